This is an optimization exercise on Yosys and OpenROAD, whose aim is small area, a short achievable clock period and few clock cycles per item, not a production implementation. In this exercise RTL edits were held to simulation tests only and were not proved equivalent to the original. Runs are listed by start time; runs that overlapped did not see each other's results, and the first one shown may already differ from the original design. The series may have gaps, and a smaller design here may also do less where the tests do not look. No activity file was given, so power comes from the tool's default toggle rates.

## config.mk

```make
export PLATFORM = sky130hd
export DESIGN_NAME = cc_game
export DESIGN_NICKNAME = cc_game
export VERILOG_FILES = /design/flow/design.v
export SDC_FILE = /design/flow/constraint.sdc
export NUM_CORES = 8
export LEC_CHECK = 0
export CAP_MARGIN = 20
export CORE_MARGIN = 2
export CORE_UTILIZATION = 25
export PLACE_DENSITY = 0.45
export SLEW_MARGIN = 20
```

## constraint.sdc

```tcl
create_clock -name core_clock -period 12.0 [get_ports {clk}]
set_input_delay 2.4000 -clock core_clock [delete_from_list [all_inputs] [get_ports {clk}]]
set_output_delay 2.4000 -clock core_clock [all_outputs]
set_load 0.01 [all_outputs]
```

## design.v

```verilog
package cc_game_pkg;
  localparam int BOARD_DIM = 6;
  localparam int CELLS = 36;
  localparam int N_ACTIONS = 10;
  localparam int N_STRIPE_LOADS = 4;
  localparam logic [2:0] EMPTY = 3'd0;
  typedef enum logic [1:0] {
    ACT_UP    = 2'd0,
    ACT_DOWN  = 2'd1,
    ACT_LEFT  = 2'd2,
    ACT_RIGHT = 2'd3
  } action_e;
  typedef enum logic {
    STRIPE_H = 1'b0,
    STRIPE_V = 1'b1
  } stripe_e;
  typedef enum logic [3:0] {
    S_IDLE, S_LOAD, S_WAIT_ACT, S_ACT, S_SWAP, S_MATCH, S_CLEAR, S_FALL, S_DONE
  } state_e;
  typedef struct packed {
    logic [5:0] pos;
    action_e    dir;
  } action_t;
  function automatic logic [5:0] cell_idx(input logic [2:0] row, input logic [2:0] col);
    cell_idx = 6'({3'b000, row} * 6'd6 + {3'b000, col});
  endfunction
endpackage
import cc_game_pkg::*;
module cc_match (
  input  logic [3*CELLS-1:0] color,
  input  logic [CELLS-1:0]   stripe_en,
  input  logic [CELLS-1:0]   stripe_type,
  output logic [CELLS-1:0]   mark
);
  localparam int CHAIN_PASSES = N_STRIPE_LOADS + 1;
  logic [2:0]       c [CELLS];
  logic [CELLS-1:0] acc;
  logic [CELLS-1:0] nxt;
  always_comb begin
    for (int i = 0; i < CELLS; i++) c[i] = color[3*i +: 3];
  end
  always_comb begin
    acc = '0;
    nxt = '0;
    for (int r = 0; r < BOARD_DIM; r++) begin
      for (int k = 0; k <= BOARD_DIM - 3; k++) begin
        if (c[r*BOARD_DIM+k] != EMPTY && c[r*BOARD_DIM+k] == c[r*BOARD_DIM+k+1] &&
            c[r*BOARD_DIM+k] == c[r*BOARD_DIM+k+2])
          acc[r*BOARD_DIM+k +: 3] = 3'b111;
        if (c[k*BOARD_DIM+r] != EMPTY && c[k*BOARD_DIM+r] == c[(k+1)*BOARD_DIM+r] &&
            c[k*BOARD_DIM+r] == c[(k+2)*BOARD_DIM+r]) begin
          acc[k*BOARD_DIM+r]     = 1'b1;
          acc[(k+1)*BOARD_DIM+r] = 1'b1;
          acc[(k+2)*BOARD_DIM+r] = 1'b1;
        end
      end
    end
    for (int p = 0; p < CHAIN_PASSES; p++) begin
      nxt = acc;
      for (int i = 0; i < CELLS; i++) begin
        if (acc[i] && stripe_en[i]) begin
          for (int j = 0; j < CELLS; j++) begin
            if (c[j] != EMPTY &&
                ((stripe_type[i] == STRIPE_V) ? (j % BOARD_DIM == i % BOARD_DIM)
                                              : (j / BOARD_DIM == i / BOARD_DIM)))
              nxt[j] = 1'b1;
          end
        end
      end
      acc = nxt;
    end
    mark = acc;
  end
endmodule
import cc_game_pkg::*;
module cc_game (
  input  logic       clk,
  input  logic       rst_n,
  input  logic       in_valid_1,
  input  logic [2:0] in_color,
  input  logic [5:0] in_starting_pos,
  input  logic       in_stripe,
  input  logic       in_valid_2,
  input  logic [1:0] in_action,
  output logic       out_valid,
  output logic [6:0] out_score
);
  localparam logic [3:0] ST_IDLE = 4'd0, ST_LOAD = 4'd1, ST_WAIT_ACT = 4'd2, ST_ACT = 4'd3,
                         ST_SWAP = 4'd4, ST_MATCH = 4'd5, ST_CLEAR = 4'd6, ST_FALL = 4'd7,
                         ST_DONE = 4'd8;
  localparam logic [1:0] A_UP = 2'd0, A_DOWN = 2'd1, A_LEFT = 2'd2, A_RIGHT = 2'd3;
  logic [3:0]           state_q, state_d;
  logic [3*CELLS-1:0]   color_q, color_d;
  logic [CELLS-1:0]     sten_q, sten_d, styp_q, styp_d;
  logic [8*N_ACTIONS-1:0] act_q, act_d;
  logic [5:0]           cnt_q, cnt_d;
  logic [3:0]           act_idx_q, act_idx_d;
  logic [6:0]           score_q, score_d;
  logic [CELLS-1:0]     mark_q, mark_d, mark_c;
  logic       act_start, s_ok, nb_ok, swap_ok;
  logic [5:0] s_idx, a_idx, n_idx, fall_src, fall_dst;
  logic [2:0] a_row, a_col, n_row, n_col, fall_w;
  logic [7:0] cur;
  logic [1:0] cur_dir;
  function automatic logic [5:0] idx6(input logic [2:0] row, input logic [2:0] col);
    idx6 = {3'b000, row} * 6'd6 + {3'b000, col};
  endfunction
  cc_match u_match (
    .color       (color_q),
    .stripe_en   (sten_q),
    .stripe_type (styp_q),
    .mark        (mark_c)
  );
  assign act_start = in_valid_2 &&
                     (state_q == ST_WAIT_ACT || (state_q == ST_LOAD && !in_valid_1));
  assign s_idx = idx6(in_starting_pos[5:3], in_starting_pos[2:0]);
  assign s_ok  = (in_starting_pos[5:3] < 3'd6) && (in_starting_pos[2:0] < 3'd6);
  always_comb begin
    cur     = (act_idx_q < 4'd10) ? act_q[8*act_idx_q +: 8] : 8'd0;
    a_row   = cur[7:5];
    a_col   = cur[4:2];
    cur_dir = cur[1:0];
    n_row   = a_row;
    n_col   = a_col;
    nb_ok   = (a_row < 3'd6) && (a_col < 3'd6);
    case (cur_dir)
      A_UP:    begin nb_ok = nb_ok && (a_row != 3'd0); n_row = a_row - 3'd1; end
      A_DOWN:  begin nb_ok = nb_ok && (a_row != 3'd5); n_row = a_row + 3'd1; end
      A_LEFT:  begin nb_ok = nb_ok && (a_col != 3'd0); n_col = a_col - 3'd1; end
      default: begin nb_ok = nb_ok && (a_col != 3'd5); n_col = a_col + 3'd1; end
    endcase
    a_idx   = idx6(a_row, a_col);
    n_idx   = idx6(n_row, n_col);
    swap_ok = nb_ok && (color_q[3*a_idx +: 3] != EMPTY) && (color_q[3*n_idx +: 3] != EMPTY);
  end
  always_ff @(posedge clk) begin
    if (rst_n) state_q <= ST_IDLE;
    else       state_q <= state_d;
  end
  always_comb begin
    state_d = state_q;
    case (state_q)
      ST_IDLE:     if (in_valid_1) state_d = ST_LOAD;
      ST_LOAD:     if (!in_valid_1) state_d = act_start ? ST_ACT : ST_WAIT_ACT;
      ST_WAIT_ACT: if (act_start) state_d = ST_ACT;
      ST_ACT:      if (!in_valid_2) state_d = ST_SWAP;
      ST_SWAP:     state_d = (act_idx_q == 4'd10) ? ST_DONE : ST_MATCH;
      ST_MATCH:    state_d = (|mark_c) ? ST_CLEAR : ST_SWAP;
      ST_CLEAR:    state_d = ST_FALL;
      ST_FALL:     state_d = ST_MATCH;
      ST_DONE:     state_d = ST_IDLE;
      default:     state_d = ST_IDLE;
    endcase
  end
  always_comb begin
    out_valid = 1'b0;
    out_score = '0;
    if (state_q == ST_DONE) begin
      out_valid = 1'b1;
      out_score = score_q;
    end
  end
  always_comb begin
    color_d   = color_q;
    sten_d    = sten_q;
    styp_d    = styp_q;
    act_d     = act_q;
    cnt_d     = cnt_q;
    act_idx_d = act_idx_q;
    score_d   = score_q;
    mark_d    = mark_q;
    fall_w    = '0;
    fall_src  = '0;
    fall_dst  = '0;
    if (act_start) begin
      act_d[7:0] = {in_starting_pos, in_action};
      cnt_d      = 6'd1;
      act_idx_d  = '0;
    end
    case (state_q)
      ST_IDLE: if (in_valid_1) begin
        color_d[2:0] = in_color;
        sten_d       = '0;
        styp_d       = '0;
        if (s_ok) begin
          sten_d[s_idx] = 1'b1;
          styp_d[s_idx] = in_stripe;
        end
        cnt_d   = 6'd1;
        score_d = '0;
      end
      ST_LOAD: if (in_valid_1 && cnt_q < 6'd36) begin
        color_d[3*cnt_q +: 3] = in_color;
        if (cnt_q < 6'd4 && s_ok) begin
          sten_d[s_idx] = 1'b1;
          styp_d[s_idx] = in_stripe;
        end
        cnt_d = cnt_q + 6'd1;
      end
      ST_ACT: if (in_valid_2 && cnt_q < 6'd10) begin
        act_d[8*cnt_q[3:0] +: 8] = {in_starting_pos, in_action};
        cnt_d = cnt_q + 6'd1;
      end
      ST_SWAP: if (act_idx_q < 4'd10) begin
        if (swap_ok) begin
          color_d[3*a_idx +: 3] = color_q[3*n_idx +: 3];
          color_d[3*n_idx +: 3] = color_q[3*a_idx +: 3];
          sten_d[a_idx]         = sten_q[n_idx];
          sten_d[n_idx]         = sten_q[a_idx];
          styp_d[a_idx]         = styp_q[n_idx];
          styp_d[n_idx]         = styp_q[a_idx];
        end
        act_idx_d = act_idx_q + 4'd1;
      end
      ST_MATCH: mark_d = mark_c;
      ST_CLEAR: begin
        score_d = score_q + 7'($countones(mark_q));
        for (int i = 0; i < CELLS; i++) begin
          if (mark_q[i]) begin
            color_d[3*i +: 3] = EMPTY;
            sten_d[i]         = 1'b0;
            styp_d[i]         = 1'b0;
          end
        end
      end
      ST_FALL: begin
        for (int c = 0; c < BOARD_DIM; c++) begin
          for (int r = 0; r < BOARD_DIM; r++) begin
            color_d[3*(r*6+c) +: 3] = EMPTY;
            sten_d[r*6+c]           = 1'b0;
            styp_d[r*6+c]           = 1'b0;
          end
          fall_w = 3'd5;
          for (int r = BOARD_DIM - 1; r >= 0; r--) begin
            fall_src = 6'(r*6+c);
            if (color_q[3*fall_src +: 3] != EMPTY) begin
              fall_dst                = idx6(fall_w, 3'(c));
              color_d[3*fall_dst +: 3] = color_q[3*fall_src +: 3];
              sten_d[fall_dst]        = sten_q[fall_src];
              styp_d[fall_dst]        = styp_q[fall_src];
              fall_w                  = fall_w - 3'd1;
            end
          end
        end
      end
      default: ;
    endcase
  end
  always_ff @(posedge clk) begin
    if (rst_n) begin
      color_q   <= '0;
      sten_q    <= '0;
      styp_q    <= '0;
      act_q     <= '0;
      cnt_q     <= '0;
      act_idx_q <= '0;
      score_q   <= '0;
      mark_q    <= '0;
    end else begin
      color_q   <= color_d;
      sten_q    <= sten_d;
      styp_q    <= styp_d;
      act_q     <= act_d;
      cnt_q     <= cnt_d;
      act_idx_q <= act_idx_d;
      score_q   <= score_d;
      mark_q    <= mark_d;
    end
  end
endmodule
```

## run.sh

```bash
#!/bin/bash
# synth_recipe.tcl (not shown) runs the flow's synth.tcl, then flattens the netlist and writes it again
# the make line also repeats each setting of config.mk as NAME=value (left out here)
make -C /OpenROAD-flow-scripts/flow DESIGN_CONFIG=/design/flow/config.mk WORK_HOME=/design/flow/orfs CLKGATE_MAP_FILE= SYNTH_SCRIPT=/design/flow/synth_recipe.tcl finish
```

==> metrics.log, run 1 <==
[metrics] data required time at the worst endpoint: 12570 ps
[metrics] result of the run: no timing/DRC/antenna violations
[metrics] HP Class: reg -> reg
[metrics] crit-path max cell delay: 750 ps
[metrics] synthesized area per cell: 6.75 um2
[metrics] critical path class: reg -> reg
[metrics] Die Width: 503 um
[metrics] clock slew at the register clock pins of the worst setup and hold paths: 80 ps
[metrics] max cap viols: 0
[metrics] unrepaired setup endpoints after global routing: false
[metrics] overall track demand over capacity in global routing: 0.462
[metrics] Top cell by count, worst path: inv_1
[metrics] vias in the first global route: 81800
[metrics] CP Data Arrival Time: 11300 ps
[metrics] Filler Cells Inserted: 27600
[metrics] number of non-filler instances in the completed layout: 12800
[metrics] Post-synth EDFFs: 0
[metrics] grt peak-use layer: met2
[metrics] Max VDD drop: 0.128 mV
[metrics] number of buffers created by CTS: 41
[metrics] post-route fraction of the period consumed by the critical path: 0.894
[metrics] depth of the worst register-to-register path: 41
[metrics] post-route minimum period: 10730 ps
[metrics] area of the die: 253000 um2
[metrics] library cell occupying the most area in the post-synthesis netlist: dfxtp_1
[metrics] transition time at the pin with the least slew margin: 1330 ps
[metrics] Post-DRT Antenna Nets: 0
[metrics] global routing usage on met1: 0.557
[metrics] nets in the synthesized netlist: 9567
[metrics] type of origin of the critical path: flip-flop
[metrics] fraction of final layout cells sized beyond drive strength 1: 0.139
[metrics] hold buffers post-CTS: 0
[metrics] largest net degree at the start of global routing: 136
[metrics] worst setup path end: color_q[36]
[metrics] wire length per cell: 47.9 um
[metrics] cell row count: 183
[metrics] number of instances in the synthesized netlist: 9238
[metrics] number of antenna violations at the first check in global routing: 59
[metrics] Crit Reg-Reg Endpoint: color_q[36]
[metrics] setup tns final: 0 ps
[metrics] number of search-and-repair iterations in the first detailed-routing pass: 13
[metrics] number of buffers inserted to repair setup after CTS: 0
[metrics] I/O pins: 24
[metrics] sort of element at the end of the critical path: flip-flop
[metrics] fmax: 0.0932 GHz
[metrics] relative contribution of combinational cells to total power: 0.741
[metrics] initial DRC count: 16700
[metrics] total congestion overflow after global routing: 0
[metrics] global-route wire length before repair: 791000 um
[metrics] port buffer count: 23
[metrics] predominant post-synthesis flop cell: dfxtp_1
[metrics] Warnings, synthesis: 3
[metrics] Clock Skews: 50.7 ps
[metrics] clock buffer depth: 3
[metrics] slack of the worst reg-to-reg path: 1270 ps
[metrics] die boundary height: 503 um
[metrics] register bit total from synthesis: 317
[metrics] share of the yosys chip area belonging to registers: 0.102
[metrics] post-route design area: 71900 um2
[metrics] Final Setup Violations: 0
[metrics] CP max stage cell: fa_1
[metrics] root buffer cell: clkbuf_16
[metrics] core area: 248000 um2
[metrics] met2 GRT Util: 0.660
[metrics] sequential cell fraction of total power: 0.126
[metrics] Switch Pwr: 6470 uW
[metrics] net count reported at finish: 9710
[metrics] CTS tree: done
[metrics] drt drc: 0
[metrics] top post-synthesis cells by area: dfxtp_1 (10%), nor2_1 (6.5%), nand2_1 (6.4%), o22ai_1 (5.0%), ha_1 (5.0%)
[metrics] final-report hold violation count: 0
[metrics] vias per inst: 7.12
[metrics] Initial Util: 0.251
[metrics] ranking of synthesized cells by instance count: nor2_1 (1086), nand2_1 (1063), a21oi_1 (599)
[metrics] share of total power in the clock network: 0.133
[metrics] peak fanout along the critical path: 14
[metrics] most frequent cell after synthesis: nor2_1
[metrics] Switching Fraction: 0.629
[metrics] placed insts: 12700
[metrics] Max transition margin: 0.104
[metrics] number of H-tree branching levels: 2
[metrics] estimated wirelength of the detail-placed design: 491000 um
[metrics] Final Wtd Congestion: 1.11
[metrics] max-slew violation count: 0
[metrics] met3 Usage GRT: 0.162
[metrics] WL final: 613000 um
[metrics] Leakage Power: 0.0245 uW
[metrics] number of instances resized during post-cts repair: 0
[metrics] number of unique standard cell types used by synthesis: 129
[metrics] internal power component: 3820 uW
[metrics] source of the worst register-to-register timing path: color_q[74]
[metrics] vias after detailed routing: 91200
[metrics] Post-Synthesis Cell Area: 62300 um2
[metrics] TritonCTS sink count: 317
[metrics] cell area reported after detailed placement: 70300 um2
[metrics] Area growth, synth to finish: 15.4%
[metrics] proportion of netlist area held by the largest area contributor: 0.102
[metrics] Synth async-reset ratio: 0
[metrics] origin of the worst setup path: color_q[74]
[metrics] PD cells: 143 nW/um2
[metrics] worst skew pair latency: 670 ps
## critical path, delay by kind of cell (launching register included)
kind	cells	cell delay [ps]
flops	1	300
simple gates	8	1760
fa+ha+maj	7	3060
compound gates	16	3560
buf+inv	9	1720
xor+xnor	1	170
## sequential cells by signal, indices dropped and copies added, names as in the netlist
name and cells:
score_q 7, styp_q 36, mark_q 36, color_q 108, act_idx_q 4, act_q 80, state_q 4, cnt_q 6
sten_q 36
## worst min-delay path by stage
| stage | start | end | slack [ps] | depth (start not counted) |
|---|---|---|---|---|
| floorplan | act_q[52] | act_q[52] | 430 | 2 |
| global placement | act_q[48] | act_q[48] | 440 | 2 |
| detailed placement | act_q[49] | act_q[49] | 440 | 2 |
| CTS | act_q[49] | act_q[49] | 450 | 2 |
| global route | act_q[45] | act_q[45] | 470 | 2 |
| finish | act_q[49] | act_q[49] | 450 | 2 |
## per-stage QoR
stage,hold WS (ps),power [uW],util,setup slack [ps]
after floorplan,429,5070,-,2690
after global routing,474,10400,0.289,621
after CTS,450,9800,0.289,1550
final,451,10300,0.290,1270
after global placement,436,8490,0.283,1630
after detailed placement,441,8420,0.283,1600
## cells in the final DEF (no fill, tap or decap), types with 64 or more instances in the layout
| cell type | synthesis | final |
|---|---|---|
| and3_1 | 81 | 81 |
| a221oi_1 | 102 | 102 |
| inv_1 | 218 | 217 |
| dfxtp_1 | 317 | 310 |
| xnor2_1 | 98 | 93 |
| nand3_1 | 441 | 440 |
| nor3_1 | 276 | 252 |
| o31ai_1 | 73 | 67 |
| o211ai_1 | 64 | 64 |
| a22oi_1 | 398 | 397 |
| a211oi_1 | 170 | 170 |
| nor4_1 | 88 | 82 |
| ha_1 | 247 | 247 |
| a31oi_1 | 137 | 126 |
| and2_1 | 111 | 111 |
| a22o_1 | 75 | 75 |
| buf_4 | 3 | 818 |
| or3_1 | 155 | 154 |
| nand4_1 | 84 | 84 |
| nand2_1 | 1063 | 1060 |
| mux2i_1 | 241 | 241 |
| mux4_2 | 124 | 124 |
| o21ai_0 | 439 | 428 |
| fa_1 | 66 | 66 |
| nor2b_1 | 89 | 79 |
| o22ai_1 | 497 | 496 |
| nand2b_1 | 74 | 73 |
| a32oi_1 | 218 | 216 |
| a21oi_1 | 599 | 598 |
| nor2_1 | 1086 | 1068 |
## layout make-up
class / count / area (um2) / share of cell area
clock buffer: 56 / 1180 / 0.0165
inverter: 233 / 875 / 0.0122
sequential: 317 / 6350 / 0.0884
antenna: 59 / 148 / 0.00205
clock inverter: 17 / 160 / 0.00223
timing repair buffer: 851 / 6490 / 0.0902
multi-input combinational: 7937 / 52600 / 0.731
tap: 3330 / 4170 / 0.0579
## metal layers
| metal | wire (um) | part of all wire |
|---|---|---|
| met4 | 60500 | 0.099 |
| met2 | 245000 | 0.40 |
| met3 | 74200 | 0.12 |
| met5 | 871 | 0.0014 |
| met1 | 233000 | 0.38 |
## logic make-up (layout without fill, tap and decap cells)
group	count (synthesis)	in the layout	share of synthesized area
simple gates	3748	3748	0.282
compound gates	3343	3343	0.372
buf+inv	984	1157	0.0649
mux	377	377	0.0861
flops	317	317	0.102
fa+ha+maj	313	313	0.0708
xor+xnor	155	155	0.0225
other cells	1	60	0.0000601
## power groups by stage
stage / Combinational (uW) / Sequential [uW] / Clock, uW
after detailed placement: 7130 / 1290 / 0
after global routing: 7710 / 1280 / 1390
after global placement: 7200 / 1290 / 0
final: 7620 / 1300 / 1370
after floorplan: 3890 / 1180 / 0
after CTS: 7170 / 1270 / 1360
Testbench counts, summed over its fixed seeds: cycles 88,905, games 1,200.
==> inputs of run 2 (changes only) <==
==> design.v (replaced) <==
package cc_game_pkg;
  localparam int BOARD_DIM = 6;
  localparam int CELLS = 36;
  localparam int N_ACTIONS = 10;
  localparam int N_STRIPE_LOADS = 4;
  localparam logic [2:0] EMPTY = 3'd0;
endpackage
import cc_game_pkg::*;
module cc_match (
  input  logic [3*CELLS-1:0] color,
  output logic [CELLS-1:0]   mark,
  output logic               any
);
  logic [CELLS-1:0][2:0] c;
  logic [CELLS-1:0] ne;
  logic [CELLS-1:0] heq;   
  logic [CELLS-1:0] veq;   
  logic [CELLS-1:0] ht;    
  logic [CELLS-1:0] vt;    
  always_comb begin
    for (int i = 0; i < CELLS; i++) begin
      c[i]  = color[3*i +: 3];
      ne[i] = |c[i];
    end
    for (int i = 0; i < CELLS; i++) begin
      heq[i] = (i % 6 < 5) ? (c[i] == c[(i % 6 < 5) ? i + 1 : i]) : 1'b0;
      veq[i] = (i < 30) ? (c[i] == c[(i < 30) ? i + 6 : i]) : 1'b0;
    end
    for (int i = 0; i < CELLS; i++) begin
      ht[i] = (i % 6 < 4) ? (ne[i] && heq[i] && heq[(i % 6 < 4) ? i + 1 : i]) : 1'b0;
      vt[i] = (i < 24) ? (ne[i] && veq[i] && veq[(i < 24) ? i + 6 : i]) : 1'b0;
    end
    any = 1'b0;
    for (int i = 0; i < CELLS; i++) begin
      mark[i] = ht[i] || vt[i];
      if (i % 6 >= 1) mark[i] = mark[i] || ht[i - 1];
      if (i % 6 >= 2) mark[i] = mark[i] || ht[i - 2];
      if (i >= 6)     mark[i] = mark[i] || vt[i - 6];
      if (i >= 12)    mark[i] = mark[i] || vt[i - 12];
      any = any || ht[i] || vt[i];
    end
  end
endmodule
import cc_game_pkg::*;
module cc_game (
  input  logic       clk,
  input  logic       rst_n,
  input  logic       in_valid_1,
  input  logic [2:0] in_color,
  input  logic [5:0] in_starting_pos,
  input  logic       in_stripe,
  input  logic       in_valid_2,
  input  logic [1:0] in_action,
  output logic       out_valid,
  output logic [6:0] out_score
);
  localparam int QD = 9;   
  logic       rst_q, v1_q, v2_q, stp_q;
  logic [2:0] col_q;
  logic [7:0] in_q;   
  always_ff @(posedge clk) begin
    rst_q <= rst_n;
    v1_q  <= in_valid_1;
    v2_q  <= in_valid_2;
    col_q <= in_color;
    stp_q <= in_stripe;
    in_q  <= {in_starting_pos, in_action};
  end
  logic [CELLS-1:0][2:0] b_c;    
  logic [CELLS-1:0] b_se;    
  logic [CELLS-1:0] b_st;    
  logic [5:0] lrow, lcol;      
  logic       busy, started;
  logic [2:0] sp;              
  logic [QD-1:0][7:0] q;
  logic [3:0] qn;
  logic       ov_q;
  logic [6:0] os_q;
  assign out_valid = ov_q;
  assign out_score = os_q;
  logic [3*CELLS-1:0] flat;
  logic [CELLS-1:0]   tm;
  logic               any_tm;
  logic [CELLS-1:0]   ne;
  logic [CELLS-1:0]   be;   
  always_comb begin
    for (int i = 0; i < CELLS; i++) begin
      flat[3*i +: 3] = b_c[i];
      ne[i] = |b_c[i];
    end
    for (int col = 0; col < 6; col++) begin
      be[30 + col] = !ne[30 + col];
      for (int r = 4; r >= 0; r--) be[r*6 + col] = be[(r+1)*6 + col] || !ne[r*6 + col];
    end
  end
  cc_match u_match (.color(flat), .mark(tm), .any(any_tm));
  logic holes, lany;
  always_comb begin
    holes = 1'b0;
    for (int i = 0; i < 30; i++) holes = holes || (ne[i] && !ne[i+6]);
    lany = (|lrow) || (|lcol);
  end
  logic       rise, acc, qnz, go, grav, mchk, done, ld, swe;
  logic [7:0] head;
  logic [2:0] hr, hc;
  logic [1:0] hd;
  assign rise = v1_q && !busy;
  assign ld   = v1_q;
  assign swe  = rise || (|sp);
  assign acc  = busy && !v1_q && v2_q;
  assign qnz  = (qn != 4'd0);
  assign head = qnz ? q[0] : in_q;
  assign hr   = head[7:5];
  assign hc   = head[4:2];
  assign hd   = head[1:0];
  assign mchk = started && !holes && !lany;
  assign go   = (qnz || acc) && !holes && !lany && !(started && any_tm);
  assign grav = started && holes && !lany;
  assign done = busy && started && !v2_q && !qnz && !holes && !lany && !any_tm;
  logic [CELLS-1:0] dec;
  logic [CELLS-1:0] swh;   
  logic [CELLS-1:0] swv;   
  always_comb begin
    for (int r = 0; r < 6; r++)
      for (int c = 0; c < 6; c++)
        dec[r*6+c] = (hr == 3'(r)) && (hc == 3'(c));
    for (int r = 0; r < 6; r++)
      for (int c = 0; c < 6; c++) begin
        swh[r*6+c] = 1'b0;
        swv[r*6+c] = 1'b0;
        if (c < 5)
          swh[r*6+c] = go && ne[r*6+c] && ne[r*6+c+1] &&
                       ((dec[r*6+c] && hd == 2'd3) || (dec[r*6+c+1] && hd == 2'd2));
        if (r < 5)
          swv[r*6+c] = go && ne[r*6+c] && ne[r*6+c+6] &&
                       ((dec[r*6+c] && hd == 2'd1) || (dec[r*6+c+6] && hd == 2'd0));
      end
  end
  logic [CELLS-1:0] clr;
  logic [5:0] nlrow, nlcol;
  always_comb begin
    nlrow = '0;
    nlcol = '0;
    for (int r = 0; r < 6; r++)
      for (int c = 0; c < 6; c++) begin
        clr[r*6+c] = lrow[r] || lcol[c] || (tm[r*6+c] && mchk);
        if (clr[r*6+c] && b_se[r*6+c]) begin
          if (b_st[r*6+c]) nlcol[c] = 1'b1;
          else             nlrow[r] = 1'b1;
        end
      end
  end
  for (genvar r = 0; r < 6; r++) begin : g_row
    for (genvar c = 0; c < 6; c++) begin : g_col
      localparam int I  = r*6 + c;
      localparam int UP = (r > 0) ? I - 6 : I;
      localparam int DN = (r < 5) ? I + 6 : I;
      localparam int RT = (c < 5) ? I + 1 : I;
      localparam int LF = (c > 0) ? I - 1 : I;
      localparam int NX = (I < 35) ? I + 1 : I;
      always_ff @(posedge clk) begin
        if (ld) begin
          if (I == 35) b_c[I] <= col_q;
          else         b_c[I] <= b_c[NX];
          if (swe) begin
            if (dec[I]) begin
              b_se[I] <= 1'b1;
              b_st[I] <= stp_q;
            end else if (rise) begin
              b_se[I] <= 1'b0;
              b_st[I] <= 1'b0;
            end
          end
        end else if (grav && be[I]) begin
          if (r == 0) begin
            b_c[I] <= '0; b_se[I] <= 1'b0; b_st[I] <= 1'b0;
          end else begin
            b_c[I] <= b_c[UP]; b_se[I] <= b_se[UP]; b_st[I] <= b_st[UP];
          end
        end else if (r > 0 && swv[UP]) begin
          b_c[I] <= b_c[UP]; b_se[I] <= b_se[UP]; b_st[I] <= b_st[UP];
        end else if (r < 5 && swv[I]) begin
          b_c[I] <= b_c[DN]; b_se[I] <= b_se[DN]; b_st[I] <= b_st[DN];
        end else if (c < 5 && swh[I]) begin
          b_c[I] <= b_c[RT]; b_se[I] <= b_se[RT]; b_st[I] <= b_st[RT];
        end else if (c > 0 && swh[LF]) begin
          b_c[I] <= b_c[LF]; b_se[I] <= b_se[LF]; b_st[I] <= b_st[LF];
        end else if (clr[I]) begin
          b_c[I] <= '0; b_se[I] <= 1'b0; b_st[I] <= 1'b0;
        end
      end
    end
  end
  logic pop;
  assign pop = go && qnz;
  always_ff @(posedge clk) begin
    for (int i = 0; i < QD; i++) begin
      if (pop) begin
        if (acc && qn == 4'(i + 1)) q[i] <= in_q;
        else if (i < QD - 1)        q[i] <= q[(i < QD - 1) ? i + 1 : i];
      end else if (acc && qn == 4'(i)) begin
        q[i] <= in_q;
      end
    end
  end
  logic [6:0] empties;
  always_comb begin
    empties = '0;
    for (int c = 0; c < 6; c++)
      for (int r = 0; r < 6; r++)
        empties = empties + 7'(!ne[r*6+c]);
  end
  always_ff @(posedge clk) begin
    if (rst_q) begin
      busy    <= 1'b0;
      started <= 1'b0;
      sp      <= '0;
      qn      <= '0;
      lrow    <= '0;
      lcol    <= '0;
    end else begin
      sp   <= {sp[1:0], rise};
      lrow <= nlrow;
      lcol <= nlcol;
      if (rise) busy <= 1'b1;
      if (go && busy) started <= 1'b1;
      if (done) begin
        busy    <= 1'b0;
        started <= 1'b0;
      end
      if (acc && !(go && !qnz) && !pop) qn <= qn + 4'd1;
      else if (pop && !acc)             qn <= qn - 4'd1;
    end
    ov_q <= done && !rst_q && !rst_n;
    os_q <= (done && !rst_q && !rst_n) ? empties : 7'd0;
  end
endmodule
==> run 2 against run 1 <==
Effect of this change: sequential power up 65%; largest cell class unchanged; still clean; sequential share of layout area up 21 points; first-iteration DRC count down 73%; cell area down 63%; highest routed layer unchanged; synthesized area down 61%; largest power group unchanged; clock power down 8%; non-clock buffer count down 765; critical path type unchanged.
==> metrics.log, run 2 <==
[metrics] result of the run: no timing/DRC/antenna violations
[metrics] mux share of post-synthesis cell area: 0.0319 (-0.0542)
[metrics] crit-path max cell delay: 670 ps (-80 ps)
[metrics] worst path cell trace: nor3_1 > inv_1 > fa_1 > fa_1 > fa_1 > fa_1 > fa_1 > inv_1 > fa_1 > ha_1 > inv_1 > fa_1 > inv_1 > a21o_1 > a21oi_1 > xnor2_1 > nor2_1
[metrics] I/O pins: 24 (unchanged)
[metrics] number of instances resized during post-cts repair: 0 (unchanged)
[metrics] post-route fraction of the period consumed by the critical path: 0.494 (-0.400)
[metrics] most common cell after layout, fill and taps aside: nand2_1
[metrics] Synth async-reset ratio: 0 (unchanged)
[metrics] port buffer count: 22 (-4.3%)
[metrics] PD cells: 287 nW/um2 (+100%)
[metrics] TritonCTS sink count: 295 (-6.9%)
[metrics] clock buffer depth: 3 (unchanged)
[metrics] hold path cells: 2 (unchanged)
[metrics] hold buffers post-CTS: 0 (unchanged)
[metrics] number of buffers inserted to repair setup after CTS: 0 (unchanged)
[metrics] proportion of netlist area held by the largest area contributor: 0.245 (+0.143)
[metrics] depth of the worst register-to-register path: 17 (-59%)
[metrics] transition time at the pin with the least slew margin: 1200 ps (-127 ps)
[metrics] Filler Cells Inserted: 10200 (-63%)
[metrics] fraction of final layout cells sized beyond drive strength 1: 0.0928 (-0.0462)
[metrics] root buffer cell: clkbuf_16
[metrics] predominant post-synthesis flop cell: edfxtp_1
[metrics] adder-cell share of the synthesized area: 0.0306 (-0.0402)
[metrics] number of H-tree branching levels: 2 (unchanged)
[metrics] total power after layout: 7690 uW (-25%)
[metrics] CP Data Arrival Time: 6420 ps (-4880 ps)
[metrics] post-route design area: 26700 um2 (-63%)
[metrics] wire length on met1: 53000 um (-77%)
[metrics] Max VDD drop: 0.645 mV (+400%)
[metrics] most used cells in the layout excluding fill and tap cells: nand2_1 (236), edfxtp_1 (196), nor2_1 (168), inv_1 (155), nand3_1 (120)
[metrics] max cap viols: 0 (unchanged)
[metrics] die boundary height: 314 um (-38%)
[metrics] number of antenna violations at the first check in global routing: 5 (-92%)
[metrics] most frequent cell after synthesis: nand2_1
[metrics] nets in the synthesized netlist: 2854 (-70%)
[metrics] estimated wirelength of the detail-placed design: 97200 um (-80%)
[metrics] Post-DRT Antenna Nets: 0 (unchanged)
[metrics] Simple-Gate Fraction of Synth Area: 0.199 (-0.0822)
[metrics] post-synthesis xor/xnor area fraction: 0.0626 (+0.0402)
[metrics] post-route minimum period: 5920 ps (-4800 ps)
[metrics] routed wire length on met3: 18200 um (-75%)
[metrics] vias in the first global route: 24500 (-70%)
[metrics] area of the die: 98700 um2 (-61%)
[metrics] critical path class: reg -> reg
[metrics] number of buffers created by CTS: 39 (-4.9%)
[metrics] setup tns final: 0 ps (unchanged)
[metrics] peak fanout along the critical path: 7 (-7)
[metrics] final worst setup slack: 6080 ps (+4800 ps)
[metrics] met2 routed WL: 55700 um (-77%)
[metrics] Post-Synthesis Cell Area: 24100 um2 (-61%)
[metrics] max reg flops: 108 (unchanged)
[metrics] Leakage Power: 0.00957 uW (-61%)
[metrics] dominant combinational cell family by area after synthesis: compound AO/OA/AOI/OAI gates
[metrics] Final Wtd Congestion: 1.02 (-7.9%)
[metrics] cell area reported after detailed placement: 25400 um2 (-64%)
[metrics] Clock Skews: 46.9 ps (-3.84 ps)
[metrics] Max transition margin: 0.194 (+0.0907)
[metrics] number of unique standard cell types used by synthesis: 97 (-25%)
[metrics] ranking of synthesized cells by instance count: nand2_1 (239), edfxtp_1 (196), nor2_1 (168)
[metrics] unrepaired setup endpoints after global routing: false
[metrics] core area: 95200 um2 (-62%)
[metrics] data required time at the worst endpoint: 12500 ps (-70 ps)
[metrics] Warnings, synthesis: 2 (-1)
[metrics] type of origin of the critical path: flip-flop
[metrics] vias after detailed routing: 25900 (-72%)
[metrics] synthesized area per cell: 8.61 um2 (+28%)
[metrics] drt drc: 0 (unchanged)
[metrics] Area growth, synth to finish: 11.1%
[metrics] global-route wire length before repair: 190000 um (-76%)
[metrics] net count reported at finish: 2743 (-72%)
[metrics] worst skew pair latency: 630 ps (-40 ps)
[metrics] Initial Util: 0.253 (+0.00168)
[metrics] Die Width: 314 um (-38%)
[metrics] highest signal layer in the routed design: met5
[metrics] largest net degree at the start of global routing: 57 (-58%)
[metrics] clock slew at the register clock pins of the worst setup and hold paths: 60 ps (-20 ps)
[metrics] slack of the worst reg-to-reg path: 6080 ps (+4800 ps)
[metrics] fmax: 0.169 GHz (+81%)
[metrics] vias per inst: 6.50 (-8.7%)
[metrics] Top cell by count, worst path: fa_1
[metrics] WL final: 137000 um (-78%)
[metrics] wire length per cell: 34.3 um (-28%)
[metrics] register bit total from synthesis: 295 (-6.9%)
[metrics] number of instances in the synthesized netlist: 2796 (-70%)
[metrics] Crit path buffers/inverters: 4 (-5)
[metrics] initial DRC count: 4500 (-73%)
[metrics] HP Class: reg -> reg
[metrics] max-slew violation count: 0 (unchanged)
[metrics] top post-synthesis cells by area: edfxtp_1 (24%), dfxtp_1 (8.2%), a222oi_1 (4.7%), nand2_1 (3.7%), xor2_1 (3.3%)
[metrics] cell row count: 113 (-38%)
[metrics] Final Setup Violations: 0 (unchanged)
[metrics] sort of element at the end of the critical path: flip-flop
[metrics] area fraction in compound gates after synthesis: 0.279 (-0.0936)
[metrics] Post-synth EDFFs: 196 (+196)
[metrics] Setup Slack @ Placement: 6280 ps (+4670 ps)
[metrics] CP max stage cell: nor3_1
[metrics] overall track demand over capacity in global routing: 0.267 (-0.195)
[metrics] CTS tree: done
[metrics] total congestion overflow after global routing: 0 (unchanged)
[metrics] final-report hold violation count: 0 (unchanged)
[metrics] share of the yosys chip area belonging to registers: 0.327 (+0.225)
[metrics] library cell occupying the most area in the post-synthesis netlist: edfxtp_1
[metrics] number of search-and-repair iterations in the first detailed-routing pass: 10 (-3)
[metrics] kind of cell with the highest combined delay on the critical path: adder cells
[metrics] logic depth of the worst path, buffers included: 17 (-59%)
[run 2: layer usage]
| metal | GRT usage | up-vias |
|---|---|---|
| met1 | 0.349 | 12600 |
| li1 | - | 10600 |
| met2 | 0.380 | 2129 |
| met4 | 0.163 | 4 |
| met3 | 0.0847 | 545 |
| met5 | 0 | - |
[run 2: logic make-up after synthesis]
group	Yosys count
adders and majority gates	42
xor gates and xnor gates	172
DFF	295
and+or+nand+nor	943
muxes	71
other	1
buffers and inverters	403
AOI/OAI and AO/OA	869
[run 2: final cells by class]
type	count	area (um2)	area share
clock buffers	56	1160	0.0435
clock inverters	15	183	0.00683
flip-flops and latches	295	7870	0.294
diodes	4	10.0	0.000374
multi-input cells	2098	14600	0.546
repair buffers	86	701	0.0262
well taps	1265	1580	0.0592
inverters	165	622	0.0233
[run 2: worst paths after layout]
kind	from	to
worst max-delay path	b_c[90]	os_q[4]
worst min-delay path	q[36]	q[28]
worst max register to register	b_c[90]	os_q[4]
worst min register to register	q[36]	q[28]
[run 2: per-stage QoR]
stage / cells / util / hold WS, ps
floorplan: 2796 / - / 438
global placement: 3909 / 0.267 / 457
detailed placement: 3909 / 0.267 / 458
CTS: 3980 / 0.281 / 466
global route: 3980 / 0.281 / 489
finish: 3984 / 0.281 / 470
[run 2: worst register-to-register path, delay by kind of cell (launching register included)]
family	cells	cell delay (ps)
AO/OA/AOI/OAI	2	170
adder cells (fa/ha/maj)	8	3690
buffers and inverters	4	560
XOR/XNOR	1	150
flip-flops	1	530
AND/OR/NAND/NOR	2	720
[run 2: power by group]
part           total (uW)  internal, uW  switching [uW]  leakage [uW]
sequential           2140          1370             766       0.00283
combinational        4290          1670            2620       0.00608
clock                1260           726             536      0.000657
total                7690          3770            3920       0.00957
Testbench counts for the RTL of run 2, summed over its fixed seeds: cycles 65,870, games 1,200.
==> inputs of run 3 (changes only) <==
--- a/design.v
+++ b/design.v
@@ -73,5 +73,5 @@
   logic       busy, started;
   logic [2:0] sp;              
-  logic [QD-1:0][7:0] q;
+  logic [QD-1:0][6:0] q;    
   logic [3:0] qn;
   logic       ov_q;
@@ -102,7 +102,7 @@
   end
   logic       rise, acc, qnz, go, grav, mchk, done, ld, swe;
-  logic [7:0] head;
+  logic [6:0] code, head;
   logic [2:0] hr, hc;
-  logic [1:0] hd;
+  logic       hv;
   assign rise = v1_q && !busy;
   assign ld   = v1_q;
@@ -110,16 +110,21 @@
   assign acc  = busy && !v1_q && v2_q;
   assign qnz  = (qn != 4'd0);
-  assign head = qnz ? q[0] : in_q;
-  assign hr   = head[7:5];
-  assign hc   = head[4:2];
-  assign hd   = head[1:0];
+  assign code = {!in_q[1],
+                 (in_q[1:0] == 2'd0 && !ld) ? in_q[7:5] - 3'd1 : in_q[7:5],
+                 (in_q[1:0] == 2'd2 && !ld) ? in_q[4:2] - 3'd1 : in_q[4:2]};
+  assign head = qnz ? q[0] : code;
+  assign hv   = head[6];
+  assign hr   = head[5:3];
+  assign hc   = head[2:0];
   assign mchk = started && !holes && !lany;
   assign go   = (qnz || acc) && !holes && !lany && !(started && any_tm);
   assign grav = started && holes && !lany;
   assign done = busy && started && !v2_q && !qnz && !holes && !lany && !any_tm;
-  logic [CELLS-1:0] dec;
-  logic [CELLS-1:0] swh;   
-  logic [CELLS-1:0] swv;   
-  always_comb begin
+  logic [CELLS-1:0] dec, pr, clr;
+  logic [5:0]       nlrow, nlcol;
+  logic [4:0]       cv [CELLS];
+  logic [4:0]       pv [CELLS];
+  always_comb begin
+    for (int i = 0; i < CELLS; i++) cv[i] = {b_c[i], b_se[i], b_st[i]};
     for (int r = 0; r < 6; r++)
       for (int c = 0; c < 6; c++)
@@ -127,17 +132,13 @@
     for (int r = 0; r < 6; r++)
       for (int c = 0; c < 6; c++) begin
-        swh[r*6+c] = 1'b0;
-        swv[r*6+c] = 1'b0;
-        if (c < 5)
-          swh[r*6+c] = go && ne[r*6+c] && ne[r*6+c+1] &&
-                       ((dec[r*6+c] && hd == 2'd3) || (dec[r*6+c+1] && hd == 2'd2));
-        if (r < 5)
-          swv[r*6+c] = go && ne[r*6+c] && ne[r*6+c+6] &&
-                       ((dec[r*6+c] && hd == 2'd1) || (dec[r*6+c+6] && hd == 2'd0));
-      end
-  end
-  logic [CELLS-1:0] clr;
-  logic [5:0] nlrow, nlcol;
-  always_comb begin
+        automatic logic hl, hr_, vt, vb;
+        hl  = (c < 5) && !hv && dec[r*6+c]                        && ne[r*6+c] && ne[(c < 5) ? r*6+c+1 : 0];
+        hr_ = (c > 0) && !hv && dec[(c > 0) ? r*6+c-1 : 0]        && ne[r*6+c] && ne[(c > 0) ? r*6+c-1 : 0];
+        vt  = (r < 5) &&  hv && dec[r*6+c]                        && ne[r*6+c] && ne[(r < 5) ? r*6+c+6 : 0];
+        vb  = (r > 0) &&  hv && dec[(r > 0) ? r*6+c-6 : 0]        && ne[r*6+c] && ne[(r > 0) ? r*6+c-6 : 0];
+        pr[r*6+c] = hl || hr_ || vt || vb;
+        pv[r*6+c] = ({5{hl}}  & cv[(c < 5) ? r*6+c+1 : 0]) | ({5{hr_}} & cv[(c > 0) ? r*6+c-1 : 0]) |
+                    ({5{vt}}  & cv[(r < 5) ? r*6+c+6 : 0]) | ({5{vb}}  & cv[(r > 0) ? r*6+c-6 : 0]);
+      end
     nlrow = '0;
     nlcol = '0;
@@ -155,38 +156,19 @@
       localparam int I  = r*6 + c;
       localparam int UP = (r > 0) ? I - 6 : I;
-      localparam int DN = (r < 5) ? I + 6 : I;
-      localparam int RT = (c < 5) ? I + 1 : I;
-      localparam int LF = (c > 0) ? I - 1 : I;
       localparam int NX = (I < 35) ? I + 1 : I;
+      logic       gb, keep;
+      logic [2:0] lc;
+      logic [4:0] up, ns;
+      logic       se_l, st_l;
+      assign gb   = grav && be[I];
+      assign keep = !(clr[I] || gb || ld);
+      assign lc   = (I == 35) ? col_q : b_c[NX];
+      assign up   = (r > 0) ? cv[UP] : 5'd0;
+      assign se_l = swe ? (dec[I] || b_se[I] && !rise) : b_se[I];
+      assign st_l = swe ? (dec[I] ? stp_q : b_st[I] && !rise) : b_st[I];
+      assign ns   = ({5{keep}} & cv[I]) | ({5{gb}} & up) | ({5{ld}} & {lc, se_l, st_l});
       always_ff @(posedge clk) begin
-        if (ld) begin
-          if (I == 35) b_c[I] <= col_q;
-          else         b_c[I] <= b_c[NX];
-          if (swe) begin
-            if (dec[I]) begin
-              b_se[I] <= 1'b1;
-              b_st[I] <= stp_q;
-            end else if (rise) begin
-              b_se[I] <= 1'b0;
-              b_st[I] <= 1'b0;
-            end
-          end
-        end else if (grav && be[I]) begin
-          if (r == 0) begin
-            b_c[I] <= '0; b_se[I] <= 1'b0; b_st[I] <= 1'b0;
-          end else begin
-            b_c[I] <= b_c[UP]; b_se[I] <= b_se[UP]; b_st[I] <= b_st[UP];
-          end
-        end else if (r > 0 && swv[UP]) begin
-          b_c[I] <= b_c[UP]; b_se[I] <= b_se[UP]; b_st[I] <= b_st[UP];
-        end else if (r < 5 && swv[I]) begin
-          b_c[I] <= b_c[DN]; b_se[I] <= b_se[DN]; b_st[I] <= b_st[DN];
-        end else if (c < 5 && swh[I]) begin
-          b_c[I] <= b_c[RT]; b_se[I] <= b_se[RT]; b_st[I] <= b_st[RT];
-        end else if (c > 0 && swh[LF]) begin
-          b_c[I] <= b_c[LF]; b_se[I] <= b_se[LF]; b_st[I] <= b_st[LF];
-        end else if (clr[I]) begin
-          b_c[I] <= '0; b_se[I] <= 1'b0; b_st[I] <= 1'b0;
-        end
+        if (go && pr[I]) {b_c[I], b_se[I], b_st[I]} <= pv[I];
+        else             {b_c[I], b_se[I], b_st[I]} <= ns;
       end
     end
@@ -196,18 +178,19 @@
   always_ff @(posedge clk) begin
     for (int i = 0; i < QD; i++) begin
-      if (pop) begin
-        if (acc && qn == 4'(i + 1)) q[i] <= in_q;
-        else if (i < QD - 1)        q[i] <= q[(i < QD - 1) ? i + 1 : i];
-      end else if (acc && qn == 4'(i)) begin
-        q[i] <= in_q;
-      end
-    end
-  end
+      automatic logic [6:0] nxt, stay;
+      nxt  = (acc && qn == 4'(i + 1)) ? code : (i < QD - 1) ? q[(i < QD - 1) ? i + 1 : i] : 7'd0;
+      stay = (acc && qn == 4'(i)) ? code : q[i];
+      q[i] <= pop ? nxt : stay;
+    end
+  end
+  logic [2:0] ecol [6];
   logic [6:0] empties;
   always_comb begin
-    empties = '0;
-    for (int c = 0; c < 6; c++)
-      for (int r = 0; r < 6; r++)
-        empties = empties + 7'(!ne[r*6+c]);
+    for (int c = 0; c < 6; c++) begin
+      ecol[c][0] = (!ne[c] && ne[6+c]) || (!ne[12+c] && ne[18+c]) || (!ne[24+c] && ne[30+c]);
+      ecol[c][1] = (!ne[6+c] && ne[18+c]) || !ne[30+c];
+      ecol[c][2] = !ne[18+c];
+    end
+    empties = 7'(ecol[0]) + 7'(ecol[1]) + 7'(ecol[2]) + 7'(ecol[3]) + 7'(ecol[4]) + 7'(ecol[5]);
   end
   always_ff @(posedge clk) begin
==> flow/run.sh (new file) <==
#!/bin/bash
set -uo pipefail
MARGIN=8.5
bash standard.sh synth > synth.log 2>&1 || { echo "synthesis failed"; exit 1; }
sed 's|"\${@:-finish}"|SETUP_SLACK_MARGIN='"$MARGIN"' "${@:-finish}"|' standard.sh > tight.sh
grep -q "SETUP_SLACK_MARGIN=$MARGIN" tight.sh || { echo "could not set the margin"; exit 1; }
bash tight.sh finish > layout.log 2>&1 || { echo "layout failed"; exit 1; }
==> standard.sh (new file) <==
#!/bin/bash
# synth_recipe.tcl (not shown) runs the flow's synth.tcl, then flattens the netlist and writes it again
# the make line also repeats each setting of config.mk as NAME=value (left out here)
make -C /OpenROAD-flow-scripts/flow DESIGN_CONFIG=/design/flow/config.mk WORK_HOME=/design/flow/orfs CLKGATE_MAP_FILE= SYNTH_SCRIPT=/design/flow/synth_recipe.tcl "${@:-finish}"
removed: run.sh
==> run 3 against run 2 <==
Effect of this change: combinational power decreased by 4%; clock skew decreased by 8.1 ps; synthesized area decreased by 5.3%; flip-flop and latch count decreased by 9; highest routed layer unchanged; register-to-register slack improved by 2300 ps; cell area increased by 14%; still clean on timing, DRC and antenna; first-iteration DRC count increased by 26%; sequential share of layout area decreased by 9.5 points; wire length increased by 3.5%; worst setup slack improved by 2300 ps.
==> metrics.log, run 3 <==
[metrics] Reg area: 6050 um2 (-23%)
[metrics] post-synthesis xor/xnor area fraction: 0.0723 (+0.00968)
[metrics] cell row count: 110 (-2.7%)
[metrics] global-route wire length before repair: 198000 um (+4.1%)
[metrics] proportion of netlist area held by the largest area contributor: 0.245 (+0.000602)
[metrics] Warnings, synthesis: 5 (+3)
[metrics] met2 GRT Util: 0.420 (+0.0399)
[metrics] total power after layout: 6900 uW (-10%)
[metrics] worst skew pair latency: 630 ps (about the same)
[metrics] Final Setup Violations: 0 (unchanged)
[metrics] vias per inst: 6.82 (+5.0%)
[metrics] clock slew at the register clock pins of the worst setup and hold paths: 60 ps (about the same)
[metrics] result of the run: no timing/DRC/antenna violations
[metrics] Post-Synthesis Cell Area: 22800 um2 (-5.3%)
[metrics] CTS tree: done
[metrics] post-route fraction of the period consumed by the critical path: 0.301 (-0.193)
[metrics] total congestion overflow after global routing: 0 (unchanged)
[metrics] port buffer count: 22 (unchanged)
[metrics] nets in the synthesized netlist: 2785 (-2.4%)
[metrics] final-report hold violation count: 0 (unchanged)
[metrics] Leakage Power: 0.0115 uW (+20%)
[metrics] type of origin of the critical path: flip-flop
[metrics] grt peak-use layer: met2
[metrics] number of buffers created by CTS: 39 (unchanged)
[metrics] cell area reported after detailed placement: 24400 um2 (-3.8%)
[metrics] Die Width: 306 um (-2.7%)
[metrics] WL final: 141000 um (+3.5%)
[metrics] Synth async-reset ratio: 0 (unchanged)
[metrics] unrepaired setup endpoints after global routing: true
[metrics] global routing usage on met1: 0.371 (+0.0226)
[metrics] ranking of synthesized cells by instance count: dfxtp_1 (279), a222oi_1 (232), clkbuf_1 (219)
[metrics] adder-cell share of the synthesized area: 0.0155 (-0.0151)
[metrics] estimated wirelength of the detail-placed design: 92000 um (-5.4%)
[metrics] Max transition margin: 0.133 (-0.0618)
[metrics] library cell occupying the most area in the post-synthesis netlist: dfxtp_1
[metrics] max reg flops: 108 (unchanged)
[metrics] I/O pins: 24 (unchanged)
[metrics] number of instances in the synthesized netlist: 2748 (-1.7%)
[metrics] HP Class: reg -> reg
[metrics] Max VDD drop: 0.211 mV (-67%)
[metrics] root buffer cell: clkbuf_16
[metrics] Filler Cells Inserted: 9239 (-9.8%)
[metrics] Final Wtd Congestion: 1.02 (+0.13%)
[metrics] Initial Util: 0.253 (about the same)
[metrics] Post-DRT Antenna Nets: 0 (unchanged)
[metrics] mux share of post-synthesis cell area: 0.0770 (+0.0450)
[metrics] max-slew violation count: 0 (unchanged)
[metrics] sort of element at the end of the critical path: flip-flop
[metrics] CP Data Arrival Time: 4080 ps (-2340 ps)
[metrics] most used cells in the layout excluding fill and tap cells: buf_4 (338), a222oi_1 (232), dfxtp_1 (187), mux2i_1 (150), nor2_1 (139)
[metrics] critical path class: reg -> reg
[metrics] met3 Usage GRT: 0.0768 (-0.00786)
[metrics] area of the die: 93500 um2 (-5.3%)
[metrics] hold buffers post-CTS: 0 (unchanged)
[metrics] die boundary height: 306 um (-2.7%)
[metrics] peak fanout along the critical path: 12 (+5)
[metrics] Simple-Gate Fraction of Synth Area: 0.168 (-0.0313)
[metrics] clock buffer depth: 3 (unchanged)
[metrics] register bit total from synthesis: 286 (-3.1%)
[metrics] post-route design area: 30400 um2 (+14%)
[metrics] most frequent cell after synthesis: dfxtp_1
[metrics] post-route minimum period: 3610 ps (-2310 ps)
[metrics] vias after detailed routing: 28000 (+8.0%)
[metrics] Clock Skews: 38.8 ps (-8.08 ps)
[metrics] largest net degree at the start of global routing: 129 (+130%)
[metrics] dominant combinational cell family by area after synthesis: compound AO/OA/AOI/OAI gates
[metrics] top post-synthesis cells by area: dfxtp_1 (25%), a222oi_1 (10%), mux2i_1 (6.9%), xnor2_1 (4.5%), clkbuf_1 (3.6%)
[metrics] core area: 90100 um2 (-5.3%)
[metrics] net count reported at finish: 2930 (+6.8%)
[metrics] share of the yosys chip area belonging to registers: 0.254 (-0.0725)
[metrics] max cap viols: 0 (unchanged)
[metrics] predominant post-synthesis flop cell: dfxtp_1
[metrics] area fraction in compound gates after synthesis: 0.347 (+0.0687)
[metrics] number of unique standard cell types used by synthesis: 97 (unchanged)
[metrics] wire length per cell: 34.5 um (+0.53%)
[metrics] vias in the first global route: 26400 (+7.8%)
[metrics] number of search-and-repair iterations in the first detailed-routing pass: 15 (+5)
[metrics] fmax: 0.277 GHz (+64%)
[metrics] synthesized area per cell: 8.29 um2 (-3.7%)
[metrics] data required time at the worst endpoint: 12470 ps (-30 ps)
[metrics] drt drc: 0 (unchanged)
[metrics] fraction of final layout cells sized beyond drive strength 1: 0.310 (+0.217)
[metrics] number of antenna violations at the first check in global routing: 3 (-2)
[metrics] initial DRC count: 5663 (+26%)
[metrics] Area growth, synth to finish: 33.3%
[metrics] footprint of the multi-input gates: 17700 um2 (+21%)
[metrics] Post-synth EDFFs: 7 (-96%)
[metrics] most common cell after layout, fill and taps aside: buf_4
[metrics] transition time at the pin with the least slew margin: 1290 ps (+90.0 ps)
[metrics] overall track demand over capacity in global routing: 0.286 (+0.0194)
[metrics] PD cells: 227 nW/um2 (-21%)
[metrics] setup tns final: 0 ps (unchanged)
[metrics] number of H-tree branching levels: 2 (unchanged)
[metrics] TritonCTS sink count: 286 (-3.1%)
==> run 3: layer usage <==
layer | part of all wire | routed length (um) | vias to the layer above
met1 | 0.38 | 53500 | 13700
met4 | 0.078 | 11000 | 2
met2 | 0.41 | 58500 | 2382
met3 | 0.13 | 18300 | 590
li1 | - | - | 11300
met5 | 0.000057 | 8 | -
==> run 3: stage by stage <==
stage,hold slack [ps],setup WS [ps],instances,util
after floorplan,442,8510,2748,-
after global placement,456,6330,3749,0.270
after detailed placement,455,6180,3751,0.271
after CTS,472,8440,3984,0.320
after global routing,479,8360,4099,0.337
final,470,8390,4101,0.337
==> run 3: logic make-up after synthesis <==
logic type,count (synthesis)
buf+inv,380
simple gates,729
mux,173
flops,286
fa+ha+maj,21
xor+xnor,188
compound gates,970
other cells,1
==> run 3: critical path, stage by stage, from the launching register on <==
cell       delay, ps
dfxtp_2          540
nor3_1           110
buf_4            210
o21ai_0          560
o2111ai_2        230
buf_6            200
a2111oi_4        190
buf_4            200
nand4_4          190
buf_4            210
buf_4            140
nand2_4          240
o41ai_4          130
buf_4            190
mux2i_1          120
==> run 3: path summary, 6_finish.rpt <==
check             startpoint       to  slack (ps)  cells after the start
hold reg to reg        q[58]    q[58]         470                      1
setup reg to reg     b_c[52]  b_c[68]        8390                     14
setup / recovery     b_c[52]  b_c[68]        8390                     14
hold / removal         q[58]    q[58]         470                      1
==> run 3: area by class of cell <==
cell class / count / area share
Clock buffer: 53 / 0.0359
Clock inverter: 18 / 0.00857
Timing Repair Buffer: 406 / 0.116
Sequential cell: 286 / 0.199
Multi-Input combinational cell: 2087 / 0.582
Tap cell: 1176 / 0.0485
Inverter: 73 / 0.00927
Antenna cell: 2 / 0.000165
==> run 3: report_power, final <==
part | internal [uW] | switching, uW | total, uW
registers | 1160 | 364 | 1520
clock network | 731 | 526 | 1260
logic | 1580 | 2540 | 4120
total | 3470 | 3430 | 6900
==> run 3: what timing repair did <==
action	4_1_cts	5_1_grt
endpoints found under the hold margin	0	0
setup buffers	156	110
cloned	6	4
resized for setup	441	124
setup endpoints to repair	282	262
pin swaps	57	61
Testbench counts for the RTL of run 3, summed over its fixed seeds: cycles 65,870, games 1,200.
==> inputs of run 4 (changes only) <==
==> design.v (replaced) <==
package cc_game_pkg;
  localparam int BOARD_DIM = 6;
  localparam int CELLS = 36;
  localparam int N_ACTIONS = 10;
  localparam int N_STRIPE_LOADS = 4;
  localparam logic [2:0] EMPTY = 3'd0;
endpackage
import cc_game_pkg::*;
module cc_cell #(
  parameter bit HAS_U = 1, HAS_D = 1, HAS_L = 1, HAS_R = 1
) (
  input  logic [4:0] self, up, dn, lf, rt,
  input  logic [2:0] nx,
  input  logic       keep, keep_s, s_u, s_d, s_l, s_r, ld, set_s, stp,
  output logic [4:0] nv
);
  logic [4:0] from_u, from_d, from_l, from_r;
  logic [2:0] from_n;
  assign from_u = HAS_U ? ({5{s_u}} & up) : 5'd0;
  assign from_d = HAS_D ? ({5{s_d}} & dn) : 5'd0;
  assign from_l = HAS_L ? ({5{s_l}} & lf) : 5'd0;
  assign from_r = HAS_R ? ({5{s_r}} & rt) | {{3{ld}} & rt[4:2], 2'b00} : 5'd0;
  assign from_n = HAS_R ? 3'd0 : {3{ld}} & nx;
  assign nv     = {{3{keep}} & self[4:2], {2{keep_s}} & self[1:0]} |
                  from_u | from_d | from_l | from_r | {from_n, set_s, set_s && stp};
endmodule
import cc_game_pkg::*;
module cc_game (
  input  logic       clk,
  input  logic       rst_n,
  input  logic       in_valid_1,
  input  logic [2:0] in_color,
  input  logic [5:0] in_starting_pos,
  input  logic       in_stripe,
  input  logic       in_valid_2,
  input  logic [1:0] in_action,
  output logic       out_valid,
  output logic [6:0] out_score
);
  localparam int QD = 9;   
  logic       v1_q, stp_q;
  logic [2:0] col_q;
  always_ff @(posedge clk) begin
    v1_q  <= in_valid_1;
    col_q <= in_color;
    stp_q <= in_stripe;
  end
  logic [CELLS-1:0][2:0] b_c;    
  logic [CELLS-1:0]      b_se;   
  logic [CELLS-1:0]      b_st;   
  logic [5:0]            lrow, lcol;   
  logic                  busy, started, cl_q;   
  logic [2:0]            sp;     
  logic [QD-1:0][6:0]    q;      
  logic [3:0]            qn;     
  logic                  qnz;    
  logic [5:0]            hrow, hcol;   
  logic                  hv;           
  logic                  qp;     
  logic [6:0]            emp_q;  
  logic                  ov_q;
  logic [6:0]            os_q;
  assign out_valid = ov_q;
  assign out_score = os_q;
  logic [CELLS-1:0]   tm;
  logic               any_tm;
  logic [CELLS-1:0]   ne;
  logic [CELLS-1:0]   be;   
  logic [4:0]         cv [CELLS];
  always_comb begin
    for (int i = 0; i < CELLS; i++) begin
      ne[i] = |b_c[i];
      cv[i] = {b_c[i], b_se[i], b_st[i]};
    end
    for (int col = 0; col < 6; col++) begin
      be[30 + col] = !ne[30 + col];
      for (int r = 4; r >= 0; r--) be[r*6 + col] = be[(r+1)*6 + col] || !ne[r*6 + col];
    end
  end
  logic [CELLS-1:0] heq;   
  logic [CELLS-1:0] veq;   
  logic [CELLS-1:0] ht;    
  logic [CELLS-1:0] vt;    
  always_comb begin
    for (int i = 0; i < CELLS; i++) begin
      heq[i] = (i % 6 < 5) ? (b_c[i] == b_c[(i % 6 < 5) ? i + 1 : i]) : 1'b0;
      veq[i] = (i < 30) ? (b_c[i] == b_c[(i < 30) ? i + 6 : i]) : 1'b0;
    end
    for (int i = 0; i < CELLS; i++) begin
      ht[i] = (i % 6 < 4) ? (ne[i] && heq[i] && heq[(i % 6 < 4) ? i + 1 : i]) : 1'b0;
      vt[i] = (i < 24) ? (ne[i] && veq[i] && veq[(i < 24) ? i + 6 : i]) : 1'b0;
    end
    any_tm = 1'b0;
    for (int i = 0; i < CELLS; i++) begin
      tm[i] = ht[i] || vt[i];
      if (i % 6 >= 1) tm[i] = tm[i] || ht[i - 1];
      if (i % 6 >= 2) tm[i] = tm[i] || ht[i - 2];
      if (i >= 6)     tm[i] = tm[i] || vt[i - 6];
      if (i >= 12)    tm[i] = tm[i] || vt[i - 12];
      any_tm = any_tm || ht[i] || vt[i];
    end
  end
  logic holes, lany;
  always_comb begin
    holes = 1'b0;
    for (int i = 0; i < 30; i++) holes = holes || (ne[i] && !ne[i+6]);
    lany = (|lrow) || (|lcol);
  end
  logic       rise, acc, go, grav, mchk, done, ld, swe;
  logic [6:0] code;
  logic       push;
  assign rise = v1_q && !busy;
  assign ld   = v1_q;
  assign swe  = rise || (|sp);
  assign acc  = busy && !in_valid_1 && in_valid_2;
  assign code = {!in_action[1],
                 (in_action == 2'd0 && !in_valid_1) ? in_starting_pos[5:3] - 3'd1 : in_starting_pos[5:3],
                 (in_action == 2'd2 && !in_valid_1) ? in_starting_pos[2:0] - 3'd1 : in_starting_pos[2:0]};
  assign mchk = started && !holes && !lany;
  assign go   = qnz && !holes && !lany && !(started && any_tm);
  assign grav = started && holes && !lany;
  assign done = busy && started && !in_valid_2 && !qnz && !cl_q && !holes && !lany && !any_tm;
  logic [CELLS-1:0] dec, clr, eh, ev;
  logic [5:0]       nlrow, nlcol;
  always_comb begin
    for (int r = 0; r < 6; r++)
      for (int c = 0; c < 6; c++)
        dec[r*6+c] = hrow[r] && hcol[c];
    for (int r = 0; r < 6; r++)
      for (int c = 0; c < 6; c++) begin
        eh[r*6+c] = (c < 5) && !hv && dec[r*6+c] && ne[r*6+c] && ne[(c < 5) ? r*6+c+1 : 0];
        ev[r*6+c] = (r < 5) &&  hv && dec[r*6+c] && ne[r*6+c] && ne[(r < 5) ? r*6+c+6 : 0];
      end
    nlrow = '0;
    nlcol = '0;
    for (int r = 0; r < 6; r++)
      for (int c = 0; c < 6; c++) begin
        clr[r*6+c] = lrow[r] || lcol[c] || (tm[r*6+c] && mchk);
        if (clr[r*6+c] && b_se[r*6+c]) begin
          if (b_st[r*6+c]) nlcol[c] = 1'b1;
          else             nlrow[r] = 1'b1;
        end
      end
  end
  for (genvar r = 0; r < 6; r++) begin : g_row
    for (genvar c = 0; c < 6; c++) begin : g_col
      localparam int I  = r*6 + c;
      localparam int UP = (r > 0) ? I - 6 : I;
      localparam int DN = (r < 5) ? I + 6 : I;
      localparam int RT = (c < 5) ? I + 1 : I;
      localparam int LF = (c > 0) ? I - 1 : I;
      localparam int NX = (I < 35) ? I + 1 : I;
      logic       gb, p_u, p_d, p_l, p_r, s_u, s_d, s_l, s_r, keep, keep_s, set_s;
      logic [4:0] nv;
      assign gb     = grav && be[I];
      assign p_u    = (r > 0) && ev[UP];
      assign p_d    = (r < 5) && ev[I];
      assign p_r    = (c < 5) && eh[I];
      assign p_l    = (c > 0) && eh[LF];
      assign s_u    = gb || go && p_u;
      assign s_d    = go && p_d;
      assign s_r    = go && p_r;
      assign s_l    = go && p_l;
      assign keep   = !(clr[I] || gb || ld) && !(go && (p_u || p_d || p_l || p_r));
      assign set_s  = ld && swe && dec[I];
      assign keep_s = ld ? !(swe && (dec[I] || rise)) : keep;
      cc_cell #(.HAS_U(r > 0), .HAS_D(r < 5), .HAS_L(c > 0), .HAS_R(c < 5)) u_cell (
        .self (cv[I]), .up (cv[UP]), .dn (cv[DN]), .lf (cv[LF]), .rt (cv[RT]),
        .nx   ((I == 35) ? col_q : b_c[NX]),
        .keep (keep), .keep_s (keep_s), .s_u (s_u), .s_d (s_d), .s_l (s_l), .s_r (s_r),
        .ld   (ld), .set_s (set_s), .stp (stp_q),
        .nv   (nv)
      );
      always_ff @(posedge clk) begin
        b_c[I]  <= nv[4:2];
        b_se[I] <= nv[1];
        b_st[I] <= nv[0];
      end
    end
  end
  logic       pop;
  logic [6:0] nh0, nh1;
  logic [5:0] r0, c0, r1, c1;
  assign pop  = go;
  assign push = acc || in_valid_1;
  assign nh0  = (push && qn == 4'd0) ? code : qp ? q[1] : q[0];
  assign nh1  = (push && qn == 4'd1) ? code : qp ? q[2] : q[1];
  always_comb begin
    for (int k = 0; k < 6; k++) begin
      r0[k] = (nh0[5:3] == 3'(k));
      c0[k] = (nh0[2:0] == 3'(k));
      r1[k] = (nh1[5:3] == 3'(k));
      c1[k] = (nh1[2:0] == 3'(k));
    end
  end
  always_ff @(posedge clk) begin
    for (int i = 0; i < QD; i++) begin
      if (push && qn == 4'(i)) q[i] <= code;
      else if (qp)             q[i] <= (i < QD - 1) ? q[(i < QD - 1) ? i + 1 : i] : 7'd0;
    end
    hrow <= pop ? r1 : r0;
    hcol <= pop ? c1 : c0;
    hv   <= pop ? nh1[6] : nh0[6];
  end
  logic [2:0] ecol [6];
  logic [6:0] empties;
  always_comb begin
    for (int c = 0; c < 6; c++) begin
      ecol[c][0] = (!ne[c] && ne[6+c]) || (!ne[12+c] && ne[18+c]) || (!ne[24+c] && ne[30+c]);
      ecol[c][1] = (!ne[6+c] && ne[18+c]) || !ne[30+c];
      ecol[c][2] = !ne[18+c];
    end
    empties = 7'(ecol[0]) + 7'(ecol[1]) + 7'(ecol[2]) + 7'(ecol[3]) + 7'(ecol[4]) + 7'(ecol[5]);
  end
  always_ff @(posedge clk) begin
    if (rst_n) begin
      busy    <= 1'b0;
      started <= 1'b0;
      sp      <= '0;
      qn      <= '0;
      qnz     <= 1'b0;
      qp      <= 1'b0;
      lrow    <= '0;
      lcol    <= '0;
      cl_q    <= 1'b0;
    end else begin
      sp   <= {sp[1:0], rise};
      lrow <= nlrow;
      lcol <= nlcol;
      cl_q <= lany || holes || any_tm;
      qp   <= pop;
      if (rise) busy <= 1'b1;
      if (go && busy) started <= 1'b1;
      if (done) begin
        busy    <= 1'b0;
        started <= 1'b0;
      end
      qn  <= pop ? (acc ? qn : qn - 4'd1) : (acc ? qn + 4'd1 : qn);
      qnz <= pop ? (acc || qn > 4'd1) : (acc || qn != 4'd0);
    end
    emp_q <= empties;
    ov_q  <= done && !rst_n;
    os_q  <= (done && !rst_n) ? emp_q : 7'd0;
  end
endmodule
--- a/flow/run.sh
+++ b/flow/run.sh
@@ -1,5 +1,5 @@
 #!/bin/bash
 set -uo pipefail
-MARGIN=8.5
+MARGIN=8.3
 bash standard.sh synth > synth.log 2>&1 || { echo "synthesis failed"; exit 1; }
 sed 's|"\${@:-finish}"|SETUP_SLACK_MARGIN='"$MARGIN"' "${@:-finish}"|' standard.sh > tight.sh
==> run 4 against run 3 <==
Effect of this change: still clean on timing, DRC and antenna; non-clock buffer count is 220 lower; via count shrank 12%; cell count down 6.3%; fmax shrank 3.4%; core utilization is 3.0 points lower; wire length is 11% lower; combinational power decreased by 48%; critical path type unchanged.
==> metrics.log, run 4 <==
[metrics] slack of the worst reg-to-reg path: 8260 ps (-130 ps)
[metrics] number of H-tree branching levels: 2 (unchanged)
[metrics] number of buffers created by CTS: 40 (+2.6%)
[metrics] post-route design area: 26000 um2 (-14%)
[metrics] most used cells in the layout excluding fill and tap cells: nand2_1 (359), dfxtp_1 (158), o21ai_0 (147), a22oi_1 (143), buf_4 (142)
[metrics] footprint of the multi-input gates: 14500 um2 (-18%)
[metrics] cell area reported after detailed placement: 22500 um2 (-7.7%)
[metrics] grt peak-use layer: met2
[metrics] die boundary height: 296 um (-3.3%)
[metrics] net count reported at finish: 2706 (-7.6%)
[metrics] top post-synthesis cells by area: dfxtp_1 (23%), edfxtp_1 (6.9%), nand2_1 (6.5%), a22oi_1 (5.1%), xor2_1 (4.4%)
[metrics] area of the die: 87500 um2 (-6.5%)
[metrics] Post-synth EDFFs: 49 (+42)
[metrics] ant diodes: 0 (-2)
[metrics] Post-DRT Antenna Nets: 0 (unchanged)
[metrics] Crit Reg-Reg Endpoint: b_st[17]
[metrics] estimated wirelength of the detail-placed design: 86000 um (-6.5%)
[metrics] largest net degree at the start of global routing: 58 (-55%)
[metrics] met3 Usage GRT: 0.0621 (-0.0147)
[metrics] TritonCTS sink count: 298 (+4.2%)
[metrics] synthesized area per cell: 7.92 um2 (-4.4%)
[metrics] most frequent cell after synthesis: nand2_1
[metrics] worst setup path end: b_st[17]
[metrics] post-route fraction of the period consumed by the critical path: 0.311 (+0.0107)
[metrics] global routing usage on met1: 0.361 (-0.00966)
[metrics] Switch Pwr: 2210 uW (-36%)
[metrics] Reg area: 6650 um2 (+9.8%)
[metrics] data required time at the worst endpoint: 12480 ps (about the same)
[metrics] worst skew pair latency: 620 ps (about the same)
[metrics] clock slew at the register clock pins of the worst setup and hold paths: 60 ps (about the same)
[metrics] fraction of final layout cells sized beyond drive strength 1: 0.199 (-0.111)
[metrics] Warnings, synthesis: 5 (unchanged)
[metrics] Die Width: 296 um (-3.3%)
[metrics] register bit total from synthesis: 298 (+4.2%)
[metrics] initial DRC count: 3803 (-33%)
[metrics] sort of element at the end of the critical path: flip-flop
[metrics] internal power component: 2640 uW (-24%)
[metrics] number of search-and-repair iterations in the first detailed-routing pass: 7 (-8)
[metrics] number of unique standard cell types used by synthesis: 95 (-2.1%)
[metrics] max cap viols: 0 (unchanged)
[metrics] Final Setup Violations: 0 (unchanged)
[metrics] unrepaired setup endpoints after global routing: true
[metrics] critical path class: reg -> reg
[metrics] CTS tree: done
[metrics] share of the yosys chip area belonging to registers: 0.303 (+0.0489)
[metrics] Final Wtd Congestion: 1.01 (-0.90%)
[metrics] share of total power in the clock network: 0.258 (+0.076)
[metrics] vias per inst: 6.41 (-6.1%)
[metrics] result of the run: no timing/DRC/antenna violations
[metrics] met2 GRT Util: 0.418 (-0.00159)
[metrics] HP Class: reg -> reg
[metrics] origin of the worst setup path: b_c[3]
[metrics] PD cells: 186 nW/um2 (-18%)
[metrics] number of antenna violations at the first check in global routing: 1 (-2)
[metrics] hold buffers post-CTS: 0 (unchanged)
[metrics] vias after detailed routing: 24600 (-12%)
[metrics] Initial Util: 0.251 (-0.00152)
[metrics] most common cell after layout, fill and taps aside: nand2_1
[metrics] source of the worst register-to-register timing path: b_c[3]
[metrics] Filler Cells Inserted: 9030 (-2.3%)
[metrics] ranking of synthesized cells by instance count: nand2_1 (367), dfxtp_1 (249), o21ai_0 (169)
[metrics] max reg flops: 108 (unchanged)
[metrics] transition time at the pin with the least slew margin: 1090 ps (-203 ps)
[metrics] cell row count: 107 (-2.7%)
[metrics] core area: 84700 um2 (-6.0%)
[metrics] port buffer count: 22 (unchanged)
[metrics] library cell occupying the most area in the post-synthesis netlist: dfxtp_1
[metrics] global-route wire length before repair: 177000 um (-10%)
[metrics] type of origin of the critical path: flip-flop
[metrics] Leakage Power: 0.00967 uW (-16%)
[metrics] final-report hold violation count: 0 (unchanged)
[metrics] depth of the worst register-to-register path: 10 (-4)
[metrics] Area growth, synth to finish: 22.0%
[metrics] Synth async-reset ratio: 0 (unchanged)
[metrics] relative contribution of combinational cells to total power: 0.439 (-0.158)
[metrics] drt drc: 0 (unchanged)
[metrics] wire length per cell: 32.8 um (-4.8%)
[metrics] sequential cell fraction of total power: 0.303 (+0.083)
[metrics] WL final: 126000 um (-11%)
[metrics] predominant post-synthesis flop cell: dfxtp_1
[metrics] max-slew violation count: 0 (unchanged)
[metrics] I/O pins: 24 (unchanged)
[metrics] Post-Synthesis Cell Area: 21300 um2 (-6.6%)
[metrics] Max transition margin: 0.275 (+0.142)
[metrics] clock buffer depth: 3 (unchanged)
[metrics] overall track demand over capacity in global routing: 0.279 (-0.00750)
[metrics] Max VDD drop: 0.126 mV (-40%)
[metrics] root buffer cell: clkbuf_16
[metrics] number of instances in the synthesized netlist: 2686 (-2.3%)
[metrics] vias in the first global route: 23700 (-10%)
[metrics] Switching Fraction: 0.456 (-0.0419)
[metrics] setup tns final: 0 ps (unchanged)
[metrics] Clock Skews: 39.4 ps (+0.604 ps)
[metrics] fmax: 0.268 GHz (-3.4%)
[metrics] post-route minimum period: 3740 ps (+128 ps)
[metrics] nets in the synthesized netlist: 2724 (-2.2%)
[metrics] CP Data Arrival Time: 4220 ps (+140 ps)
[metrics] total congestion overflow after global routing: 0 (unchanged)
[metrics] peak fanout along the critical path: 33 (+21)
[metrics] proportion of netlist area held by the largest area contributor: 0.234 (-0.0110)
## run 4: cell count changes after synthesis, sizes merged, moves of 48 or more
cell and change:
nand2 +218, a222oi -192, mux2i -148, a22oi +99, nand3 +80, a221oi -74, o21ai +70, clkbuf -66
a21oi -59, nor4 -57, nor2 -52, a221o +49, a21boi -48
## run 4: area by class of cell
class / count / share of cell area
Clock inverter: 16 / 0.00833
Inverter: 68 / 0.0104
Multi-Input combinational cell: 2074 / 0.560
Tap cell: 1144 / 0.0551
Clock buffer: 56 / 0.0435
Timing Repair Buffer: 186 / 0.0666
Sequential cell: 298 / 0.256
## run 4: metrics by stage
stage | setup WS, ps | hold slack (ps) | power, uW | cells | utilization
floorplan | 8220 | 437 | 2430 | 2686 | -
global placement | 6350 | 439 | 3200 | 3673 | 0.266
detailed placement | 6300 | 446 | 3210 | 3673 | 0.266
CTS | 8210 | 460 | 4630 | 3791 | 0.296
global route | 8230 | 476 | 5000 | 3842 | 0.306
finish | 8260 | 458 | 4840 | 3842 | 0.306
## run 4: worst min path at each step
stage,start,end,depth (start not counted)
4_1_cts,emp_q[3],os_q[3],1
2_1_floorplan,emp_q[0],os_q[0],1
6_report,emp_q[3],os_q[3],1
3_3_place_gp,emp_q[5],os_q[5],1
5_1_grt,emp_q[2],os_q[2],1
3_5_place_dp,emp_q[1],os_q[1],1
## run 4: power groups by stage
stage / Clock (uW) / Combinational, uW / Sequential, uW
finish: 1250 / 2130 / 1470
global route: 1300 / 2220 / 1470
CTS: 1260 / 1910 / 1450
detailed placement: 0 / 1750 / 1460
global placement: 0 / 1750 / 1450
floorplan: 0 / 1250 / 1190
## run 4: metal layers
layer,up-vias,share of wire
met5,-,0
met4,0,0.072
met2,1790,0.42
met1,12200,0.40
met3,441,0.11
li1,10200,-
## run 4: worst max-delay path, stage by stage (launching register included)
cell and delay, ps:
dfxtp_1 410, or3_4 500, mux2i_1 350, and4_1 330, nand2_4 210, nor2_4 250, nand3_2 210, buf_8 310
o31a_1 410, or2_0 250, a221o_1 300
## run 4: what timing repair did
item / CTS / global route
setup buffers: 39 / 49
endpoints found under the hold margin: 0 / 0
endpoints found under the setup margin: 336 / 203
resized for setup: 249 / 105
cloned: 7 / 2
pin swaps: 21 / 20
## run 4: kinds of logic (layout without fill, tap and decap cells)
| family | after synthesis | in the layout | share of synthesized area |
|---|---|---|---|
| adder cells (fa/ha/maj) | 22 | 22 | 0.0172 |
| XOR/XNOR | 186 | 186 | 0.0765 |
| multiplexers | 26 | 26 | 0.0133 |
| flip-flops | 298 | 298 | 0.303 |
| AND/OR/NAND/NOR | 968 | 971 | 0.222 |
| other | 1 | 1 | 0.000176 |
| AO/OA/AOI/OAI | 867 | 868 | 0.305 |
| buffers and inverters | 318 | 326 | 0.0624 |
Testbench counts for the RTL of run 4, summed over its fixed seeds: cycles 65,915, games 1,200.
==> inputs of run 5 (changes only) <==
--- a/flow/run.sh
+++ b/flow/run.sh
@@ -1,5 +1,5 @@
 #!/bin/bash
 set -uo pipefail
-MARGIN=8.3
+MARGIN=8.1
 bash standard.sh synth > synth.log 2>&1 || { echo "synthesis failed"; exit 1; }
 sed 's|"\${@:-finish}"|SETUP_SLACK_MARGIN='"$MARGIN"' "${@:-finish}"|' standard.sh > tight.sh
==> run 5 against run 4 <==
Effect of this change: still clean; hold slack better by 0.77 ps; critical path depth is 2 higher; clock power hardly changed; clock-buffer cell count is 2 lower; synthesized cell count stayed put; largest power group unchanged.
==> metrics.log, run 5 <==
[metrics] result of the run: no timing/DRC/antenna violations
[metrics] die boundary height: 296 um (unchanged)
[metrics] unrepaired setup endpoints after global routing: true
[metrics] Reg area: 6560 um2 (-1.4%)
[metrics] largest net degree at the start of global routing: 64 (+10%)
[metrics] Final Setup Violations: 0 (unchanged)
[metrics] source of the worst register-to-register timing path: b_c[67]
[metrics] depth of the worst register-to-register path: 12 (+2)
[metrics] wire length per cell: 31.9 um (-2.7%)
[metrics] root buffer cell: clkbuf_16
[metrics] Area growth, synth to finish: 18.7%
[metrics] Crit Reg-Reg Endpoint: hrow[1]
[metrics] core area: 84700 um2 (unchanged)
[metrics] ranking of synthesized cells by instance count: nand2_1 (367), dfxtp_1 (249), o21ai_0 (169)
[metrics] max cap viols: 0 (unchanged)
[metrics] cell row count: 107 (unchanged)
[metrics] I/O pins: 24 (unchanged)
[metrics] max-slew violation count: 0 (unchanged)
[metrics] data required time at the worst endpoint: 12500 ps (+20 ps)
[metrics] number of instances in the synthesized netlist: 2686 (unchanged)
[metrics] number of antenna violations at the first check in global routing: 5 (+4)
[metrics] HP Class: reg -> reg
[metrics] post-route minimum period: 3930 ps (+196 ps)
[metrics] estimated wirelength of the detail-placed design: 81900 um (-4.8%)
[metrics] post-route fraction of the period consumed by the critical path: 0.328 (+0.0163)
[metrics] Final Wtd Congestion: 1.04 (+2.5%)
[metrics] synthesized area per cell: 7.92 um2 (unchanged)
[metrics] footprint of the multi-input gates: 14400 um2 (-1.0%)
[metrics] total congestion overflow after global routing: 0 (unchanged)
[metrics] number of search-and-repair iterations in the first detailed-routing pass: 9 (+2)
[metrics] setup tns final: 0 ps (unchanged)
[metrics] placed insts: 3667 (-0.16%)
[metrics] number of buffers created by CTS: 38 (-5.0%)
[metrics] final-report hold violation count: 0 (unchanged)
[metrics] Die Width: 296 um (unchanged)
[metrics] nets in the synthesized netlist: 2724 (unchanged)
[metrics] critical path class: reg -> reg
[metrics] Initial Util: 0.251 (unchanged)
[metrics] hold path cells: 1 (unchanged)
[metrics] number of non-filler instances in the completed layout: 3790 (-1.4%)
[metrics] top post-synthesis cells by area: dfxtp_1 (23%), edfxtp_1 (6.9%), nand2_1 (6.5%), a22oi_1 (5.1%), xor2_1 (4.4%)
[metrics] post-route design area: 25300 um2 (-2.7%)
[metrics] number of H-tree branching levels: 2 (unchanged)
[metrics] area of the die: 87500 um2 (unchanged)
[metrics] overall track demand over capacity in global routing: 0.266 (-0.0127)
[metrics] number of unique standard cell types used by synthesis: 95 (unchanged)
[metrics] max reg flops: 108 (unchanged)
[metrics] Warnings, synthesis: 5 (unchanged)
[metrics] worst skew pair latency: 620 ps (about the same)
[metrics] Post-DRT Antenna Nets: 0 (unchanged)
[metrics] clock buffer depth: 3 (unchanged)
[metrics] port buffer count: 22 (unchanged)
[metrics] hold slack final: 459 ps (+0.769 ps)
[metrics] PD cells: 186 nW/um2 (-0.28%)
[metrics] sort of element at the end of the critical path: flip-flop
[metrics] initial DRC count: 3585 (-5.7%)
[metrics] vias in the first global route: 23100 (-2.3%)
[metrics] Filler Cells Inserted: 9084 (+0.60%)
[metrics] transition time at the pin with the least slew margin: 1210 ps (+124 ps)
[metrics] cell area reported after detailed placement: 22400 um2 (-0.49%)
[metrics] Max transition margin: 0.191 (-0.0836)
[metrics] vias per inst: 6.40 (-0.18%)
[metrics] CP Data Arrival Time: 4430 ps (+210 ps)
[metrics] Leakage Power: 0.00930 uW (-3.8%)
[metrics] Clock Skews: 39.6 ps (+0.124 ps)
[metrics] library cell occupying the most area in the post-synthesis netlist: dfxtp_1
[metrics] clock slew at the register clock pins of the worst setup and hold paths: 60 ps (about the same)
[metrics] HP Start: emp_q[1]
[metrics] type of origin of the critical path: flip-flop
[metrics] proportion of netlist area held by the largest area contributor: 0.234 (unchanged)
[metrics] hold-critical path endpoint: os_q[1]
[metrics] most used cells in the layout excluding fill and tap cells: nand2_1 (361), dfxtp_1 (187), o21ai_0 (152), a22oi_1 (145), nand3_1 (115)
[metrics] Post-Synthesis Cell Area: 21300 um2 (unchanged)
[metrics] origin of the worst setup path: b_c[67]
[metrics] fmax: 0.254 GHz (-5.0%)
[metrics] Synth async-reset ratio: 0 (unchanged)
[metrics] peak fanout along the critical path: 16 (-52%)
[metrics] TritonCTS sink count: 298 (unchanged)
[metrics] fraction of final layout cells sized beyond drive strength 1: 0.165 (-0.0334)
[metrics] Max VDD drop: 0.127 mV (+1.4%)
[metrics] vias after detailed routing: 24200 (-1.5%)
[metrics] global-route wire length before repair: 170000 um (-4.1%)
[metrics] Post-synth EDFFs: 49 (unchanged)
[metrics] hold buffers post-CTS: 0 (unchanged)
[metrics] net count reported at finish: 2653 (-2.0%)
[metrics] most common cell after layout, fill and taps aside: nand2_1
[metrics] slack of the worst reg-to-reg path: 8070 ps (-200 ps)
[metrics] share of the yosys chip area belonging to registers: 0.303 (unchanged)
[metrics] CTS tree: done
[metrics] most frequent cell after synthesis: nand2_1
[metrics] predominant post-synthesis flop cell: dfxtp_1
[metrics] drt drc: 0 (unchanged)
[metrics] WL final: 121000 um (-4.0%)
[metrics] register bit total from synthesis: 298 (unchanged)
==> run 5: cell counts after synthesis <==
Identical to the previous run, type by type.
==> run 5: worst max-delay path by stage <==
| stage | to | slack [ps] | depth (start not counted) |
|---|---|---|---|
| after CTS | hrow[3] | 8050 | 8 |
| after floorplan | hrow[4] | 8100 | 7 |
| after global routing | b_st[15] | 8050 | 14 |
| after global placement | b_c[107] | 6740 | 11 |
| final | hrow[1] | 8070 | 12 |
| after detailed placement | b_c[105] | 6640 | 10 |
==> run 5: worst max-delay path, stage by stage, from the launching register on <==
cell and delay, ps:
dfxtp_1 290, buf_4 200, or3_4 440, inv_4 130, nor4_2 90, nand2_1 190, o2111ai_2 180, or4_4 630
o41a_4 670, buf_4 200, nor2_4 460, nand2_1 130, and3b_1 190
==> run 5: layout make-up <==
type	count	area share
antenna	1	0.0000990
clock inverter	16	0.00896
timing repair buffer	133	0.0516
multi-input combinational	2076	0.570
sequential	298	0.260
clock buffer	54	0.0429
tap	1144	0.0567
inverter	68	0.0103
==> run 5: report_power, final <==
| group | internal (uW) | total, uW | switching, uW | leakage (uW) |
|---|---|---|---|---|
| Clock | 706 | 1230 | 522 | 0.000643 |
| Sequential | 1140 | 1470 | 333 | 0.00251 |
| Combinational | 715 | 2000 | 1280 | 0.00616 |
==> run 5: per-layer routing <==
metal / track usage / share of wire / up-vias
met5: 0 / 0.00025 / -
met4: 0.182 / 0.079 / 4
met3: 0.0510 / 0.11 / 458
met2: 0.400 / 0.42 / 1797
met1: 0.343 / 0.39 / 11900
li1: - / - / 10100
==> run 5: cells by family (layout without fill, tap and decap cells) <==
| family | Yosys count | count (layout) | share of synthesized area |
|---|---|---|---|
| other cells | 1 | 2 | 0.000176 |
| flops | 298 | 298 | 0.303 |
| mux | 26 | 26 | 0.0133 |
| xor+xnor | 186 | 186 | 0.0765 |
| buf+inv | 318 | 271 | 0.0624 |
| simple gates | 968 | 972 | 0.222 |
| compound gates | 867 | 869 | 0.305 |
| fa+ha+maj | 22 | 22 | 0.0172 |
==> run 5: metrics by stage <==
| stage | util | setup slack [ps] | total power [uW] |
|---|---|---|---|
| 2_1_floorplan | - | 8100 | 2430 |
| 3_3_place_gp | 0.265 | 6740 | 3160 |
| 3_5_place_dp | 0.265 | 6640 | 3180 |
| 4_1_cts | 0.290 | 8050 | 4510 |
| 5_1_grt | 0.298 | 8050 | 4880 |
| 6_report | 0.298 | 8070 | 4700 |
==> run 5: timing repair <==
| item | in CTS | in global routing |
|---|---|---|
| hold endpoints to repair | 0 | 0 |
| setup buffers | 22 | 18 |
| gates cloned | 8 | 3 |
| setup endpoints to repair | 283 | 237 |
| pin swaps | 14 | 14 |
| resized for setup | 148 | 121 |
==> inputs of run 6 (changes only) <==
--- a/design.v
+++ b/design.v
@@ -50,5 +50,5 @@
   logic [CELLS-1:0]      b_st;   
   logic [5:0]            lrow, lcol;   
-  logic                  busy, started, cl_q;   
+  logic                  busy, started;
   logic [2:0]            sp;     
   logic [QD-1:0][6:0]    q;      
@@ -60,7 +60,6 @@
   logic [6:0]            emp_q;  
   logic                  ov_q;
-  logic [6:0]            os_q;
   assign out_valid = ov_q;
-  assign out_score = os_q;
+  assign out_score = {7{ov_q}} & emp_q;
   logic [CELLS-1:0]   tm;
   logic               any_tm;
@@ -120,5 +119,5 @@
   assign go   = qnz && !holes && !lany && !(started && any_tm);
   assign grav = started && holes && !lany;
-  assign done = busy && started && !in_valid_2 && !qnz && !cl_q && !holes && !lany && !any_tm;
+  assign done = busy && started && !in_valid_2 && !qnz && !holes && !lany && !any_tm;
   logic [CELLS-1:0] dec, clr, eh, ev;
   logic [5:0]       nlrow, nlcol;
@@ -223,10 +222,8 @@
       lrow    <= '0;
       lcol    <= '0;
-      cl_q    <= 1'b0;
     end else begin
       sp   <= {sp[1:0], rise};
       lrow <= nlrow;
       lcol <= nlcol;
-      cl_q <= lany || holes || any_tm;
       qp   <= pop;
       if (rise) busy <= 1'b1;
@@ -241,5 +238,4 @@
     emp_q <= empties;
     ov_q  <= done && !rst_n;
-    os_q  <= (done && !rst_n) ? emp_q : 7'd0;
   end
 endmodule
==> run 6 against run 5 <==
Effect of this change: highest routed layer is now met4; cell count up 2.5%; critical path type unchanged; worst setup slack worse by 6.6 ps; flip-flop and latch count down 7; clock skew down 16 ps; core utilization down 0.69 points; critical endpoint is now b_st[33]; die area up 3.4%; still clean; cell area up 0.33%; fmax down 0.17%; clock-buffer cell count down 1; via count up 2.6%.
==> metrics.log, run 6 <==
[metrics] register bit total from synthesis: 291 (-2.3%)
[metrics] number of antenna violations at the first check in global routing: 3 (-2)
[metrics] share of the yosys chip area belonging to registers: 0.287 (-0.0165)
[metrics] largest net degree at the start of global routing: 68 (+6.3%)
[metrics] Crit path buffers/inverters: 2 (-1)
[metrics] sort of element at the end of the critical path: flip-flop
[metrics] clock slew at the register clock pins of the worst setup and hold paths: 60 ps (about the same)
[metrics] Setup Slack @ Placement: 6590 ps (-47.8 ps)
[metrics] drt drc: 0 (unchanged)
[metrics] Leakage Power: 0.00877 uW (-5.8%)
[metrics] Clock Skews: 23.8 ps (-15.7 ps)
[metrics] fmax: 0.254 GHz (-0.17%)
[metrics] predominant post-synthesis flop cell: dfxtp_1
[metrics] source of the worst register-to-register timing path: lcol[5]
[metrics] final worst setup slack: 8060 ps (-6.60 ps)
[metrics] depth of the worst register-to-register path: 10 (-2)
[metrics] peak fanout along the critical path: 12 (-4)
[metrics] number of H-tree branching levels: 2 (unchanged)
[metrics] area of the die: 90500 um2 (+3.4%)
[metrics] setup tns final: 0 ps (unchanged)
[metrics] port buffer count: 22 (unchanged)
[metrics] result of the run: no timing/DRC/antenna violations
[metrics] clock buffer depth: 3 (unchanged)
[metrics] initial DRC count: 3827 (+6.8%)
[metrics] overall track demand over capacity in global routing: 0.257 (-0.00887)
[metrics] Post-synth EDFFs: 49 (unchanged)
[metrics] CTS tree: done
[metrics] vias in the first global route: 23200 (+0.51%)
[metrics] slack of the worst reg-to-reg path: 8060 ps (about the same)
[metrics] Filler Cells Inserted: 9456 (+4.1%)
[metrics] PD cells: 187 nW/um2 (+0.38%)
[metrics] Post-Synthesis Cell Area: 22000 um2 (+3.5%)
[metrics] ranking of synthesized cells by instance count: nand2_1 (299), dfxtp_1 (242), clkbuf_1 (206)
[metrics] data required time at the worst endpoint: 12470 ps (-30 ps)
[metrics] Post-DRT Antenna Nets: 0 (unchanged)
[metrics] worst skew pair latency: 590 ps (-30 ps)
[metrics] Final Wtd Congestion: 1.02 (-2.2%)
[metrics] I/O pins: 24 (unchanged)
[metrics] max-slew violation count: 0 (unchanged)
[metrics] unrepaired setup endpoints after global routing: true
[metrics] synthesized area per cell: 7.78 um2 (-1.8%)
[metrics] top post-synthesis cells by area: dfxtp_1 (22%), edfxtp_1 (6.7%), a22oi_1 (5.5%), xnor2_1 (5.3%), nand2_1 (5.1%)
[metrics] Initial Util: 0.253 (+0.00188)
[metrics] net count reported at finish: 2738 (+3.2%)
[metrics] Area growth, synth to finish: 15.1%
[metrics] vias per inst: 6.40 (about the same)
[metrics] Max VDD drop: 0.170 mV (+33%)
[metrics] HP Start: sp[1]
[metrics] most common cell after layout, fill and taps aside: nand2_1
[metrics] transition time at the pin with the least slew margin: 1120 ps (-93.5 ps)
[metrics] Max transition margin: 0.250 (+0.0586)
[metrics] CP max stage cell: o31ai_1
[metrics] hold path cells: 1 (unchanged)
[metrics] Final Setup Violations: 0 (unchanged)
[metrics] root buffer cell: clkbuf_16
[metrics] kind of cell with the highest combined delay on the critical path: compound AO/OA/AOI/OAI gates
[metrics] CP Data Arrival Time: 4410 ps (-20 ps)
[metrics] hold-critical path endpoint: sp[2]
[metrics] total power after layout: 4730 uW (+0.71%)
[metrics] wire length per cell: 31.2 um (-2.2%)
[metrics] crit-path max cell delay: 610 ps (-60 ps)
[metrics] number of buffers created by CTS: 38 (unchanged)
[metrics] most frequent cell after synthesis: nand2_1
[metrics] worst path cell trace: nor4_1 > nand4_1 > nor2_4 > buf_4 > nand4_1 > buf_4 > o31ai_1 > a21oi_1 > o311a_1 > a221o_1
[metrics] hold buffers post-CTS: 0 (unchanged)
[metrics] nets in the synthesized netlist: 2868 (+5.3%)
[metrics] Warnings, synthesis: 5 (unchanged)
[metrics] Crit Reg-Reg Endpoint: b_st[33]
[metrics] total congestion overflow after global routing: 0 (unchanged)
[metrics] type of origin of the critical path: flip-flop
[metrics] vias after detailed routing: 24900 (+2.6%)
[metrics] fraction of final layout cells sized beyond drive strength 1: 0.150 (-0.0149)
[metrics] Die Width: 301 um (+1.7%)
[metrics] number of search-and-repair iterations in the first detailed-routing pass: 9 (unchanged)
[metrics] post-route minimum period: 3940 ps (+6.60 ps)
[metrics] max cap viols: 0 (unchanged)
[metrics] most used cells in the layout excluding fill and tap cells: nand2_1 (294), o21ai_0 (186), dfxtp_1 (172), a22oi_1 (162), nor2_1 (146)
[metrics] core area: 87000 um2 (+2.7%)
[metrics] estimated wirelength of the detail-placed design: 84000 um (+2.5%)
[metrics] die boundary height: 301 um (+1.7%)
[metrics] HP Class: reg -> reg
[metrics] global-route wire length before repair: 172000 um (+1.3%)
[metrics] max reg flops: 108 (unchanged)
[metrics] critical path class: reg -> reg
[metrics] cell row count: 108 (+0.93%)
[metrics] number of instances in the synthesized netlist: 2830 (+5.4%)
[metrics] post-route fraction of the period consumed by the critical path: 0.328 (+0.000550)
[metrics] library cell occupying the most area in the post-synthesis netlist: dfxtp_1
[metrics] proportion of netlist area held by the largest area contributor: 0.220 (-0.0142)
[metrics] number of unique standard cell types used by synthesis: 92 (-3.2%)
[metrics] Synth async-reset ratio: 0 (unchanged)
[metrics] WL final: 121000 um (+0.28%)
[metrics] TritonCTS sink count: 291 (-2.3%)
[metrics] final-report hold violation count: 0 (unchanged)
[run 6: cell count changes in the layout (fill, tap and decap cells not counted), moves of 16 or more]
cell / change
xnor2_1: +55
inv_1: +23
a21oi_1: +32
a221oi_1: +29
nand3_1: -27
a221o_1: +35
a22oi_1: +17
a31oi_1: -21
nor2_1: +46
a22o_1: -16
xor2_1: -66
nand2_1: -67
a222oi_1: +30
o21ai_0: +34
[run 6: area by class of cell]
class / instances / area, um2 / area share
timing repair buffer: 137 / 1190 / 0.0470
clock buffer: 53 / 1050 / 0.0413
clock inverter: 15 / 124 / 0.00489
sequential: 291 / 6420 / 0.253
tap: 1155 / 1450 / 0.0570
inverter: 88 / 333 / 0.0131
multi-input combinational: 2144 / 14800 / 0.583
antenna: 3 / 7.51 / 0.000296
[run 6: cells by family after synthesis]
family	count (synthesis)	synth area share
compound gates	982	0.332
simple gates	935	0.209
buf+inv	397	0.0724
flops	291	0.287
xor+xnor	174	0.0692
mux	27	0.0130
fa+ha+maj	23	0.0170
other cells	1	0.000170
[run 6: how the worst max path moves through the flow]
stage | from | to | cells after the start
finish | lcol[5] | b_st[33] | 10
CTS | b_c[3] | b_st[22] | 11
global route | b_c[3] | b_se[14] | 13
floorplan | in_action[1] | hrow[0] | 7
global placement | b_c[94] | b_c[33] | 11
detailed placement | b_c[66] | b_st[9] | 9
[run 6: power breakdown]
group | leakage, uW | switching, uW | total [uW] | internal (uW)
logic | 0.00576 | 1360 | 2110 | 747
registers | 0.00244 | 349 | 1490 | 1140
clock network | 0.000567 | 500 | 1130 | 634
total | 0.00877 | 2210 | 4730 | 2520
[run 6: worst reg2reg max path, stage by stage, from the launching register on]
cell and delay [ps]:
dfxtp_1 560, nor4_1 350, nand4_1 270, nor2_4 280
buf_4 260, nand4_1 400, buf_4 380, o31ai_1 620
a21oi_1 100, o311a_1 240, a221o_1 370
[run 6: through the flow]
stage | hold slack, ps | cells | util | instance area, um2
final | 470 | 3886 | 0.291 | 25300
after global routing | 479 | 3883 | 0.291 | 25300
after floorplan | 440 | 2830 | - | 22100
after global placement | 457 | 3786 | 0.267 | 23200
after detailed placement | 462 | 3786 | 0.267 | 23200
after CTS | 469 | 3873 | 0.287 | 24900
[run 6: routing by layer]
layer	vias to the layer above	wire length, um	share of wire	track usage
li1	10500	-	-	-
met1	12200	49000	0.40	0.343
met2	1738	51600	0.43	0.384
met3	401	13400	0.11	0.0583
met4	0	7370	0.061	0.136
met5	-	0	0	0
[run 6: repair_timing]
action	in CTS	in global routing
setup buffers	17	8
gates resized for setup	155	70
pin swaps	13	11
endpoints found under the setup margin	297	174
cloned	2	2
Testbench counts for the RTL of run 6, summed over its fixed seeds: cycles 65,870, games 1,200.

## port drivers added, routing unchanged
In the flow no input, the clock included, has a driving cell. The finished layouts below were timed again as built, in two steps. Step 1 sets driving cells, clkbuf_16 on the clock port and buf_2 on the other inputs (assumed; they add their load-dependent delay and slew). Step 2 moves the port delays by t, midway between the first and last clock arrival at a register: inputs arrive t later, outputs are due t later. That takes back most of the time a late clock gives input paths. a / b / c = ideal ports / drivers / drivers and shift; a / b = the first two.
run | t, ns | setup slack, ns | worst hold slack (ns) | slew at the worst register clock pin (ns) | worst slew at a driven data input, ns
run 1 | 0.738 | 1.273 / 1.273 / 1.273 | 0.451 / 0.451 / 0.451 | 0.08 / 0.08 | 0.10
run 2 | 0.675 | 6.077 / 6.077 / 6.077 | 0.470 / 0.470 / 0.470 | 0.07 / 0.07 | 0.04
run 3 | 0.685 | 8.391 / 8.391 / 8.391 | 0.470 / 0.470 / 0.470 | 0.07 / 0.07 | 0.05
run 4 | 0.669 | 8.263 / 8.263 / 7.788 | 0.458 / 0.458 / 0.458 | 0.07 / 0.07 | 0.05
run 5 | 0.665 | 8.066 / 8.066 / 7.556 | 0.459 / 0.459 / 0.459 | 0.08 / 0.08 | 0.08
run 6 | 0.638 | 8.060 / 8.060 / 7.636 | 0.470 / 0.470 / 0.470 | 0.07 / 0.07 | 0.04
After both steps setup and hold are still met in every run listed. For run 5, which loses most, drivers alone change the setup slack by 0.000 ns; drivers and shift together by -0.510 ns.
